This is an optimization exercise on Yosys and OpenROAD, whose aim is small area and few clock cycles, not a production implementation.
Function was checked by simulation only, so behaviour that the tests miss may differ from the original.
The runs stand in the order in which they began. Some may have run side by side, so a run need not build on the results above it, and the first need not be the original design.
Some runs may be left out. An edit can pass the tests and still lose a function that they never use.
Power is estimated from default activity; no workload was simulated.

$ cat design/flow/run.sh
#!/bin/bash
# synth_recipe.tcl (not shown) runs the flow's synth.tcl, then flattens the netlist and writes it again
# the make line also repeats each setting of config.mk as NAME=value (left out here)
make -C /OpenROAD-flow-scripts/flow DESIGN_CONFIG=/design/flow/config.mk WORK_HOME=/design/flow/orfs CLKGATE_MAP_FILE= SYNTH_SCRIPT=/design/flow/synth_recipe.tcl finish
$ cat design/flow/design.v
`default_nettype none
package y86_isa_pkg;
	typedef logic [64-1:0] word_t;
	typedef logic [16-1:0] pc_t;
	typedef logic [10*8-1:0] inst_win_t;
	typedef logic [3:0] reg_id_t;
	typedef logic [3:0] ifun_t;
	localparam reg_id_t REG_NONE = 4'hf;
	typedef enum logic [3:0] {
		HALT   = 4'h0,
		NOP    = 4'h1,
		RRMOVQ = 4'h2,
		IRMOVQ = 4'h3,
		OPQ    = 4'h6
	} icode_e;
	typedef enum logic [3:0] {
		ADD = 4'h0,
		SUB = 4'h1,
		AND = 4'h2,
		XOR = 4'h3
	} alufn_e;
	typedef enum logic [3:0] {
		ALWAYS = 4'h0,
		LE     = 4'h1,
		L      = 4'h2,
		E      = 4'h3,
		NE     = 4'h4,
		GE     = 4'h5,
		G      = 4'h6
	} cond_e;
	typedef enum logic [1:0] {
		AOK = 2'd0,
		HLT = 2'd1,
		INS = 2'd2
	} stat_e;
	typedef logic [2:0] cc_t;
	localparam int CC_ZF = 2;
	localparam int CC_SF = 1;
	localparam int CC_OF = 0;
	localparam cc_t CC_RESET = 3'b100;
endpackage
`default_nettype wire
`default_nettype none
package y86_pipe_pkg;
	typedef struct packed {
		logic                 valid;
		logic [3:0]           icode;
		logic [3:0]           ifun;
		logic [3:0]           ra;
		logic [3:0]           rb;
		logic [64-1:0] val_c;
		logic [1:0]           stat;
	} fd_t;
	typedef struct packed {
		logic                 valid;
		logic [3:0]           icode;
		logic [3:0]           ifun;
		logic [64-1:0] val_a;
		logic [64-1:0] val_b;
		logic [64-1:0] val_c;
		logic [3:0]           dst_e;
		logic [1:0]           stat;
	} de_t;
	typedef struct packed {
		logic                 valid;
		logic [3:0]           dst;
		logic [64-1:0] value;
	} wb_t;
	typedef enum logic {
		RUN     = 1'b0,
		STOPPED = 1'b1
	} fetch_state_e;
endpackage
`default_nettype wire
`timescale 1ns/100ps
`default_nettype none
module y86_fetch (
	input	wire	clk,
	input	wire	reset_i,
	input	wire	y86_isa_pkg::inst_win_t	rom_data_i,
	output	y86_isa_pkg::pc_t		pc_o,
	output	y86_pipe_pkg::fd_t		fd_o
);
	y86_isa_pkg::pc_t		pc_q;
	y86_isa_pkg::pc_t		ilen;
	y86_pipe_pkg::fetch_state_e	state_q;
	y86_pipe_pkg::fd_t		fd_d;
	y86_pipe_pkg::fd_t		fd_q;
	always_comb begin
		fd_d.valid = (state_q == y86_pipe_pkg::RUN);
		fd_d.icode = rom_data_i[7:4];
		fd_d.ifun = rom_data_i[3:0];
		fd_d.ra = rom_data_i[15:12];
		fd_d.rb = rom_data_i[11:8];
		fd_d.val_c = rom_data_i[10*8-1:16];
		fd_d.stat = y86_isa_pkg::AOK;
		ilen = y86_isa_pkg::pc_t'(1);
		case (fd_d.icode)
			y86_isa_pkg::HALT: fd_d.stat = y86_isa_pkg::HLT;
			y86_isa_pkg::NOP: ilen = y86_isa_pkg::pc_t'(1);
			y86_isa_pkg::RRMOVQ: begin
				ilen = y86_isa_pkg::pc_t'(2);
				if (fd_d.ifun > y86_isa_pkg::G)
					fd_d.stat = y86_isa_pkg::INS;
			end
			y86_isa_pkg::IRMOVQ: ilen = y86_isa_pkg::pc_t'(10);
			y86_isa_pkg::OPQ: begin
				ilen = y86_isa_pkg::pc_t'(2);
				if (fd_d.ifun > y86_isa_pkg::XOR)
					fd_d.stat = y86_isa_pkg::INS;
			end
			default: fd_d.stat = y86_isa_pkg::INS;
		endcase
	end
	always_ff @(posedge clk) begin
		if (reset_i) begin
			pc_q <= '0;
			state_q <= y86_pipe_pkg::RUN;
			fd_q.valid <= 1'b0;
		end else begin
			fd_q <= fd_d;
			if (state_q == y86_pipe_pkg::RUN) begin
				if (fd_d.stat == y86_isa_pkg::AOK)
					pc_q <= pc_q + ilen;
				else
					state_q <= y86_pipe_pkg::STOPPED;
			end
		end
	end
	assign pc_o = pc_q;
	assign fd_o = fd_q;
endmodule
`default_nettype wire
`timescale 1ns/100ps
`default_nettype none
module y86_regfile (
	input	wire	clk,
	input	wire	reset_i,
	input	wire	y86_isa_pkg::reg_id_t	src_a_i,
	input	wire	y86_isa_pkg::reg_id_t	src_b_i,
	output	y86_isa_pkg::word_t		val_a_o,
	output	y86_isa_pkg::word_t		val_b_o,
	input	wire	y86_pipe_pkg::wb_t	wb_i
);
	y86_isa_pkg::word_t	regs [15];
	assign val_a_o = (src_a_i == y86_isa_pkg::REG_NONE) ? '0 : regs[src_a_i];
	assign val_b_o = (src_b_i == y86_isa_pkg::REG_NONE) ? '0 : regs[src_b_i];
	always_ff @(posedge clk) begin
		if (reset_i) begin
			for (int i = 0; i < 15; i++)
				regs[i] <= '0;
		end else if (wb_i.valid && wb_i.dst != y86_isa_pkg::REG_NONE) begin
			regs[wb_i.dst] <= wb_i.value;
		end
	end
endmodule
`default_nettype wire
`timescale 1ns/100ps
`default_nettype none
module y86_decode (
	input	wire	clk,
	input	wire	reset_i,
	input	wire	y86_pipe_pkg::fd_t	fd_i,
	output	y86_isa_pkg::reg_id_t	src_a_o,
	output	y86_isa_pkg::reg_id_t	src_b_o,
	input	wire	y86_isa_pkg::word_t	val_a_i,
	input	wire	y86_isa_pkg::word_t	val_b_i,
	input	wire	y86_pipe_pkg::wb_t	ex_fwd_i,
	input	wire	y86_pipe_pkg::wb_t	wb_i,
	output	y86_pipe_pkg::de_t		de_o
);
	y86_isa_pkg::reg_id_t	src_a;
	y86_isa_pkg::reg_id_t	src_b;
	y86_isa_pkg::reg_id_t	dst_e;
	y86_pipe_pkg::de_t	de_d;
	y86_pipe_pkg::de_t	de_q;
	function automatic y86_isa_pkg::word_t pick_operand(
		input y86_isa_pkg::reg_id_t src,
		input y86_isa_pkg::word_t rf_val,
		input y86_pipe_pkg::wb_t ex_fwd,
		input y86_pipe_pkg::wb_t wb
	);
		if (ex_fwd.valid && ex_fwd.dst == src)
			pick_operand = ex_fwd.value;
		else if (wb.valid && wb.dst == src)
			pick_operand = wb.value;
		else
			pick_operand = rf_val;
	endfunction
	always_comb begin
		src_a = y86_isa_pkg::REG_NONE;
		src_b = y86_isa_pkg::REG_NONE;
		dst_e = y86_isa_pkg::REG_NONE;
		case (fd_i.icode)
			y86_isa_pkg::RRMOVQ: begin
				src_a = fd_i.ra;
				dst_e = fd_i.rb;
			end
			y86_isa_pkg::IRMOVQ: dst_e = fd_i.rb;
			y86_isa_pkg::OPQ: begin
				src_a = fd_i.ra;
				src_b = fd_i.rb;
				dst_e = fd_i.rb;
			end
			default: ;
		endcase
	end
	assign src_a_o = src_a;
	assign src_b_o = src_b;
	always_comb begin
		de_d.valid = fd_i.valid;
		de_d.icode = fd_i.icode;
		de_d.ifun = fd_i.ifun;
		de_d.val_a = pick_operand(src_a, val_a_i, ex_fwd_i, wb_i);
		de_d.val_b = pick_operand(src_b, val_b_i, ex_fwd_i, wb_i);
		de_d.val_c = fd_i.val_c;
		de_d.dst_e = dst_e;
		de_d.stat = fd_i.stat;
	end
	always_ff @(posedge clk) begin
		if (reset_i)
			de_q.valid <= 1'b0;
		else
			de_q <= de_d;
	end
	assign de_o = de_q;
endmodule
`default_nettype wire
`timescale 1ns/100ps
`default_nettype none
module y86_execute (
	input	wire	clk,
	input	wire	reset_i,
	input	wire	y86_pipe_pkg::de_t	de_i,
	output	y86_pipe_pkg::wb_t		ex_fwd_o,
	output	y86_pipe_pkg::wb_t		wb_o,
	output	logic [1:0]			stat_o,
	output	logic				halted_o
);
	localparam int MSB = 64 - 1;
	y86_isa_pkg::word_t	alu_r;
	logic			alu_v;
	y86_isa_pkg::word_t	val_e;
	y86_isa_pkg::cc_t	cc_q;
	logic			zf;
	logic			sf;
	logic			lt;
	logic			cond_ok;
	logic			is_ok;
	y86_pipe_pkg::wb_t	wb_q;
	logic [1:0]		stat_q;
	logic			halted_q;
	always_comb begin
		alu_v = 1'b0;
		case (de_i.ifun)
			y86_isa_pkg::ADD: begin
				alu_r = de_i.val_b + de_i.val_a;
				alu_v = (de_i.val_a[MSB] == de_i.val_b[MSB])
					&& (alu_r[MSB] != de_i.val_b[MSB]);
			end
			y86_isa_pkg::SUB: begin
				alu_r = de_i.val_b - de_i.val_a;
				alu_v = (de_i.val_a[MSB] != de_i.val_b[MSB])
					&& (alu_r[MSB] != de_i.val_b[MSB]);
			end
			y86_isa_pkg::AND: alu_r = de_i.val_b & de_i.val_a;
			default: alu_r = de_i.val_b ^ de_i.val_a;
		endcase
		case (de_i.icode)
			y86_isa_pkg::IRMOVQ: val_e = de_i.val_c;
			y86_isa_pkg::RRMOVQ: val_e = de_i.val_a;
			default: val_e = alu_r;
		endcase
	end
	always_comb begin
		zf = cc_q[y86_isa_pkg::CC_ZF];
		sf = cc_q[y86_isa_pkg::CC_SF];
		lt = sf ^ cc_q[y86_isa_pkg::CC_OF];
		case (de_i.ifun)
			y86_isa_pkg::ALWAYS: cond_ok = 1'b1;
			y86_isa_pkg::LE: cond_ok = lt | zf;
			y86_isa_pkg::L: cond_ok = lt;
			y86_isa_pkg::E: cond_ok = zf;
			y86_isa_pkg::NE: cond_ok = !zf;
			y86_isa_pkg::GE: cond_ok = !lt;
			y86_isa_pkg::G: cond_ok = !lt && !zf;
			default: cond_ok = 1'b0;
		endcase
	end
	assign is_ok = de_i.valid && (de_i.stat == y86_isa_pkg::AOK);
	always_comb begin
		ex_fwd_o.valid = is_ok && (de_i.dst_e != y86_isa_pkg::REG_NONE)
			&& (de_i.icode != y86_isa_pkg::RRMOVQ || cond_ok);
		ex_fwd_o.dst = de_i.dst_e;
		ex_fwd_o.value = val_e;
	end
	always_ff @(posedge clk) begin
		if (reset_i) begin
			cc_q <= y86_isa_pkg::CC_RESET;
			wb_q.valid <= 1'b0;
			stat_q <= y86_isa_pkg::AOK;
			halted_q <= 1'b0;
		end else begin
			wb_q <= ex_fwd_o;
			if (is_ok && de_i.icode == y86_isa_pkg::OPQ)
				cc_q <= {alu_r == '0, alu_r[MSB], alu_v};
			if (de_i.valid && de_i.stat != y86_isa_pkg::AOK && !halted_q) begin
				stat_q <= de_i.stat;
				halted_q <= 1'b1;
			end
		end
	end
	assign wb_o = wb_q;
	assign stat_o = stat_q;
	assign halted_o = halted_q;
endmodule
`default_nettype wire
`timescale 1ns/100ps
`default_nettype none
module y86_cpu (
	input	wire	clk,
	input	wire	reset_i,
	input	wire	y86_isa_pkg::inst_win_t	rom_data_i,
	output	y86_isa_pkg::pc_t		rom_addr_o,
	output	y86_pipe_pkg::wb_t		wb_o,
	output	logic [1:0]			stat_o,
	output	logic				halted_o
);
	y86_pipe_pkg::fd_t	fd;
	y86_pipe_pkg::de_t	de;
	y86_pipe_pkg::wb_t	ex_fwd;
	y86_pipe_pkg::wb_t	wb;
	y86_isa_pkg::reg_id_t	src_a;
	y86_isa_pkg::reg_id_t	src_b;
	y86_isa_pkg::word_t	val_a;
	y86_isa_pkg::word_t	val_b;
	y86_fetch fetch0 (
		.clk(clk),		.reset_i(reset_i),
		.rom_data_i(rom_data_i),
		.pc_o(rom_addr_o),	.fd_o(fd)
	);
	y86_regfile regfile0 (
		.clk(clk),		.reset_i(reset_i),
		.src_a_i(src_a),	.src_b_i(src_b),
		.val_a_o(val_a),	.val_b_o(val_b),
		.wb_i(wb)
	);
	y86_decode decode0 (
		.clk(clk),		.reset_i(reset_i),
		.fd_i(fd),
		.src_a_o(src_a),	.src_b_o(src_b),
		.val_a_i(val_a),	.val_b_i(val_b),
		.ex_fwd_i(ex_fwd),	.wb_i(wb),
		.de_o(de)
	);
	y86_execute execute0 (
		.clk(clk),		.reset_i(reset_i),
		.de_i(de),
		.ex_fwd_o(ex_fwd),	.wb_o(wb),
		.stat_o(stat_o),	.halted_o(halted_o)
	);
	assign wb_o = wb;
endmodule
`default_nettype wire
$ cat design/flow/config.mk
export PLATFORM = sky130hd
export DESIGN_NAME = y86_cpu
export DESIGN_NICKNAME = y86_cpu
export VERILOG_FILES = /design/flow/design.v
export SDC_FILE = /design/flow/constraint.sdc
export NUM_CORES = 4
export LEC_CHECK = 0
export CAP_MARGIN = 20
export CORE_MARGIN = 2
export CORE_UTILIZATION = 40
export SETUP_SLACK_MARGIN = 0.3
export SLEW_MARGIN = 20
$ cat design/flow/constraint.sdc
create_clock -name core_clock -period 6.0 [get_ports {clk}]
set_input_delay 1.2000 -clock core_clock [delete_from_list [all_inputs] [get_ports {clk}]]
set_output_delay 1.2000 -clock core_clock [all_outputs]
set_load 0.01 [all_outputs]
==> results of run 1 <==
## registers in the layout, summed over array words and instances, names as in the netlist
name	cells
regfile0.regs	1024
decode0.de_q	207
fetch0.fd_q	83
execute0.wb_q	69
fetch0.pc_q	16
execute0.cc_q	3
execute0.stat_q	2
execute0.halted_q	1
fetch0.state_q	1
## worst min path at each step
stage / startpoint / end / cells past startpoint
floorplan: fetch0.state_q / fetch0.fd_q[82] / 1
global placement: fetch0.fd_q[1] / decode0.de_q[1] / 0
detailed placement: fetch0.fd_q[0] / decode0.de_q[0] / 0
CTS: fetch0.fd_q[42] / decode0.de_q[46] / 0
global route: fetch0.fd_q[56] / decode0.de_q[60] / 0
finish: fetch0.fd_q[42] / decode0.de_q[46] / 0
## layer usage
| layer | vias up | share of wire | GRT usage |
|---|---|---|---|
| li1 | 29900 | - | - |
| met1 | 35000 | 0.39 | 0.444 |
| met2 | 4983 | 0.43 | 0.497 |
| met3 | 1044 | 0.13 | 0.0892 |
| met4 | 6 | 0.053 | 0.158 |
| met5 | - | 0.000095 | 0 |
## repair_timing
action / in CTS / in global routing
gates resized for setup: 1 / 2
hold endpoints to repair: 0 / 0
gates cloned: 0 / 0
setup endpoints to repair: 1 / 2
## cell type report
type	instances	area share
clock buffers	208	0.0461
inverters	190	0.00779
clock inverters	82	0.00760
flip-flops and latches	1406	0.452
multi-input cells	6098	0.406
diodes	5	0.000135
repair buffers	414	0.0445
well taps	2688	0.0362
## worst max-delay path: stages, from the launching register on
cell and delay (ps):
sky130_fd_sc_hd__edfxtp_1 410, sky130_fd_sc_hd__ha_1 590, sky130_fd_sc_hd__nor4_1 710, sky130_fd_sc_hd__nand2_1 350
sky130_fd_sc_hd__nor4_1 340, sky130_fd_sc_hd__o21ai_0 330, sky130_fd_sc_hd__o211ai_2 290, sky130_fd_sc_hd__a221oi_2 200
sky130_fd_sc_hd__o21bai_2 330, sky130_fd_sc_hd__a31oi_1 200, sky130_fd_sc_hd__a211oi_1 270, sky130_fd_sc_hd__o211ai_1 190
sky130_fd_sc_hd__o21ai_1 550, sky130_fd_sc_hd__o21ai_0 480
## cell usage in the layout (no fill, tap or decap), types with 37 or more instances in the layout
master                            count
sky130_fd_sc_hd__inv_1              184
sky130_fd_sc_hd__nand3_1            150
sky130_fd_sc_hd__nand2_1           1571
sky130_fd_sc_hd__a211oi_1            70
sky130_fd_sc_hd__o21ai_0            289
sky130_fd_sc_hd__edfxtp_1          1380
sky130_fd_sc_hd__nand4_1             44
sky130_fd_sc_hd__clkbuf_1            42
sky130_fd_sc_hd__a21oi_1            826
sky130_fd_sc_hd__and2_1             970
sky130_fd_sc_hd__buf_12              48
sky130_fd_sc_hd__nor2_1             325
sky130_fd_sc_hd__clkbuf_16          163
sky130_fd_sc_hd__ha_1               131
sky130_fd_sc_hd__a32oi_1             57
sky130_fd_sc_hd__a22oi_1             51
sky130_fd_sc_hd__nor2b_1             43
sky130_fd_sc_hd__o211ai_1            95
sky130_fd_sc_hd__buf_4              196
sky130_fd_sc_hd__xnor2_1             48
sky130_fd_sc_hd__o31ai_1             56
sky130_fd_sc_hd__nor3_1             177
sky130_fd_sc_hd__clkdlybuf4s50_1    168
sky130_fd_sc_hd__nor4_1              54
sky130_fd_sc_hd__clkinv_1            40
sky130_fd_sc_hd__conb_1              64
sky130_fd_sc_hd__mux2i_1            306
sky130_fd_sc_hd__mux4_2             122
sky130_fd_sc_hd__a31oi_1             37
sky130_fd_sc_hd__or4_1               62
sky130_fd_sc_hd__a221oi_1            77
## power by group through the flow
stage	sequential (mW)	combinational, mW	clock, mW
2_1_floorplan	11.8	2.48	0
3_3_place_gp	12.0	4.29	0
3_5_place_dp	12.1	4.28	0
4_1_cts	11.9	4.30	9.70
5_1_grt	11.9	4.64	10.1
6_report	11.9	4.46	9.63
## cells by family (layout without fill, tap and decap cells)
group                      count (synthesis)  after routing  synth area share
muxes                                    441            441            0.0725
AOI/OAI and AO/OA                       1845           1845             0.140
xor gates and xnor gates                  52             52           0.00554
and+or+nand+nor                         3562           3562             0.211
other                                      1             69         0.0000456
buffers and inverters                    856            894            0.0401
DFF                                     1406           1406             0.510
adders and majority gates                134            134            0.0207
==> flow_summary.yaml, run 1 <==
worst_setup_path:
  critical_path.endpoint_type: "register"
  critical_path.max_fanout: 16
  launch_instance_of_the_worst_register_to_register_path: "decode0.de_q[100]"
  arrival_ps: 6090
  category_of_the_most_critical_setup_path: "reg -> reg"
  worst_setup_path_startpoint: "decode0.de_q[100]"
  worst_r2r_endpoint: "decode0.de_q[195]"
  endpoint: "decode0.de_q[195]"
  ff2ff_setup_slack_ps: 360
  crit_path_start_kind: "register"
  reg2reg_depth: 13
  crit_required_ps: 6460
power_and_ir_drop:
  power.internal_mw: 18.1
  powerDensity_nw_per_um2: 280
  total_power_mw: 26.0
  share_comb_of_total_power: 0.172
  vdd_ir_drop_max_uv: 227
  net_load_switching_power_mw: 7.86
  clkPwrFrac: 0.371
  seq_power_share: 0.458
  netSwitchingFraction: 0.302
  p_leak_nw: 34.4
routing:
  drt_wl_total_mm: 358
  drtPass1Iterations: 10
  route.detailed.wl_per_inst_um: 32.2
  drtAntennaViolNets: 0
  initialDrtViolationCount: 10800
  detail_route.vias_per_cell: 6.40
  detailroute.via_count: 71000
  detail_route.drc_violations: 0
timing:
  setup_skew_ps: 28.7
  timing.final.max_slew_violations: 0
  max_freq_mhz: 177
  worstMarginPinSlew_ps: 1210
  grt_setup_unrepaired: "true"
  fin_hold_ws_ps: 416
  setup_ws_ps: 364
  final.min_clock_period_ps: 5640
  sum_of_negative_setup_slack_ps: 0
  final_hold_viol_count: 0
  number_of_failing_setup_endpoints_in_the_final_timing_report: 0
  slew_headroom: 0.185
  final_min_period_over_clock_period: 0.939
clock_network:
  clk_path_buf_depth: 3
  cts.sink_count: 1406
  clock_latency_ps: 850
  post_cts_hold_buffer_count: 0
  tritoncts: "built"
  cts_post_setup_buffers_inserted: 0
  clkSlewWorstSetupHoldPaths_ps: 70
  htree_levels: 4
  clock_tree.root_cell: "sky130_fd_sc_hd__clkbuf_16"
  cts_made_buffers: 161
yosys:
  unique_masters_post_synth: 108
  postSynthCellCount: 8297
  syn-mean-instance-area_um2: 9.91
  ys_dominant_reg_cell: "sky130_fd_sc_hd__edfxtp_1"
  syn_area_um2: 82200
  synthDominantAreaCellType: "sky130_fd_sc_hd__edfxtp_1"
  synthMostInstantiatedCell: "sky130_fd_sc_hd__nand2_1"
  ys_top_cells_by_area: "sky130_fd_sc_hd__edfxtp_1, sky130_fd_sc_hd__and2_1, sky130_fd_sc_hd__nand2_1"
  netlist.area_leader.share: 0.504
  ys_seq_elements: 1406
  ys_warn_count: 4
  seq_area_frac_synth: 0.510
  number_of_enable_flip_flop_cells_after_synthesis: 1380
  top_cells_by_instance_count_after_synthesis: "sky130_fd_sc_hd__nand2_1, sky130_fd_sc_hd__edfxtp_1, sky130_fd_sc_hd__and2_1, sky130_fd_sc_hd__a21oi_1, sky130_fd_sc_hd__clkbuf_1"
  synth_async_sr_flop_share: 0
grt:
  number_of_global_route_vias_before_repair: 67200
  antenna_violations_before_repair: 13
  grt_max_degree: 153
  grt_overflow: 0
  grt_pass1_wl_mm: 501
  grt_use_total: 0.331
floorplanning:
  design.die.area_um2: 209000
  floorplan.initialDensity: 0.402
  floorplan.io_pins: 170
  die_height_um: 457
  die_w_um: 457
  placeableCoreArea_um2: 205000
  floorplan.rows: 166
layout:
  layout-area-overhead-vs-synth_pct: 12.9
  utilization: 0.454
  multi_input_comb_area_um2: 37700
  layout.filler_cells: 18900
  seqCellArea_um2: 42000
  final_design_area_no_fill_um2: 92800
  final_cell_count_no_fill: 11100
  layout-drive-gt1-share: 0.0850
  layout.nets: 8487
worst_hold_path:
  holdCritPathClass: "reg -> reg"
status:
  run_status: "no timing/DRC/antenna violations"
placed_design:
  detailedPlace.worstSlack_ps: 207
  globalplace.congestion: 1.00
  dpl.hpwl_mm: 223
  numPlacedInstances: 10800
  placement.cell_area_um2: 87800
  portBuffers: 169
flow_run:
  max_cap_violations: 0
Testbench counts, summed over its fixed seeds: cycles 43,044.
==> run 2, diff against run 1 <==
==> design/flow/design.v (replaced) <==
`default_nettype none
package y86_isa_pkg;
	typedef logic [64-1:0] word_t;
	typedef logic [16-1:0] pc_t;
	typedef logic [10*8-1:0] inst_win_t;
	typedef logic [3:0] reg_id_t;
	typedef logic [3:0] ifun_t;
	localparam reg_id_t REG_NONE = 4'hf;
	typedef enum logic [3:0] {
		HALT   = 4'h0,
		NOP    = 4'h1,
		RRMOVQ = 4'h2,
		IRMOVQ = 4'h3,
		OPQ    = 4'h6
	} icode_e;
	typedef enum logic [3:0] {
		ADD = 4'h0,
		SUB = 4'h1,
		AND = 4'h2,
		XOR = 4'h3
	} alufn_e;
	typedef enum logic [3:0] {
		ALWAYS = 4'h0,
		LE     = 4'h1,
		L      = 4'h2,
		E      = 4'h3,
		NE     = 4'h4,
		GE     = 4'h5,
		G      = 4'h6
	} cond_e;
	typedef enum logic [1:0] {
		AOK = 2'd0,
		HLT = 2'd1,
		INS = 2'd2
	} stat_e;
	typedef logic [2:0] cc_t;
	localparam int CC_ZF = 2;
	localparam int CC_SF = 1;
	localparam int CC_OF = 0;
	localparam cc_t CC_RESET = 3'b100;
endpackage
`default_nettype wire
`default_nettype none
package y86_pipe_pkg;
	typedef struct packed {
		logic                 valid;
		logic [3:0]           icode;
		logic [3:0]           ifun;
		logic [3:0]           ra;
		logic [3:0]           rb;
		logic [64-1:0] val_c;
		logic [1:0]           stat;
	} fd_t;
	typedef struct packed {
		logic                 valid;
		logic [3:0]           icode;
		logic [3:0]           ifun;
		logic [64-1:0] val_a;
		logic [64-1:0] val_b;
		logic [64-1:0] val_c;
		logic [3:0]           dst_e;
		logic [1:0]           stat;
	} de_t;
	typedef struct packed {
		logic                 valid;
		logic [3:0]           dst;
		logic [64-1:0] value;
	} wb_t;
	typedef enum logic {
		RUN     = 1'b0,
		STOPPED = 1'b1
	} fetch_state_e;
endpackage
`default_nettype wire
`timescale 1ns/100ps
`default_nettype none
module y86_fetch (
	input	wire	y86_isa_pkg::inst_win_t	rom_data_i,
	input	wire				over_i,
	input	wire				fstop_i,
	input	wire				cc_known_i,
	input	wire				zf_i,
	input	wire				lt_i,
	output	logic [7:0]			byte0_o,
	output	logic [7:0]			byte1_o,
	output	logic [7:0]			bbyte0_o,
	output	logic [7:0]			bbyte1_o,
	output	logic				take_o,
	output	logic				take_stop_o,
	output	logic				pair_o,
	output	logic [3:0]			fail_tt_o,
	output	logic [4:0]			trail_o
);
	localparam int NB = 10;
	localparam int NP = NB + 10;
	localparam int LEAD_STEPS = 2;
	localparam int TRAIL_STEPS = 2;
	logic [7:0]		wbyte [NB+1];
	logic [NB-1:0]		nop_k;
	logic [NB-1:0]		mov_k;
	logic [NB-1:0]		irm_k;
	logic [NB-1:0]		none_k;
	logic [NB-1:0]		fail_k;
	logic [NB-1:0]		len1_k;
	logic [NB-1:0]		len2_k;
	logic [NB-1:0]		stop_k;
	logic [NB-1:0]		fits_k;
	logic [NB-1:0]		skip_k;
	logic [NB-1:0]		skip_nc_k;
	logic [NP-1:0]		lead;
	logic [NP-1:0]		start;
	logic [NP-1:0]		trail;
	logic			fits;
	function automatic logic cond_holds(input logic [3:0] fn, input logic zf, input logic lt);
		case (fn)
			4'h0: cond_holds = 1'b1;
			4'h1: cond_holds = lt | zf;
			4'h2: cond_holds = lt;
			4'h3: cond_holds = zf;
			4'h4: cond_holds = !zf;
			4'h5: cond_holds = !lt;
			4'h6: cond_holds = !lt && !zf;
			default: cond_holds = 1'b0;
		endcase
	endfunction
	function automatic logic stops(input logic [7:0] b);
		stops = !(b[7:4] == 4'h1 || b[7:4] == 4'h3 || (b[7:4] == 4'h2 && b[3:0] <= 4'h6)
			|| (b[7:4] == 4'h6 && b[3:0] <= 4'h3));
	endfunction
	function automatic logic [NP-1:0] step(input logic [NP-1:0] cur,
			input logic [NB-1:0] skip, input logic [NB-1:0] adv1,
			input logic [NB-1:0] adv2);
		step = '0;
		for (int j = NB; j < NP; j++)
			step[j] = cur[j];
		for (int k = 0; k < NB; k++) begin
			if (!skip[k])
				step[k] = step[k] | cur[k];
			else if (adv1[k])
				step[k + 1] = step[k + 1] | cur[k];
			else if (adv2[k])
				step[k + 2] = step[k + 2] | cur[k];
			else
				step[k + 10] = step[k + 10] | cur[k];
		end
	endfunction
	always_comb begin
		for (int k = 0; k < NB; k++)
			wbyte[k] = rom_data_i[8*k +: 8];
		wbyte[NB] = 8'h00;
		for (int k = 0; k < NB; k++) begin
			nop_k[k] = wbyte[k][7:4] == 4'h1;
			mov_k[k] = wbyte[k][7:4] == 4'h2 && wbyte[k][3:0] <= 4'h6;
			irm_k[k] = wbyte[k][7:4] == 4'h3;
			none_k[k] = k < NB - 1 && wbyte[k + 1][3:0] == 4'hf;
			fail_k[k] = cc_known_i && !cond_holds(wbyte[k][3:0], zf_i, lt_i);
			len1_k[k] = !(wbyte[k][7:4] == 4'h2 || wbyte[k][7:4] == 4'h3
				|| wbyte[k][7:4] == 4'h6);
			len2_k[k] = wbyte[k][7:4] == 4'h2 || wbyte[k][7:4] == 4'h6;
			stop_k[k] = stops(wbyte[k]);
			fits_k[k] = stop_k[k] || k == 0 || len1_k[k] || (len2_k[k] && k < NB - 1);
		end
		skip_k = nop_k | (mov_k & (fail_k | none_k)) | (irm_k & none_k);
		skip_nc_k = nop_k | (mov_k & none_k) | (irm_k & none_k);
	end
	always_comb begin
		lead = '0;
		if (over_i)
			lead[2] = 1'b1;
		else
			lead[0] = 1'b1;
		for (int s = 0; s < LEAD_STEPS; s++)
			lead = step(lead, skip_k, nop_k, mov_k);
		byte0_o = 8'h00;
		byte1_o = 8'h00;
		fits = 1'b0;
		for (int k = 0; k < NB; k++) begin
			byte0_o = byte0_o | ({8{lead[k]}} & wbyte[k]);
			byte1_o = byte1_o | ({8{lead[k]}} & wbyte[k + 1]);
			fits = fits | (lead[k] & fits_k[k]);
		end
	end
	assign take_o = !fstop_i && fits;
	assign take_stop_o = take_o && stops(byte0_o);
	always_comb begin
		start = '0;
		for (int k = 0; k < NB; k++) begin
			if (len1_k[k])
				start[k + 1] = start[k + 1] | lead[k];
			else if (len2_k[k])
				start[k + 2] = start[k + 2] | lead[k];
			else
				start[k + 10] = start[k + 10] | lead[k];
		end
		if (!fits)
			start = lead;
		trail = start;
		for (int s = 0; s < TRAIL_STEPS; s++)
			trail = step(trail, byte0_o[7:4] == 4'h6 ? skip_nc_k : skip_k, nop_k, mov_k);
		trail_o = '0;
		for (int j = 0; j < NP; j++)
			trail_o = trail_o | ({5{trail[j]}} & 5'(j));
		bbyte0_o = 8'h00;
		bbyte1_o = 8'h00;
		for (int k = 0; k < NB - 1; k++) begin
			bbyte0_o = bbyte0_o | ({8{trail[k]}} & wbyte[k]);
			bbyte1_o = bbyte1_o | ({8{trail[k]}} & wbyte[k + 1]);
		end
	end
	assign pair_o = take_o && !cc_known_i && byte0_o[7:4] == 4'h2 && byte0_o[3:0] != 4'h0
		&& ((bbyte0_o[7:4] == 4'h2 && bbyte0_o[3:0] <= 4'h6)
			|| (bbyte0_o[7:4] == 4'h6 && bbyte0_o[3:0] <= 4'h3));
	always_comb
		for (int f = 0; f < 4; f++)
			fail_tt_o[f] = !cond_holds(byte0_o[3:0], f[1], f[0]);
endmodule
`default_nettype wire
`timescale 1ns/100ps
`default_nettype none
module y86_regfile (
	input	wire	clk,
	input	wire	reset_i,
	input	wire				we_i,
	input	wire	y86_isa_pkg::reg_id_t	dst_i,
	input	wire	y86_isa_pkg::word_t	val_i,
	output	logic [15*64-1:0]	regs_o,
	output	logic [15-1:0]		written_o
);
	y86_isa_pkg::word_t		regs [15];
	logic [15-1:0]		written_q;
	always_ff @(posedge clk) begin
		if (reset_i)
			written_q <= '0;
		else if (we_i && dst_i != y86_isa_pkg::REG_NONE)
			written_q[dst_i] <= 1'b1;
	end
	always_ff @(posedge clk) begin
		if (!reset_i && we_i && dst_i != y86_isa_pkg::REG_NONE)
			regs[dst_i] <= val_i;
	end
	always_comb
		for (int i = 0; i < 15; i++)
			regs_o[i*64 +: 64] = regs[i];
	assign written_o = written_q;
endmodule
`default_nettype wire
`timescale 1ns/100ps
`default_nettype none
module y86_execute (
	input	wire	[3:0]			icode_i,
	input	wire	[3:0]			ifun_i,
	input	wire	y86_isa_pkg::word_t	val_c_i,
	input	wire	[15-1:0]		sel_a_i,
	input	wire	[15-1:0]		sel_b_i,
	input	wire	[15*64-1:0]	regs_i,
	output	y86_isa_pkg::word_t		val_e_o,
	output	logic				zf_o,
	output	logic				lt_o
);
	localparam int MSB = 64 - 1;
	y86_isa_pkg::word_t	val_a;
	y86_isa_pkg::word_t	val_b;
	y86_isa_pkg::word_t	alu_r;
	logic			sub;
	y86_isa_pkg::word_t	alu_x;
	y86_isa_pkg::word_t	alu_y;
	y86_isa_pkg::word_t	alu_p;
	y86_isa_pkg::word_t	alu_t;
	y86_isa_pkg::word_t	pg [7];
	y86_isa_pkg::word_t	pt [7];
	y86_isa_pkg::word_t	sum;
	always_comb begin
		val_a = '0;
		val_b = '0;
		for (int i = 0; i < 15; i++) begin
			val_a = val_a | ({64{sel_a_i[i]}} & regs_i[i*64 +: 64]);
			val_b = val_b | ({64{sel_b_i[i]}} & regs_i[i*64 +: 64]);
		end
	end
	assign sub = ifun_i[0];
	assign alu_x = val_b;
	assign alu_y = val_a ^ {64{sub}};
	assign alu_p = alu_x ^ alu_y;
	assign alu_t = alu_x | alu_y;
	always_comb begin
		pg[0] = alu_x & alu_y;
		pt[0] = alu_t;
		pg[0][0] = (alu_x[0] & alu_y[0]) | (alu_t[0] & sub);
		for (int l = 0; l < 6; l++) begin
			for (int i = 0; i < 64; i++) begin
				if (((i >> l) & 1) == 1) begin
					pg[l + 1][i] = pg[l][i] | (pt[l][i] & pg[l][((i >> l) << l) - 1]);
					pt[l + 1][i] = pt[l][i] & pt[l][((i >> l) << l) - 1];
				end else begin
					pg[l + 1][i] = pg[l][i];
					pt[l + 1][i] = pt[l][i];
				end
			end
		end
		sum = alu_p ^ {pg[6][62:0], sub};
	end
	always_comb begin
		case (ifun_i[1:0])
			2'd2: alu_r = val_b & val_a;
			2'd3: alu_r = val_b ^ val_a;
			default: alu_r = sum;
		endcase
		case (icode_i)
			4'h3: val_e_o = val_c_i;
			4'h2: val_e_o = val_a;
			default: val_e_o = alu_r;
		endcase
	end
	always_comb begin
		case (ifun_i[1:0])
			2'd2: zf_o = ~|(val_b & val_a);
			2'd3: zf_o = ~|(val_b ^ val_a);
			default: zf_o = ~|(alu_p ^ {alu_t[62:0], sub});
		endcase
		lt_o = ifun_i[1] ? alu_r[MSB] : alu_p[MSB] ^ pg[6][MSB];
	end
endmodule
`default_nettype wire
`timescale 1ns/100ps
`default_nettype none
module y86_cpu (
	input	wire	clk,
	input	wire	reset_i,
	input	wire	y86_isa_pkg::inst_win_t	rom_data_i,
	output	y86_isa_pkg::pc_t		rom_addr_o,
	output	y86_pipe_pkg::wb_t		wb_o,
	output	logic [1:0]			stat_o,
	output	logic				halted_o
);
	y86_isa_pkg::pc_t	pc_q;
	logic [4:0]		off_q;
	logic			fstop_q;
	logic			over_q;
	logic			fe_valid_q;
	logic [3:0]		fe_icode_q;
	logic [3:0]		fe_ifun_q;
	y86_isa_pkg::reg_id_t	fe_rb_q;
	logic [15-1:0]	fe_sa_q;
	logic [15-1:0]	fe_sb_q;
	y86_isa_pkg::word_t	fe_valc_q;
	logic			zf_q;
	logic			lt_q;
	logic			halted_q;
	logic [1:0]		stat_q;
	y86_pipe_pkg::wb_t	wb_q;
	y86_isa_pkg::pc_t	pc;
	logic			cc_known;
	logic [7:0]		byte0;
	logic [7:0]		byte1;
	logic [7:0]		bbyte0;
	logic [7:0]		bbyte1;
	logic			take;
	logic			take_stop;
	logic			pair;
	logic [3:0]		fail_tt;
	logic [4:0]		trail;
	logic			over;
	logic [15-1:0]	written;
	logic [15-1:0]	written_n;
	logic [15*64-1:0]	regs;
	logic			e_stop;
	logic			e_op;
	logic			cond_ok;
	logic			we;
	y86_isa_pkg::word_t	val_e;
	logic			zf_n;
	logic			lt_n;
	function automatic logic cond_holds(input logic [3:0] fn, input logic zf, input logic lt);
		case (fn)
			4'h0: cond_holds = 1'b1;
			4'h1: cond_holds = lt | zf;
			4'h2: cond_holds = lt;
			4'h3: cond_holds = zf;
			4'h4: cond_holds = !zf;
			4'h5: cond_holds = !lt;
			4'h6: cond_holds = !lt && !zf;
			default: cond_holds = 1'b0;
		endcase
	endfunction
	function automatic logic [15-1:0] onehot(input logic [3:0] r);
		for (int i = 0; i < 15; i++)
			onehot[i] = r == 4'(i);
	endfunction
	assign pc = pc_q + 16'(off_q);
	assign cc_known = !(fe_valid_q && fe_icode_q == 4'h6);
	y86_fetch fetch0 (
		.rom_data_i(rom_data_i),
		.over_i(over_q),	.fstop_i(fstop_q),
		.cc_known_i(cc_known),	.zf_i(zf_q),		.lt_i(lt_q),
		.byte0_o(byte0),	.byte1_o(byte1),
		.bbyte0_o(bbyte0),	.bbyte1_o(bbyte1),
		.take_o(take),		.take_stop_o(take_stop),
		.pair_o(pair),		.fail_tt_o(fail_tt),
		.trail_o(trail)
	);
	assign over = pair && fail_tt[{zf_n, lt_n}];
	assign written_n = written | ({15{we}} & onehot(fe_rb_q));
	always_ff @(posedge clk) begin
		if (reset_i) begin
			pc_q <= '0;
			off_q <= '0;
			fstop_q <= 1'b0;
			over_q <= 1'b0;
			fe_valid_q <= 1'b0;
		end else begin
			fe_valid_q <= take;
			over_q <= over;
			if (take_stop)
				fstop_q <= 1'b1;
			if (!fstop_q && !take_stop) begin
				pc_q <= pc;
				off_q <= trail;
			end
		end
	end
	always_ff @(posedge clk) begin
		fe_icode_q <= over ? bbyte0[7:4] : byte0[7:4];
		fe_ifun_q <= over ? bbyte0[3:0] : byte0[3:0];
		fe_rb_q <= over ? bbyte1[3:0] : byte1[3:0];
		fe_sa_q <= written_n & (over ? onehot(bbyte1[7:4]) : onehot(byte1[7:4]));
		fe_sb_q <= written_n & (over ? onehot(bbyte1[3:0]) : onehot(byte1[3:0]));
		fe_valc_q <= rom_data_i[10*8-1:16];
	end
	y86_regfile regfile0 (
		.clk(clk),		.reset_i(reset_i),
		.we_i(we),		.dst_i(fe_rb_q),
		.val_i(val_e),		.regs_o(regs),
		.written_o(written)
	);
	y86_execute execute0 (
		.icode_i(fe_icode_q),	.ifun_i(fe_ifun_q),
		.val_c_i(fe_valc_q),
		.sel_a_i(fe_sa_q),	.sel_b_i(fe_sb_q),
		.regs_i(regs),
		.val_e_o(val_e),
		.zf_o(zf_n),		.lt_o(lt_n)
	);
	assign e_stop = fe_valid_q && !(fe_icode_q == 4'h1 || fe_icode_q == 4'h3
		|| (fe_icode_q == 4'h2 && fe_ifun_q <= 4'h6)
		|| (fe_icode_q == 4'h6 && fe_ifun_q <= 4'h3));
	assign e_op = fe_valid_q && fe_icode_q == 4'h6 && !e_stop;
	assign cond_ok = cond_holds(fe_ifun_q, zf_q, lt_q);
	assign we = fe_valid_q && !e_stop && fe_rb_q != y86_isa_pkg::REG_NONE
		&& (fe_icode_q == 4'h3 || fe_icode_q == 4'h6 || (fe_icode_q == 4'h2 && cond_ok));
	always_ff @(posedge clk) begin
		if (reset_i) begin
			zf_q <= 1'b1;
			lt_q <= 1'b0;
			halted_q <= 1'b0;
			stat_q <= y86_isa_pkg::AOK;
			wb_q.valid <= 1'b0;
		end else begin
			wb_q.valid <= we;
			if (e_op) begin
				zf_q <= zf_n;
				lt_q <= lt_n;
			end
			if (e_stop) begin
				halted_q <= 1'b1;
				stat_q <= fe_icode_q == 4'h0 ? y86_isa_pkg::HLT : y86_isa_pkg::INS;
			end
		end
	end
	always_ff @(posedge clk) begin
		wb_q.dst <= fe_rb_q;
		wb_q.value <= val_e;
	end
	assign rom_addr_o = pc;
	assign wb_o = wb_q;
	assign stat_o = stat_q;
	assign halted_o = halted_q;
endmodule
`default_nettype wire
--- a/design/flow/config.mk
+++ b/design/flow/config.mk
@@ -7,6 +7,9 @@
 export LEC_CHECK = 0
 export CAP_MARGIN = 20
 export CORE_MARGIN = 2
-export CORE_UTILIZATION = 40
-export SETUP_SLACK_MARGIN = 0.3
+export CORE_UTILIZATION = 45
+export PLACE_DENSITY = 0.62
+export SETUP_SLACK_MARGIN = 0.2
 export SLEW_MARGIN = 20
+export SYNTH_HIERARCHICAL = 1
+export SYNTH_MINIMUM_KEEP_SIZE = 0
==> flow_summary.yaml, run 2 <==
status:
  run_status: "complete, but fails checks"
  so_faults: "negative setup slack"
yosys:
  synth_async_sr_flop_share: 0
  ys_top_cells_by_area: "sky130_fd_sc_hd__edfxtp_1, sky130_fd_sc_hd__a22oi_1, sky130_fd_sc_hd__dfxtp_1"
  postSynthCellCount: 5036
  synth_compound_area_frac: 0.202
  synth.mux.area_fraction: 0.0240
  top_cells_by_instance_count_after_synthesis: "sky130_fd_sc_hd__edfxtp_1, sky130_fd_sc_hd__a22oi_1, sky130_fd_sc_hd__nor2_1, sky130_fd_sc_hd__inv_1, sky130_fd_sc_hd__clkbuf_1"
  synth_comb_area_leader: "compound AO/OA/AOI/OAI gates"
  number_of_enable_flip_flop_cells_after_synthesis: 960
  netlist.area_leader.share: 0.485
  seq_area_frac_synth: 0.559
  post_synth_and_or_nand_nor_area_fraction: 0.105
  synth_fa_ha_area_frac: 0.0443
  ys_warn_count: 13
  syn_area_um2: 59400
  synth_xor_xnor_area_share: 0.0271
  ys_seq_elements: 1179
  synthMostInstantiatedCell: "sky130_fd_sc_hd__edfxtp_1"
  unique_masters_post_synth: 118
  syn-mean-instance-area_um2: 11.8
  synthDominantAreaCellType: "sky130_fd_sc_hd__edfxtp_1"
  ys_dominant_reg_cell: "sky130_fd_sc_hd__edfxtp_1"
timing:
  timing.final.max_slew_violations: 0
  max_freq_mhz: 162
  final_hold_viol_count: 0
  slew_headroom: 0.291
  setup_skew_ps: 62.4
  number_of_failing_setup_endpoints_in_the_final_timing_report: 42
  final_min_period_over_clock_period: 1.03
  setup_ws_ps: -180
  grt_setup_unrepaired: "true"
  worstMarginPinSlew_ps: 1060
  final.min_clock_period_ps: 6180
floorplanning:
  floorplan.io_pins: 170
  floorplan.initialDensity: 0.453
  die_height_um: 367
  design.die.area_um2: 135000
  placeableCoreArea_um2: 131000
  floorplan.rows: 133
  die_w_um: 367
power_and_ir_drop:
  powerDensity_nw_per_um2: 252
  vdd_ir_drop_max_uv: 357
  p_leak_nw: 28.4
  total_power_mw: 19.2
routing:
  drtPass1Iterations: 14
  route.detailed.wl_per_inst_um: 36.4
  drt_wl_total_mm: 285
  detail_route.drc_violations: 0
  drtAntennaViolNets: 0
  detailroute.via_count: 54500
  detail_route.vias_per_cell: 6.96
  initialDrtViolationCount: 11100
clock_network:
  cts_made_buffers: 121
  tritoncts: "built"
  cts.sink_count: 1179
  clock_latency_ps: 810
  clkSlewWorstSetupHoldPaths_ps: 60
  clock_tree.root_cell: "sky130_fd_sc_hd__clkbuf_16"
  htree_levels: 3
  clk_path_buf_depth: 3
  post_cts_hold_buffer_count: 0
worst_setup_path:
  arrival_ps: 6890
  critical-path-slowest-cell: "sky130_fd_sc_hd__mux4_2"
  critical_path.endpoint_type: "register"
  critical_path.max_stage_delay_ps: 580
  launch_instance_of_the_worst_register_to_register_path: "fe_sa_q[12]"
  category_of_the_most_critical_setup_path: "reg -> reg"
  crit_required_ps: 6710
  worst_setup_path_startpoint: "fe_sa_q[12]"
  crit_path_start_kind: "register"
  critical_path.max_fanout: 9
  critPathMostFrequentCell: "sky130_fd_sc_hd__buf_4"
grt:
  antenna_violations_before_repair: 17
  number_of_global_route_vias_before_repair: 52000
  grt_use_total: 0.407
  grt.met3_usage: 0.116
  gr-usage-met1: 0.555
  grt.busiest_layer: "met2"
  grt_max_degree: 65
  grt_pass1_wl_mm: 392
  grt_overflow: 0
  use_met2: 0.584
layout:
  largest_registers: "regfile0.regs x960, wb_q x69, fe_valc_q x64"
  final_cell_count_no_fill: 7824
  utilization: 0.580
  layout.cells.most_common_list: "sky130_fd_sc_hd__edfxtp_1, sky130_fd_sc_hd__buf_4, sky130_fd_sc_hd__a22oi_1"
  layout.nets: 6246
  final_common_cell: "sky130_fd_sc_hd__edfxtp_1"
  top_register: "regfile0.regs"
  layout-drive-gt1-share: 0.256
  layout.filler_cells: 10800
  layout-area-overhead-vs-synth_pct: 28.0
  flip_flop_count_of_the_largest_register_all_copies_and_words_added: 960
placed_design:
  portBuffers: 169
  numPlacedInstances: 7512
  dpl.hpwl_mm: 199
  globalplace.congestion: 1.06
worst_hold_path:
  min-delay-start: "halted_q"
  holdCritPathClass: "reg -> reg"
flow_run:
  max_cap_violations: 0
run 2: layer usage:
layer / wire length (µm) / share of wire
met1: 107000 / 0.38
met2: 117000 / 0.41
met3: 40300 / 0.14
met4: 19700 / 0.069
met5: 70 / 0.00025
run 2: worst paths after layout:
kind              slack, ps  cells after the start         end
hold reg to reg         460                      2    halted_q
setup reg to reg       -180                     28  fe_sb_q[7]
hold / removal          460                      2    halted_q
setup / recovery       -180                     28  fe_sb_q[7]
run 2: cells by family (layout without fill, tap and decap cells):
family                   Yosys count  after routing
XOR/XNOR                         184            184
multiplexers                     135            135
adder cells (fa/ha/maj)          206            206
AND/OR/NAND/NOR                 1168           1168
AO/OA/AOI/OAI                   1576           1576
other                              0              2
flip-flops                      1179           1179
buffers and inverters            588           1619
run 2: what timing repair did:
item	4_1_cts	5_1_grt
setup buffers	59	10
pin swaps	60	30
gates resized for setup	191	72
gates cloned	8	0
endpoints found under the setup margin	43	43
run 2: layout make-up:
type | count | area (µm²) | area share
antenna | 2 | 5.00 | 0.0000658
clock inverter | 55 | 638 | 0.00839
multi-input combinational | 3269 | 25200 | 0.331
inverter | 230 | 866 | 0.0114
tap | 1755 | 2200 | 0.0289
sequential | 1179 | 33300 | 0.438
timing repair buffer | 1157 | 10200 | 0.135
clock buffer | 177 | 3580 | 0.0471
run 2: metrics by stage:
stage | hold WS, ps | setup WS [ps] | instance area (µm²) | setup TNS (ps)
floorplan | 426 | -84.3 | 59600 | -2430
global placement | 436 | -1060 | 69800 | -43850
detailed placement | 445 | -1070 | 69800 | -42900
CTS | 455 | 10.4 | 75600 | 0
global route | 469 | -296 | 76100 | -10040
finish | 456 | -180 | 76100 | -4380
run 2: critical path, delay by kind of cell, from the launching register on:
| kind | cells | cell delay, ps |
|---|---|---|
| buffers and inverters | 9 | 1600 |
| AO/OA/AOI/OAI | 9 | 1480 |
| AND/OR/NAND/NOR | 7 | 1450 |
| multiplexers | 1 | 580 |
| flip-flops | 1 | 530 |
| XOR/XNOR | 1 | 210 |
| adder cells (fa/ha/maj) | 1 | 200 |
run 2: where the power goes:
part | total (mW) | internal, mW | switching (mW) | leakage (nW)
Combinational | 2.07 | 0.776 | 1.30 | 15.7
Clock | 7.95 | 4.59 | 3.37 | 2.09
Sequential | 9.12 | 9.06 | 0.0683 | 10.6
run 2: Yosys stat by module, one instance, submodules excluded:
module | flops+latches | cell area, µm² | times used
y86_regfile | 975 | 29800 | 1
y86_execute | 0 | 18800 | 1
y86_fetch | 0 | 4500 | 1
y86_cpu | 204 | 6330 | 1
Testbench counts for the RTL of run 2, summed over its fixed seeds: cycles 36,092.
==> run 3, diff against run 2 <==
--- a/design/flow/design.v
+++ b/design/flow/design.v
@@ -107,6 +107,8 @@
 	logic [NB-1:0]		fits_k;
 	logic [NB-1:0]		skip_k;
 	logic [NB-1:0]		skip_nc_k;
+	logic [NB-1:0]		pairable_k;
+	logic			pair_ok;
 	logic [NP-1:0]		lead;
 	logic [NP-1:0]		start;
 	logic [NP-1:0]		trail;
@@ -162,6 +164,9 @@
 		end
 		skip_k = nop_k | (mov_k & (fail_k | none_k)) | (irm_k & none_k);
 		skip_nc_k = nop_k | (mov_k & none_k) | (irm_k & none_k);
+		for (int k = 0; k < NB; k++)
+			pairable_k[k] = k < NB - 1 && ((mov_k[k] && !none_k[k])
+				|| (wbyte[k][7:4] == 4'h6 && wbyte[k][3:0] <= 4'h3));
 	end
 	always_comb begin
 		lead = '0;
@@ -200,16 +205,27 @@
 		trail_o = '0;
 		for (int j = 0; j < NP; j++)
 			trail_o = trail_o | ({5{trail[j]}} & 5'(j));
+	end
+	always_comb begin
 		bbyte0_o = 8'h00;
 		bbyte1_o = 8'h00;
-		for (int k = 0; k < NB - 1; k++) begin
-			bbyte0_o = bbyte0_o | ({8{trail[k]}} & wbyte[k]);
-			bbyte1_o = bbyte1_o | ({8{trail[k]}} & wbyte[k + 1]);
+		pair_ok = 1'b0;
+		for (int k = 0; k < NB - 3; k++) begin
+			if (nop_k[k + 2]) begin
+				if (k < NB - 4) begin
+					bbyte0_o = bbyte0_o | ({8{lead[k]}} & wbyte[k + 3]);
+					bbyte1_o = bbyte1_o | ({8{lead[k]}} & wbyte[k + 4]);
+					pair_ok = pair_ok | (lead[k] & pairable_k[k + 3]);
+				end
+			end else begin
+				bbyte0_o = bbyte0_o | ({8{lead[k]}} & wbyte[k + 2]);
+				bbyte1_o = bbyte1_o | ({8{lead[k]}} & wbyte[k + 3]);
+				pair_ok = pair_ok | (lead[k] & pairable_k[k + 2]);
+			end
 		end
 	end
 	assign pair_o = take_o && !cc_known_i && byte0_o[7:4] == 4'h2 && byte0_o[3:0] != 4'h0
-		&& ((bbyte0_o[7:4] == 4'h2 && bbyte0_o[3:0] <= 4'h6)
-			|| (bbyte0_o[7:4] == 4'h6 && bbyte0_o[3:0] <= 4'h3));
+		&& pair_ok;
 	always_comb
 		for (int f = 0; f < 4; f++)
 			fail_tt_o[f] = !cond_holds(byte0_o[3:0], f[1], f[0]);
@@ -266,8 +282,7 @@
 	y86_isa_pkg::word_t	alu_y;
 	y86_isa_pkg::word_t	alu_p;
 	y86_isa_pkg::word_t	alu_t;
-	y86_isa_pkg::word_t	pg [7];
-	y86_isa_pkg::word_t	pt [7];
+	logic [65:0]		sum_c;
 	y86_isa_pkg::word_t	sum;
 	always_comb begin
 		val_a = '0;
@@ -282,27 +297,12 @@
 	assign alu_y = val_a ^ {64{sub}};
 	assign alu_p = alu_x ^ alu_y;
 	assign alu_t = alu_x | alu_y;
-	always_comb begin
-		pg[0] = alu_x & alu_y;
-		pt[0] = alu_t;
-		pg[0][0] = (alu_x[0] & alu_y[0]) | (alu_t[0] & sub);
-		for (int l = 0; l < 6; l++) begin
-			for (int i = 0; i < 64; i++) begin
-				if (((i >> l) & 1) == 1) begin
-					pg[l + 1][i] = pg[l][i] | (pt[l][i] & pg[l][((i >> l) << l) - 1]);
-					pt[l + 1][i] = pt[l][i] & pt[l][((i >> l) << l) - 1];
-				end else begin
-					pg[l + 1][i] = pg[l][i];
-					pt[l + 1][i] = pt[l][i];
-				end
-			end
-		end
-		sum = alu_p ^ {pg[6][62:0], sub};
-	end
+	assign sum_c = {alu_x[MSB], alu_x, 1'b1} + {alu_y[MSB], alu_y, sub};
+	assign sum = sum_c[64:1];
 	always_comb begin
 		case (ifun_i[1:0])
-			2'd2: alu_r = val_b & val_a;
-			2'd3: alu_r = val_b ^ val_a;
+			2'd2: alu_r = alu_x & alu_y;
+			2'd3: alu_r = ~alu_p;
 			default: alu_r = sum;
 		endcase
 		case (icode_i)
@@ -313,11 +313,11 @@
 	end
 	always_comb begin
 		case (ifun_i[1:0])
-			2'd2: zf_o = ~|(val_b & val_a);
-			2'd3: zf_o = ~|(val_b ^ val_a);
+			2'd2: zf_o = ~|(alu_x & alu_y);
+			2'd3: zf_o = &alu_p;
 			default: zf_o = ~|(alu_p ^ {alu_t[62:0], sub});
 		endcase
-		lt_o = ifun_i[1] ? alu_r[MSB] : alu_p[MSB] ^ pg[6][MSB];
+		lt_o = ifun_i[1] ? alu_r[MSB] : sum_c[65];
 	end
 endmodule
 `default_nettype wire
--- a/design/flow/config.mk
+++ b/design/flow/config.mk
@@ -7,8 +7,10 @@
 export LEC_CHECK = 0
 export CAP_MARGIN = 20
 export CORE_MARGIN = 2
-export CORE_UTILIZATION = 45
-export PLACE_DENSITY = 0.62
+export CORE_UTILIZATION = 60
+export CTS_CLUSTER_DIAMETER = 100
+export CTS_CLUSTER_SIZE = 30
+export PLACE_DENSITY = 0.75
 export SETUP_SLACK_MARGIN = 0.2
 export SLEW_MARGIN = 20
 export SYNTH_HIERARCHICAL = 1
==> flow_summary.yaml, run 3 <==
yosys:
  seq_area_frac_synth: 0.554
  top_cells_by_instance_count_after_synthesis: "sky130_fd_sc_hd__edfxtp_1, sky130_fd_sc_hd__a22oi_1, sky130_fd_sc_hd__nor2_1, sky130_fd_sc_hd__nand2_1, sky130_fd_sc_hd__a21oi_1"
  ys_warn_count: 11
  syn_area_um2: 60000
  number_of_enable_flip_flop_cells_after_synthesis: 960
  synthMostInstantiatedCell: "sky130_fd_sc_hd__edfxtp_1"
  postSynthCellCount: 5368
  ys_dominant_reg_cell: "sky130_fd_sc_hd__edfxtp_1"
  unique_masters_post_synth: 120
  syn-mean-instance-area_um2: 11.2
  synth_async_sr_flop_share: 0
  synthDominantAreaCellType: "sky130_fd_sc_hd__edfxtp_1"
  ys_top_cells_by_area: "sky130_fd_sc_hd__edfxtp_1, sky130_fd_sc_hd__a22oi_1, sky130_fd_sc_hd__dfxtp_1"
  netlist.area_leader.share: 0.481
  ys_seq_elements: 1179
grt:
  grt_use_total: 0.492
  number_of_global_route_vias_before_repair: 51900
  grt_max_degree: 65
  grt_overflow: 0
  antenna_violations_before_repair: 11
  grt_pass1_wl_mm: 365
placed_design:
  dpl.hpwl_mm: 173
  placement.cell_area_um2: 66100
  globalplace.congestion: 1.10
  portBuffers: 169
timing:
  setup_skew_ps: 68.3
  worstMarginPinSlew_ps: 1140
  slew_headroom: 0.233
  number_of_failing_setup_endpoints_in_the_final_timing_report: 0
  final_min_period_over_clock_period: 0.954
  max_freq_mhz: 175
  grt_setup_unrepaired: "false"
  final_hold_viol_count: 0
  sum_of_negative_setup_slack_ps: 0
  timing.final.max_slew_violations: 0
  final.min_clock_period_ps: 5720
worst_setup_path:
  crit_required_ps: 6580
  critical_path.max_stage_delay_ps: 810
  critical-path-slowest-cell: "sky130_fd_sc_hd__dfxtp_4"
  crit_path_start_kind: "register"
  crit_chain: "a222oi_1 -> nand3_1 -> nor2_1 -> xnor2_1 -> ha_1 -> a21o_1 -> a21o_1 -> a21oi_1 -> a21boi_0 -> o21ai_0 -> a221oi_1 -> buf_4 -> o21ai_0 -> nand3b_1 -> o221ai_1 -> nor2_1 -> buf_4 -> mux4_2 -> nand2_2 -> buf_4 -> mux2_2"
  category_of_the_most_critical_setup_path: "reg -> reg"
  critical_path.max_fanout: 15
  arrival_ps: 6300
  critPathMostFrequentCell: "sky130_fd_sc_hd__buf_4"
  critical_path.endpoint_type: "register"
floorplanning:
  floorplan.rows: 115
  placeableCoreArea_um2: 98700
  design.die.area_um2: 103000
  die_height_um: 320
  floorplan.io_pins: 170
  floorplan.initialDensity: 0.608
  die_w_um: 320
layout:
  multi_input_comb_area_um2: 24400
  final_design_area_no_fill_um2: 68000
  layout.cells.most_common_list: "sky130_fd_sc_hd__edfxtp_1, sky130_fd_sc_hd__a22oi_1, sky130_fd_sc_hd__buf_4"
  layout-drive-gt1-share: 0.134
  seqCellArea_um2: 33300
  layout-area-overhead-vs-synth_pct: 13.3
  layout.nets: 5867
  layout.filler_cells: 7119
  final_common_cell: "sky130_fd_sc_hd__edfxtp_1"
  largest_registers: "regfile0.regs x960, wb_q x69, fe_valc_q x64"
  top_register: "regfile0.regs"
  flip_flop_count_of_the_largest_register_all_copies_and_words_added: 960
worst_hold_path:
  holdCritPathClass: "reg -> reg"
power_and_ir_drop:
  clkPwrFrac: 0.276
  p_leak_nw: 23.8
  share_comb_of_total_power: 0.134
  power.internal_mw: 11.6
  net_load_switching_power_mw: 4.16
  netSwitchingFraction: 0.265
  powerDensity_nw_per_um2: 231
  seq_power_share: 0.590
  vdd_ir_drop_max_uv: 296
  total_power_mw: 15.7
status:
  run_status: "no timing/DRC/antenna violations"
routing:
  drtPass1Iterations: 11
  initialDrtViolationCount: 13400
  route.detailed.wl_per_inst_um: 37.7
  detailroute.via_count: 55300
  drtAntennaViolNets: 0
  detail_route.drc_violations: 0
  drt_wl_total_mm: 263
  detail_route.vias_per_cell: 7.93
clock_network:
  clock_latency_ps: 730
  cts_made_buffers: 50
  clkSlewWorstSetupHoldPaths_ps: 120
  clock_tree.root_cell: "sky130_fd_sc_hd__clkbuf_16"
  cts.sink_count: 1179
  clk_path_buf_depth: 3
  tritoncts: "built"
  htree_levels: 2
  post_cts_hold_buffer_count: 0
flow_run:
  max_cap_violations: 0
run 3: changes by cell type in the layout (fill, tap and decap cells not counted), sizes merged, moves of 64 or more:
cell	delta
a21oi	+79
a22oi	+107
buf	-513
clkbuf	-95
nand2	+66
o21ai	+64
run 3: what timing repair did:
action                                  in CTS  in global routing
endpoints found under the setup margin       0                119
setup buffers                                0                  8
hold endpoints to repair                     0                  0
gates resized for setup                      0                 10
run 3: worst paths after layout:
| kind | from | end | slack, ps | cells after the start |
|---|---|---|---|---|
| max | fe_sa_q[3] | fe_ifun_q[0] | 280 | 21 |
| min | regfile0.written_q[11] | regfile0.written_q[11] | 460 | 2 |
| max reg2reg | fe_sa_q[3] | fe_ifun_q[0] | 280 | 21 |
| min reg2reg | regfile0.written_q[11] | regfile0.written_q[11] | 460 | 2 |
run 3: final cells by class:
class | instances | area share
Antenna cell | 5 | 0.000184
Clock buffer | 82 | 0.0205
Clock inverter | 10 | 0.00317
Inverter | 255 | 0.0141
Multi-Input combinational cell | 3519 | 0.358
Sequential cell | 1179 | 0.490
Tap cell | 1287 | 0.0237
Timing Repair Buffer | 643 | 0.0897
run 3: through the flow:
stage / hold WS, ps / std cells / util / setup slack (ps)
after floorplan: 426 / 5368 / - / 853
after global placement: 439 / 6875 / 0.670 / 143
after detailed placement: 446 / 6875 / 0.670 / 121
after CTS: 462 / 6967 / 0.686 / 252
after global routing: 488 / 6975 / 0.689 / 246
final: 463 / 6980 / 0.689 / 278
run 3: kinds of logic after synthesis:
logic type	Yosys count	share of synthesized area
AOI/OAI and AO/OA	1812	0.222
xor gates and xnor gates	153	0.0223
adders and majority gates	139	0.0290
buffers and inverters	670	0.0440
DFF	1179	0.554
muxes	80	0.0140
and+or+nand+nor	1335	0.115
run 3: power by group through the flow:
stage / Combinational (mW) / Sequential [mW] / Clock (mW)
detailed placement: 2.00 / 9.45 / 0
global route: 2.17 / 9.28 / 4.54
CTS: 2.01 / 9.27 / 4.28
finish: 2.10 / 9.28 / 4.35
global placement: 1.98 / 9.45 / 0
floorplan: 0.962 / 9.44 / 0
run 3: modules after synthesis, one instance, submodules excluded:
module	times used	cells
y86_regfile	1	1077
y86_execute	1	2965
y86_cpu	1	558
y86_fetch	1	768
run 3: metal layers:
layer / global-route usage / up-vias / routed length (µm)
met2: 0.689 / 6092 / 106000
met1: 0.637 / 25900 / 87500
li1: - / 21700 / -
met5: 0.00236 / - / 120
met4: 0.332 / 16 / 23200
met3: 0.182 / 1542 / 46600
run 3: critical path, delay by kind of cell, from the launching register on:
kind	cells	cell delay, ps
AO/OA/AOI/OAI	9	1770
multiplexers	2	870
flip-flops	1	810
AND/OR/NAND/NOR	5	680
buffers and inverters	3	570
adder cells (fa/ha/maj)	1	460
XOR/XNOR	1	430
Testbench counts for the RTL of run 3, summed over its fixed seeds: cycles 36,113.
==> run 4, diff against run 3 <==
--- a/design/flow/design.v
+++ b/design/flow/design.v
@@ -76,7 +76,6 @@
 `default_nettype none
 module y86_fetch (
 	input	wire	y86_isa_pkg::inst_win_t	rom_data_i,
-	input	wire				over_i,
 	input	wire				fstop_i,
 	input	wire				cc_known_i,
 	input	wire				zf_i,
@@ -170,10 +169,7 @@
 	end
 	always_comb begin
 		lead = '0;
-		if (over_i)
-			lead[2] = 1'b1;
-		else
-			lead[0] = 1'b1;
+		lead[0] = 1'b1;
 		for (int s = 0; s < LEAD_STEPS; s++)
 			lead = step(lead, skip_k, nop_k, mov_k);
 		byte0_o = 8'h00;
@@ -335,7 +331,6 @@
 	y86_isa_pkg::pc_t	pc_q;
 	logic [4:0]		off_q;
 	logic			fstop_q;
-	logic			over_q;
 	logic			fe_valid_q;
 	logic [3:0]		fe_icode_q;
 	logic [3:0]		fe_ifun_q;
@@ -390,7 +385,7 @@
 	assign cc_known = !(fe_valid_q && fe_icode_q == 4'h6);
 	y86_fetch fetch0 (
 		.rom_data_i(rom_data_i),
-		.over_i(over_q),	.fstop_i(fstop_q),
+		.fstop_i(fstop_q),
 		.cc_known_i(cc_known),	.zf_i(zf_q),		.lt_i(lt_q),
 		.byte0_o(byte0),	.byte1_o(byte1),
 		.bbyte0_o(bbyte0),	.bbyte1_o(bbyte1),
@@ -405,16 +400,14 @@
 			pc_q <= '0;
 			off_q <= '0;
 			fstop_q <= 1'b0;
-			over_q <= 1'b0;
 			fe_valid_q <= 1'b0;
 		end else begin
 			fe_valid_q <= take;
-			over_q <= over;
 			if (take_stop)
 				fstop_q <= 1'b1;
 			if (!fstop_q && !take_stop) begin
 				pc_q <= pc;
-				off_q <= trail;
+				off_q <= over ? trail + 5'd2 : trail;
 			end
 		end
 	end
==> flow_summary.yaml, run 4 <==
status:
  run_status: "no timing/DRC/antenna violations"
clock_network:
  htree_levels: 2
  post_cts_hold_buffer_count: 0
  tritoncts: "built"
  clkSlewWorstSetupHoldPaths_ps: 120
  clock_tree.root_cell: "sky130_fd_sc_hd__clkbuf_16"
  cts.sink_count: 1178
  cts_made_buffers: 48
  clock_latency_ps: 730
  clk_path_buf_depth: 3
layout:
  flip_flop_count_of_the_largest_register_all_copies_and_words_added: 960
  layout-drive-gt1-share: 0.135
  top_register: "regfile0.regs"
  final_cell_count_no_fill: 6862
  layout.nets: 5743
  final_design_area_no_fill_um2: 66900
  layout-area-overhead-vs-synth_pct: 13.4
  layout.cells.most_common_list: "sky130_fd_sc_hd__edfxtp_1, sky130_fd_sc_hd__a22oi_1, sky130_fd_sc_hd__buf_4"
  largest_registers: "regfile0.regs x960, wb_q x69, fe_valc_q x64"
  final_common_cell: "sky130_fd_sc_hd__edfxtp_1"
timing:
  worstMarginPinSlew_ps: 1140
  final_hold_viol_count: 0
  final.min_clock_period_ps: 5790
  setup_skew_ps: 48.8
  number_of_failing_setup_endpoints_in_the_final_timing_report: 0
  fin_hold_ws_ps: 455
  final_min_period_over_clock_period: 0.966
  grt_setup_unrepaired: "true"
  slew_headroom: 0.238
  max_freq_mhz: 173
  timing.final.max_slew_violations: 0
power_and_ir_drop:
  powerDensity_nw_per_um2: 236
  p_leak_nw: 23.4
  total_power_mw: 15.8
  vdd_ir_drop_max_uv: 310
placed_design:
  globalplace.congestion: 1.07
  numPlacedInstances: 6740
  placement.cell_area_um2: 65000
  portBuffers: 169
  dpl.hpwl_mm: 165
routing:
  route.detailed.wl_per_inst_um: 37.3
  detailroute.via_count: 53800
  drtAntennaViolNets: 0
  detail_route.drc_violations: 0
  initialDrtViolationCount: 12400
  drtPass1Iterations: 13
  detail_route.vias_per_cell: 7.83
  drt_wl_total_mm: 256
grt:
  grt_use_total: 0.481
  antenna_violations_before_repair: 12
  grt_pass1_wl_mm: 352
  grt_max_degree: 96
  number_of_global_route_vias_before_repair: 49800
  grt_overflow: 0
yosys:
  synthMostInstantiatedCell: "sky130_fd_sc_hd__edfxtp_1"
  top_cells_by_instance_count_after_synthesis: "sky130_fd_sc_hd__edfxtp_1, sky130_fd_sc_hd__a22oi_1, sky130_fd_sc_hd__nor2_1, sky130_fd_sc_hd__nand2_1, sky130_fd_sc_hd__clkbuf_1"
  synth_async_sr_flop_share: 0
  syn-mean-instance-area_um2: 11.3
  ys_seq_elements: 1178
  seq_area_frac_synth: 0.562
  netlist.area_leader.share: 0.488
  ys_dominant_reg_cell: "sky130_fd_sc_hd__edfxtp_1"
  number_of_enable_flip_flop_cells_after_synthesis: 960
  synthDominantAreaCellType: "sky130_fd_sc_hd__edfxtp_1"
  syn_area_um2: 59000
  unique_masters_post_synth: 118
  ys_top_cells_by_area: "sky130_fd_sc_hd__edfxtp_1, sky130_fd_sc_hd__a22oi_1, sky130_fd_sc_hd__dfxtp_1"
  postSynthCellCount: 5234
  ys_warn_count: 11
worst_setup_path:
  crit_required_ps: 6610
  crit_family: "simple AND/OR/NAND/NOR gates"
  crit_chain: "buf_12 -> a22oi_1 -> nand4_1 -> nor2_1 -> xnor2_1 -> ha_1 -> buf_4 -> xnor2_1 -> nor4_1 -> nand4_1 -> nor4_2 -> nand4_1 -> o41ai_4 -> buf_4 -> mux4_2 -> nand2_2 -> buf_4 -> or3_1 -> a311oi_1"
  arrival_ps: 6410
  ff2ff_setup_slack_ps: 210
  critical_path.max_fanout: 22
  category_of_the_most_critical_setup_path: "reg -> reg"
  launch_instance_of_the_worst_register_to_register_path: "fe_sa_q[2]"
  reg2reg_depth: 19
  critical-path-slowest-cell: "sky130_fd_sc_hd__dfxtp_4"
  crit_path_start_kind: "register"
  worst_r2r_endpoint: "off_q[4]"
  critical_path.endpoint_type: "register"
  buffers_plus_inverters_on_the_worst_setup_path: 4
  critical_path.max_stage_delay_ps: 540
worst_hold_path:
  min-delay-start: "regfile0.written_q[11]"
  worstHoldPathCells: 2
  timing.hold.worst_endpoint: "regfile0.written_q[11]"
  holdCritPathClass: "reg -> reg"
floorplanning:
  design.die.area_um2: 101000
  die_w_um: 318
  floorplan.rows: 115
  floorplan.io_pins: 170
  floorplan.initialDensity: 0.602
  die_height_um: 318
  placeableCoreArea_um2: 98000
flow_run:
  max_cap_violations: 0
-- run 4: changes by cell type after synthesis, sizes merged, moves of 8 or more --
| cell | previous run | this run |
|---|---|---|
| nand3 | 191 | 172 |
| mux2i | 59 | 67 |
| a31oi | 47 | 57 |
| a221oi | 23 | 32 |
| a21oi | 261 | 216 |
| nor2 | 279 | 314 |
| o211ai | 44 | 23 |
| a21o | 52 | 42 |
| o2111ai | 20 | 10 |
| buf | 166 | 148 |
| nand2 | 276 | 286 |
| inv | 254 | 235 |
-- run 4: area by class of cell --
cell class | count | area (µm²)
antenna | 13 | 32.5
clock buffer | 80 | 1360
clock inverter | 9 | 141
fill | 7126 | 31000
inverter | 236 | 886
multi-input combinational | 3429 | 23600
sequential | 1178 | 33300
tap | 1287 | 1610
timing repair buffer | 630 | 5950
-- run 4: worst reg2reg max path: cells and delay by family (launching register included) --
kind | cells | cell delay [ps]
simple gates | 8 | 2290
buf+inv | 4 | 910
xor+xnor | 2 | 330
compound gates | 3 | 1000
fa+ha+maj | 1 | 420
mux | 1 | 230
flops | 1 | 540
-- run 4: Yosys stat by module (local to each module, per instance) --
module | flip-flops and latches | cells inside
y86_cpu | 203 | 562
y86_regfile | 975 | 1077
y86_fetch | 0 | 630
y86_execute | 0 | 2965
-- run 4: logic make-up (layout without fill, tap and decap cells) --
family,after synthesis,in the layout,synth area share
AOI/OAI and AO/OA,1719,1719,0.215
buffers and inverters,627,955,0.0416
other,0,13,0
DFF,1178,1178,0.562
muxes,86,86,0.0152
xor gates and xnor gates,154,154,0.0228
adders and majority gates,139,139,0.0295
and+or+nand+nor,1331,1331,0.114
-- run 4: how the worst max path moves through the flow --
stage                       start  cells after the start                    to
floorplan            fe_ifun_q[0]                     17  regfile0.regs[0][59]
global placement    rom_data_i[0]                     18              off_q[3]
detailed placement     fe_sa_q[6]                     19              off_q[4]
CTS                    fe_sa_q[6]                     19              off_q[4]
global route          fe_sb_q[10]                     21              off_q[4]
finish                 fe_sa_q[2]                     19              off_q[4]
-- run 4: through the flow --
step	setup TNS (ps)	utilization	setup slack (ps)
CTS	0	0.679	236
detailed placement	-2710	0.663	-143
global placement	0	0.663	105
global route	0	0.683	167
finish	0	0.683	206
floorplan	0	-	854
-- run 4: per-layer routing --
metal,part of all wire,vias up,wire (µm),track usage
li1,-,21200,-,-
met1,0.33,25300,85400,0.628
met2,0.41,5805,106000,0.698
met3,0.17,1458,43600,0.162
met4,0.082,18,21100,0.293
met5,0.00046,-,117,0
-- run 4: power breakdown --
group / internal, mW / leakage, nW / total [mW] / switching (mW)
Sequential: 9.21 / 10.5 / 9.32 / 0.114
Clock: 1.63 / 0.718 / 4.21 / 2.58
Combinational: 0.790 / 12.2 / 2.27 / 1.48
-- run 4: repair_timing --
item,4_1_cts,5_1_grt
cloned,0,0
endpoints found under the hold margin,0,0
resized for setup,3,19
setup buffers,0,18
pin swaps,0,2
setup endpoints to repair,46,141
Testbench counts for the RTL of run 4, summed over its fixed seeds: cycles 35,869.
==> run 5, diff against run 4 <==
==> design/flow/flow/run.sh (new file) <==
#!/bin/bash
set -euo pipefail
export BUFFER_PORTS_ARGS="-buffer_cell sky130_fd_sc_hd__buf_2"
bash standard.sh finish > standard.log 2>&1
==> design/flow/standard.sh (new file) <==
#!/bin/bash
# synth_recipe.tcl (not shown) runs the flow's synth.tcl, then flattens the netlist and writes it again
# the make line also repeats each setting of config.mk as NAME=value (left out here)
make -C /OpenROAD-flow-scripts/flow DESIGN_CONFIG=/design/flow/config.mk WORK_HOME=/design/flow/orfs CLKGATE_MAP_FILE= SYNTH_SCRIPT=/design/flow/synth_recipe.tcl "${@:-finish}"
removed: design/flow/run.sh
==> flow_summary.yaml, run 5 <==
status:
  run_status: "no timing/DRC/antenna violations"
layout:
  layout-area-overhead-vs-synth_pct: 10.9
  flip_flop_count_of_the_largest_register_all_copies_and_words_added: 960
  final_common_cell: "sky130_fd_sc_hd__edfxtp_1"
  layout.nets: 5648
  layout.cells.most_common_list: "sky130_fd_sc_hd__edfxtp_1, sky130_fd_sc_hd__a22oi_1, sky130_fd_sc_hd__buf_4"
  largest_registers: "regfile0.regs x960, wb_q x69, fe_valc_q x64"
  layout-drive-gt1-share: 0.153
  top_register: "regfile0.regs"
worst_setup_path:
  critical_path.endpoint_type: "register"
  critical_path.max_stage_delay_ps: 550
  arrival_ps: 6330
  crit_path_start_kind: "register"
  crit_chain: "buf_12 -> a222oi_1 -> nand3_1 -> nor2_1 -> buf_4 -> xnor2_1 -> ha_1 -> nand2_1 -> nor2_1 -> nand2_1 -> nor3_1 -> nand4_1 -> nor4_2 -> nor2_1 -> o211ai_1 -> mux2i_1 -> nor2_2 -> buf_4 -> mux4_2 -> nand2_4 -> buf_12 -> nor3_1 -> a41oi_1 -> nor2_1"
  category_of_the_most_critical_setup_path: "reg -> reg"
  critical_path.max_fanout: 28
  critPathMostFrequentCell: "sky130_fd_sc_hd__nor2_1"
  crit_required_ps: 6590
  critical-path-slowest-cell: "sky130_fd_sc_hd__dfxtp_4"
placed_design:
  dpl.hpwl_mm: 164
  portBuffers: 169
  globalplace.congestion: 1.09
yosys:
  synthMostInstantiatedCell: "sky130_fd_sc_hd__edfxtp_1"
  top_cells_by_instance_count_after_synthesis: "sky130_fd_sc_hd__edfxtp_1, sky130_fd_sc_hd__a22oi_1, sky130_fd_sc_hd__nor2_1, sky130_fd_sc_hd__nand2_1, sky130_fd_sc_hd__clkbuf_1"
  ys_seq_elements: 1178
  unique_masters_post_synth: 118
  seq_area_frac_synth: 0.562
  synthDominantAreaCellType: "sky130_fd_sc_hd__edfxtp_1"
  ys_warn_count: 11
  number_of_enable_flip_flop_cells_after_synthesis: 960
  ys_dominant_reg_cell: "sky130_fd_sc_hd__edfxtp_1"
  syn_area_um2: 59000
  netlist.area_leader.share: 0.488
  synth_async_sr_flop_share: 0
  postSynthCellCount: 5234
  ys_top_cells_by_area: "sky130_fd_sc_hd__edfxtp_1, sky130_fd_sc_hd__a22oi_1, sky130_fd_sc_hd__dfxtp_1"
  syn-mean-instance-area_um2: 11.3
timing:
  timing.final.max_slew_violations: 0
  grt_setup_unrepaired: "true"
  sum_of_negative_setup_slack_ps: 0
  final_min_period_over_clock_period: 0.958
  final_hold_viol_count: 0
  setup_skew_ps: 68.2
  fin_hold_ws_ps: 454
  number_of_failing_setup_endpoints_in_the_final_timing_report: 0
  final.min_clock_period_ps: 5750
  worstMarginPinSlew_ps: 1120
  slew_headroom: 0.249
  max_freq_mhz: 174
clock_network:
  clkSlewWorstSetupHoldPaths_ps: 110
  htree_levels: 2
  tritoncts: "built"
  post_cts_hold_buffer_count: 0
  clock_tree.root_cell: "sky130_fd_sc_hd__clkbuf_16"
  clock_latency_ps: 740
  cts_made_buffers: 49
  clk_path_buf_depth: 3
  cts.sink_count: 1178
floorplanning:
  floorplan.rows: 115
  design.die.area_um2: 101000
  die_height_um: 318
  die_w_um: 318
  placeableCoreArea_um2: 98000
  floorplan.io_pins: 170
  floorplan.initialDensity: 0.602
grt:
  grt_overflow: 0
  grt_max_degree: 96
  grt_use_total: 0.484
  grt_pass1_wl_mm: 354
  number_of_global_route_vias_before_repair: 50000
  antenna_violations_before_repair: 14
flow_run:
  max_cap_violations: 0
routing:
  initialDrtViolationCount: 12600
  detail_route.vias_per_cell: 7.87
  route.met3.wl_mm: 42.3
  drt_wl_total_mm: 254
  met1Wirelength_mm: 86.1
  detail_route.drc_violations: 0
  detailroute.via_count: 53300
  wl_met2_mm: 105
  drtAntennaViolNets: 0
  route.top_layer_used: "met5"
  drtPass1Iterations: 13
  route.detailed.wl_per_inst_um: 37.6
worst_hold_path:
  holdCritPathClass: "reg -> reg"
power_and_ir_drop:
  p_leak_nw: 23.0
  vdd_ir_drop_max_uv: 452
  powerDensity_nw_per_um2: 240
[run 5: changes by cell type in the layout (fill, tap and decap cells not counted), moves of 3 or more]
| cell | before | now |
|---|---|---|
| sky130_fd_sc_hd__buf_12 | 63 | 59 |
| sky130_fd_sc_hd__buf_4 | 395 | 304 |
| sky130_fd_sc_hd__clkdlybuf4s50_1 | 168 | 0 |
| sky130_fd_sc_hd__a21oi_2 | 6 | 11 |
| sky130_fd_sc_hd__inv_16 | 3 | 0 |
| sky130_fd_sc_hd__o21ai_2 | 6 | 10 |
| sky130_fd_sc_hd__clkinv_8 | 1 | 4 |
| sky130_fd_sc_hd__buf_2 | 2 | 169 |
| sky130_fd_sc_hd__clkbuf_1 | 30 | 27 |
| sky130_fd_sc_hd__a21oi_1 | 210 | 204 |
[run 5: power breakdown]
| part | switching [mW] | internal (mW) | total (mW) |
|---|---|---|---|
| clock | 2.61 | 1.65 | 4.26 |
| combinational | 1.49 | 0.650 | 2.14 |
| sequential | 0.119 | 9.21 | 9.33 |
| total | 4.21 | 11.5 | 15.7 |
[run 5: final timing paths]
check | start | endpoint | slack, ps | cells past startpoint
hold reg to reg | halted_q | halted_q | 450 | 2
hold / removal | halted_q | halted_q | 450 | 2
setup / recovery | fe_sa_q[6] | fe_sa_q[13] | 250 | 24
setup reg to reg | fe_sa_q[6] | fe_sa_q[13] | 250 | 24
[run 5: layout make-up]
type,count,area (µm²)
flip-flops and latches,1178,33300
fillers,7275,32500
multi-input cells,3429,23700
repair buffers,534,4360
well taps,1287,1610
clock buffers,78,1370
inverters,236,886
clock inverters,13,209
diodes,12,30.0
[run 5: cells by family (layout without fill, tap and decap cells)]
logic type	after synthesis	in the layout	synth area share
flip-flops	1178	1178	0.562
multiplexers	86	86	0.0152
buffers and inverters	627	861	0.0416
AO/OA/AOI/OAI	1719	1719	0.215
XOR/XNOR	154	154	0.0228
AND/OR/NAND/NOR	1331	1331	0.114
adder cells (fa/ha/maj)	139	139	0.0295
other	0	12	0
[run 5: through the flow]
step	power (mW)	utilization	setup WS [ps]	cell area [µm²]	cells
final	15.7	0.668	255	65500	6767
after detailed placement	11.5	0.647	9.94	63400	6642
after floorplan	10.6	-	854	59000	5234
after CTS	15.6	0.664	205	65100	6734
after global routing	16.1	0.668	161	65500	6756
after global placement	11.5	0.647	83.9	63400	6642
[run 5: Yosys stat by module (local to each module, per instance)]
module       cell area (µm²)  copies in the design  cells inside
y86_fetch               3690                     1           630
y86_execute            19300                     1          2965
y86_cpu                 6330                     1           562
y86_regfile            29800                     1          1077
[run 5: worst max-delay path: cells and delay by family, from the launching register on]
family                     cells  cell delay, ps
DFF                            1             550
buffers and inverters          4             830
and+or+nand+nor               13            2260
xor gates and xnor gates       1              90
adders and majority gates      1             340
AOI/OAI and AO/OA              3             730
muxes                          2             690
[run 5: what timing repair did]
item / CTS / global route
setup endpoints to repair: 45 / 157
gates resized for setup: 4 / 22
setup buffers: 1 / 21
pin swaps: 0 / 13
[run 5: per-layer routing]
layer / global-route usage / vias to the layer above
met2: 0.698 / 5728
met1: 0.635 / 25000
met5: 0.00142 / -
met4: 0.304 / 10
met3: 0.153 / 1488
li1: - / 21000
==> run 6, diff against run 5 <==
--- a/design/flow/design.v
+++ b/design/flow/design.v
@@ -93,7 +93,7 @@
 	localparam int NB = 10;
 	localparam int NP = NB + 10;
 	localparam int LEAD_STEPS = 2;
-	localparam int TRAIL_STEPS = 2;
+	localparam int TRAIL_STEPS = 1;
 	logic [7:0]		wbyte [NB+1];
 	logic [NB-1:0]		nop_k;
 	logic [NB-1:0]		mov_k;
@@ -288,7 +288,7 @@
 			val_b = val_b | ({64{sel_b_i[i]}} & regs_i[i*64 +: 64]);
 		end
 	end
-	assign sub = ifun_i[0];
+	assign sub = icode_i == 4'h6 && ifun_i[0];
 	assign alu_x = val_b;
 	assign alu_y = val_a ^ {64{sub}};
 	assign alu_p = alu_x ^ alu_y;
@@ -301,11 +301,9 @@
 			2'd3: alu_r = ~alu_p;
 			default: alu_r = sum;
 		endcase
-		case (icode_i)
-			4'h3: val_e_o = val_c_i;
-			4'h2: val_e_o = val_a;
-			default: val_e_o = alu_r;
-		endcase
+		if (icode_i != 4'h6)
+			alu_r = sum;
+		val_e_o = icode_i == 4'h3 ? val_c_i : alu_r;
 	end
 	always_comb begin
 		case (ifun_i[1:0])
@@ -416,7 +414,8 @@
 		fe_ifun_q <= over ? bbyte0[3:0] : byte0[3:0];
 		fe_rb_q <= over ? bbyte1[3:0] : byte1[3:0];
 		fe_sa_q <= written_n & (over ? onehot(bbyte1[7:4]) : onehot(byte1[7:4]));
-		fe_sb_q <= written_n & (over ? onehot(bbyte1[3:0]) : onehot(byte1[3:0]));
+		fe_sb_q <= written_n & (over ? onehot(bbyte1[3:0]) & {15{bbyte0[7:4] == 4'h6}}
+			: onehot(byte1[3:0]) & {15{byte0[7:4] == 4'h6}});
 		fe_valc_q <= rom_data_i[10*8-1:16];
 	end
 	y86_regfile regfile0 (
--- a/design/flow/config.mk
+++ b/design/flow/config.mk
@@ -8,8 +8,8 @@
 export CAP_MARGIN = 20
 export CORE_MARGIN = 2
 export CORE_UTILIZATION = 60
-export CTS_CLUSTER_DIAMETER = 100
-export CTS_CLUSTER_SIZE = 30
+export CTS_CLUSTER_DIAMETER = 80
+export CTS_CLUSTER_SIZE = 25
 export PLACE_DENSITY = 0.75
 export SETUP_SLACK_MARGIN = 0.2
 export SLEW_MARGIN = 20
==> flow_summary.yaml, run 6 <==
routing:
  detail_route.drc_violations: 0
  detail_route.vias_per_cell: 8.05
  route.detailed.wl_per_inst_um: 38.7
  drt_wl_total_mm: 255
  drtPass1Iterations: 13
  detailroute.via_count: 52900
  initialDrtViolationCount: 13800
  drtAntennaViolNets: 0
clock_network:
  post_cts_hold_buffer_count: 0
  cts_made_buffers: 58
  cts.sink_count: 1178
  clock_tree.root_cell: "sky130_fd_sc_hd__clkbuf_16"
  clkSlewWorstSetupHoldPaths_ps: 100
  htree_levels: 2
  cts_post_setup_buffers_inserted: 0
  clock_latency_ps: 760
  tritoncts: "built"
  clk_path_buf_depth: 3
floorplanning:
  placeableCoreArea_um2: 96300
  die_w_um: 315
  floorplan.io_pins: 170
  design.die.area_um2: 99400
  die_height_um: 315
  floorplan.rows: 114
  floorplan.initialDensity: 0.604
timing:
  grt_setup_unrepaired: "false"
  timing.final.max_slew_violations: 0
  final_min_period_over_clock_period: 0.962
  setup_skew_ps: 62.1
  slew_headroom: 0.192
  fin_hold_ws_ps: 454
  number_of_failing_setup_endpoints_in_the_final_timing_report: 0
  max_freq_mhz: 173
  sum_of_negative_setup_slack_ps: 0
  setup_ws_ps: 226
  final_hold_viol_count: 0
  final.min_clock_period_ps: 5770
  worstMarginPinSlew_ps: 1210
yosys:
  number_of_enable_flip_flop_cells_after_synthesis: 960
  synthDominantAreaCellType: "sky130_fd_sc_hd__edfxtp_1"
  ys_top_cells_by_area: "sky130_fd_sc_hd__edfxtp_1, sky130_fd_sc_hd__a22oi_1, sky130_fd_sc_hd__dfxtp_1"
  synthMostInstantiatedCell: "sky130_fd_sc_hd__edfxtp_1"
  postSynthCellCount: 5051
  seq_area_frac_synth: 0.571
  synth_async_sr_flop_share: 0
  ys_warn_count: 11
  ys_seq_elements: 1178
  ys_dominant_reg_cell: "sky130_fd_sc_hd__edfxtp_1"
  unique_masters_post_synth: 113
  syn-mean-instance-area_um2: 11.5
  syn_area_um2: 58100
  top_cells_by_instance_count_after_synthesis: "sky130_fd_sc_hd__edfxtp_1, sky130_fd_sc_hd__a22oi_1, sky130_fd_sc_hd__clkbuf_1, sky130_fd_sc_hd__nor2_1, sky130_fd_sc_hd__nand2_1"
  netlist.area_leader.share: 0.496
worst_setup_path:
  arrival_ps: 6410
  crit_path_start_kind: "register"
  reg2reg_depth: 23
  crit_required_ps: 6640
  critical-path-slowest-cell: "sky130_fd_sc_hd__mux4_2"
  category_of_the_most_critical_setup_path: "reg -> reg"
  launch_instance_of_the_worst_register_to_register_path: "fe_sa_q[10]"
  critical_path.endpoint_type: "register"
  worst_r2r_endpoint: "fe_sb_q[13]"
  critical_path.max_fanout: 17
  critical_path.max_stage_delay_ps: 590
  ff2ff_setup_slack_ps: 230
  crit_chain: "buf_4 -> buf_4 -> a222oi_1 -> nand3_1 -> nor2_1 -> xor2_1 -> ha_1 -> a21o_1 -> a21o_1 -> a21o_1 -> a221oi_1 -> o21ai_0 -> o21bai_2 -> a41o_1 -> nand2_1 -> a311oi_1 -> a31oi_2 -> mux4_2 -> nand2_4 -> buf_4 -> nand4_1 -> o31a_2 -> a21oi_1"
grt:
  grt_use_total: 0.501
  number_of_global_route_vias_before_repair: 49800
  grt_max_degree: 65
  grt_pass1_wl_mm: 356
  antenna_violations_before_repair: 11
  grt_overflow: 0
flow_run:
  max_cap_violations: 0
layout:
  largest_registers: "regfile0.regs x960, wb_q x69, fe_valc_q x64"
  layout-area-overhead-vs-synth_pct: 11.2
  layout.cells.most_common_list: "sky130_fd_sc_hd__edfxtp_1, sky130_fd_sc_hd__a22oi_1, sky130_fd_sc_hd__buf_4"
  final_common_cell: "sky130_fd_sc_hd__edfxtp_1"
  utilization: 0.671
  top_register: "regfile0.regs"
  layout-drive-gt1-share: 0.154
  layout.nets: 5466
  flip_flop_count_of_the_largest_register_all_copies_and_words_added: 960
placed_design:
  portBuffers: 169
  dpl.hpwl_mm: 169
  detailedPlace.worstSlack_ps: 301
  globalplace.congestion: 1.10
power_and_ir_drop:
  powerDensity_nw_per_um2: 226
  total_power_mw: 14.6
  p_leak_nw: 22.3
  vdd_ir_drop_max_uv: 308
worst_hold_path:
  min-delay-start: "halted_q"
  timing.hold.worst_endpoint: "halted_q"
  holdCritPathClass: "reg -> reg"
  worstHoldPathCells: 2
status:
  run_status: "no timing/DRC/antenna violations"
==> run 6: changes by cell type in the layout (fill, tap and decap cells not counted), moves of 15 or more <==
cell	previous run	this run
sky130_fd_sc_hd__a211o_1	4	26
sky130_fd_sc_hd__buf_4	304	289
sky130_fd_sc_hd__mux2i_1	67	31
sky130_fd_sc_hd__nand2_1	282	217
sky130_fd_sc_hd__nor2_1	297	242
sky130_fd_sc_hd__nor3_1	71	52
sky130_fd_sc_hd__xnor2_1	121	41
sky130_fd_sc_hd__xor2_1	33	93
==> run 6: per-module statistics from Yosys, one instance, submodules excluded <==
| module | area (µm²) | cells inside | times used |
|---|---|---|---|
| y86_fetch | 3270 | 540 | 1 |
| y86_cpu | 6470 | 578 | 1 |
| y86_execute | 18600 | 2856 | 1 |
| y86_regfile | 29800 | 1077 | 1 |
==> run 6: final cells by class <==
| cell class | instances | area (µm²) |
|---|---|---|
| antenna | 3 | 7.51 |
| clock buffer | 95 | 1600 |
| clock inverter | 15 | 231 |
| fill | 7063 | 31700 |
| inverter | 223 | 837 |
| multi-input combinational | 3271 | 22900 |
| sequential | 1178 | 33300 |
| tap | 1276 | 1600 |
| timing repair buffer | 514 | 4120 |
==> run 6: worst max path at each step <==
stage	start	to	slack (ps)	cells past startpoint
floorplan	fe_icode_q[3]	fe_rb_q[3]	300	22
global placement	fe_sa_q[4]	off_q[4]	240	21
detailed placement	fe_sb_q[7]	fe_icode_q[1]	300	19
CTS	fe_sb_q[7]	fe_icode_q[1]	260	19
global route	fe_sa_q[2]	fe_sb_q[9]	180	22
finish	fe_sa_q[10]	fe_sb_q[13]	230	23
==> run 6: metrics by stage <==
stage          instance area, µm²  std cells
4_1_cts                     64500       6571
3_3_place_gp                62600       6461
5_1_grt                     64600       6572
6_report                    64600       6575
2_1_floorplan               58100       5051
3_5_place_dp                62600       6461
==> run 6: worst max-delay path, delay by kind of cell, from the launching register on <==
| kind | cells | cell delay (ps) |
|---|---|---|
| compound gates | 12 | 2550 |
| fa+ha+maj | 1 | 320 |
| xor+xnor | 1 | 160 |
| simple gates | 5 | 550 |
| buf+inv | 3 | 890 |
| mux | 1 | 590 |
| flops | 1 | 550 |
==> run 6: layer usage <==
layer	routed length [µm]	vias to the layer above	share of wire	track usage
met5	117	-	0.00046	0
met4	24500	16	0.096	0.366
met3	42600	1602	0.17	0.159
met2	105000	6164	0.41	0.715
met1	82700	24600	0.32	0.643
li1	-	20500	-	-
==> run 6: where the power goes <==
part | total [mW] | switching (mW) | internal, mW
Sequential | 8.95 | 0.0502 | 8.90
Clock | 4.65 | 2.74 | 1.92
Combinational | 1.01 | 0.717 | 0.295
Total | 14.6 | 3.50 | 11.1
==> run 6: logic make-up after synthesis <==
logic type	after synthesis	share of synthesized area
multiplexers	50	0.00922
adder cells (fa/ha/maj)	139	0.0300
flip-flops	1178	0.571
AO/OA/AOI/OAI	1741	0.221
buffers and inverters	602	0.0400
XOR/XNOR	136	0.0205
AND/OR/NAND/NOR	1205	0.108
==> run 6: repair_timing <==
action / in CTS / in global routing
gates resized for setup: 1 / 34
pin swaps: 0 / 4
cloned: 0 / 1
setup endpoints to repair: 18 / 45
Testbench counts for the RTL of run 6, summed over its fixed seeds: cycles 35,935.

-- port drivers added, routing unchanged --
In the flow no input, the clock included, has a driving cell. The finished layouts below were timed again as built, in two steps. Step 1 assumes that a clkbuf_16 drives the clock port and a buf_2 every other input. Step 2 adds t to the input delays and takes it off the output delays; t is the mean of the earliest and latest rising clock arrival at the registers after step 1. Input paths then give back, and output paths get back, about the clock's delay inside the block. a / b / c = no drivers / after step 1 / after step 2; a / b = the first two.
run	t, ns	setup WS [ns]	clock arrival spread, ns	worst slew at a driven data input, ns
run 1	0.923	0.364 / 0.364 / 0.364	0.036 / 0.036	0.06
run 2	0.856	-0.180 / -0.180 / -0.984	0.063 / 0.062	0.10
run 3	0.764	0.278 / 0.278 / -0.303	0.075 / 0.075	0.07
run 4	0.776	0.206 / 0.206 / -0.085	0.061 / 0.061	0.10
run 5	0.774	0.255 / 0.255 / 0.121	0.068 / 0.068	0.07
run 6	0.800	0.226 / 0.226 / 0.183	0.063 / 0.063	0.06
Met with ideal ports but missed after step 2: setup timing in run 3 and run 4. The setup slack of run 2, which loses most, moves by 0.000 ns with the drivers and by -0.804 ns with both steps.
